Context: an optimization exercise on an open-source flow, tuned for small area. The choices shown serve that exercise and are no tape-out recipe. Function was checked by simulation only, so behaviour that the tests miss may differ from the original. The runs stand in the order in which they began. Some may have run side by side, so a run need not build on the results above it, and the first need not be the original design. Some runs may be left out. An edit can pass the tests and still lose a function that they never use. The clock port is modelled as an ideal driver; clocking choices that lean on that would not hold on a real chip.

**flow/design.v**
```verilog
package cjg_stack_pkg;
  localparam logic [1:0] OP_NONE = 2'b00;
  localparam logic [1:0] OP_POP  = 2'b01;
  localparam logic [1:0] OP_PUSH = 2'b10;
  localparam logic [1:0] OP_REPL = 2'b11;
  function automatic int sp_width(input int addrw);
    sp_width = addrw + 1;
  endfunction
endpackage
module cjg_stack_ram #(
  parameter int unsigned WIDTH = 32,
  parameter int unsigned DEPTH = 32,
  parameter int unsigned ADDRW = 5
) (
  input  logic             clk,
  input  logic             reset,
  input  logic             we,
  input  logic [ADDRW-1:0] waddr,
  input  logic [WIDTH-1:0] wdata,
  input  logic [ADDRW-1:0] raddr,
  output logic [WIDTH-1:0] rdata
);
  logic [WIDTH-1:0] mem [DEPTH];
  always_ff @(posedge clk or negedge reset) begin
    if (!reset) begin
      for (int i = 0; i < int'(DEPTH); i++) mem[i] <= '0;
    end else if (we) begin
      mem[waddr] <= wdata;
    end
  end
  always_comb rdata = mem[raddr];
endmodule
module cjg_hw_stack #(
  parameter int unsigned WIDTH = 32,
  parameter int unsigned DEPTH = 32,
  parameter int unsigned ADDRW = 5
) (
  input  logic             clk,
  input  logic             reset,
  input  logic [WIDTH-1:0] d,
  input  logic             push,
  input  logic             pop,
  input  logic             clear,
  input  logic             err_clr,
  output logic [WIDTH-1:0] q,
  output logic [ADDRW:0]   sp,
  output logic             empty,
  output logic             full,
  output logic             overflow,
  output logic             underflow,
  input  logic             scan_in0,
  input  logic             scan_en,
  input  logic             test_mode,
  output logic             scan_out0
);
  localparam int unsigned SPW = cjg_stack_pkg::sp_width(ADDRW);
  logic [1:0]       op;
  logic [SPW-1:0]   sp_n;
  logic [WIDTH-1:0] q_n;
  logic             ov_n;
  logic             un_n;
  logic             we;
  logic [ADDRW-1:0] waddr;
  logic [ADDRW-1:0] raddr;
  logic [WIDTH-1:0] rdata;
  logic             unused_dft;
  assign unused_dft = &{1'b0, scan_in0, scan_en, test_mode};
  assign scan_out0  = 1'b0;
  assign op    = {push, pop};
  assign empty = (sp == '0);
  assign full  = (sp == SPW'(DEPTH));
  assign raddr = ADDRW'(sp - SPW'(2));
  cjg_stack_ram #(
    .WIDTH (WIDTH),
    .DEPTH (DEPTH),
    .ADDRW (ADDRW)
  ) u_ram (
    .clk   (clk),
    .reset (reset),
    .we    (we),
    .waddr (waddr),
    .wdata (d),
    .raddr (raddr),
    .rdata (rdata)
  );
  always_comb begin
    sp_n  = sp;
    q_n   = q;
    ov_n  = overflow;
    un_n  = underflow;
    we    = 1'b0;
    waddr = ADDRW'(sp);
    if (clear) begin
      sp_n = '0;
      q_n  = '0;
      ov_n = 1'b0;
      un_n = 1'b0;
    end else begin
      if (err_clr) begin
        ov_n = 1'b0;
        un_n = 1'b0;
      end
      case (op)
        cjg_stack_pkg::OP_PUSH: begin
          if (full) begin
            ov_n = 1'b1;
          end else begin
            we   = 1'b1;
            sp_n = sp + SPW'(1);
            q_n  = d;
          end
        end
        cjg_stack_pkg::OP_POP: begin
          if (empty) begin
            un_n = 1'b1;
          end else begin
            sp_n = sp - SPW'(1);
            q_n  = (sp >= SPW'(2)) ? rdata : '0;
          end
        end
        cjg_stack_pkg::OP_REPL: begin
          we  = 1'b1;
          q_n = d;
          if (empty) begin
            sp_n = SPW'(1);
          end else begin
            waddr = ADDRW'(sp - SPW'(1));
          end
        end
        default: ;
      endcase
    end
  end
  always_ff @(posedge clk or negedge reset) begin
    if (!reset) begin
      sp        <= '0;
      q         <= '0;
      overflow  <= 1'b0;
      underflow <= 1'b0;
    end else begin
      sp        <= sp_n;
      q         <= q_n;
      overflow  <= ov_n;
      underflow <= un_n;
    end
  end
endmodule
```
**flow/run.sh**
```bash
#!/bin/bash
# synth_recipe.tcl (not shown) runs the flow's synth.tcl, then flattens the netlist and writes it again
# the make line also repeats each setting of config.mk as NAME=value (left out here)
make -C /OpenROAD-flow-scripts/flow DESIGN_CONFIG=/design/flow/config.mk WORK_HOME=/design/flow/orfs CLKGATE_MAP_FILE= SYNTH_SCRIPT=/design/flow/synth_recipe.tcl finish
```
**flow/config.mk**
```make
export PLATFORM = sky130hd
export DESIGN_NAME = cjg_hw_stack
export DESIGN_NICKNAME = cjg_hw_stack
export VERILOG_FILES = /design/flow/design.v
export SDC_FILE = /design/flow/constraint.sdc
export NUM_CORES = 4
export LEC_CHECK = 0
export CAP_MARGIN = 20
export CORE_MARGIN = 2
export CORE_UTILIZATION = 40
export SLEW_MARGIN = 20
```
**flow/constraint.sdc**
```tcl
create_clock -name core_clock -period 6.0 [get_ports {clk}]
set_input_delay 1.2000 -clock core_clock [delete_from_list [all_inputs] [get_ports {clk}]]
set_output_delay 1.2000 -clock core_clock [all_outputs]
set_load 0.01 [all_outputs]
```
==> run_results.csv, run 1 <==
group,metric,value,unit
yosys,muxShareOfSynthArea,0.2510,
setup_path,crit_type,"reg2reg",
worst_hold_path,hold_depth,1,
yosys,yosysTopAreaCell,"dfrtp_1",
cts,post_cts_resized,0,
outcome,status,"finished clean",
timing,setup_viol,0,
yosys,ys_seq_area_frac,0.5470,
job,max_cap_viol_count,0,
yosys,synth_seq_cells,1064,
yosys,synth_fa_ha_area_frac,0.002828,
setup_path,critPathRequiredTime,6640,ps
cts,cts_htree_levels,3,
yosys,postSynthCellCount,3866,
yosys,post-synth-top-count-cell,"dfrtp_1",
yosys,yosysWarningCount,3,
drt,via_count,35000,
drt,wl_met2,78020,um
die,core_area,120300,um^2
placement,globalplace.congestion,0.8094,
timing,clock_skew,34.44,ps
cts,cts_hold_buf,0,
timing,maxSlewViolCount,0,
timing,slew-limit-headroom,0.1917,
setup_path,critical_path.top_delay_family,"buffers and inverters",
timing,worst_slew_pin_slew,1210,ps
die,dieArea,124500,um^2
setup_path,reg2reg_from,"sp[1]",
worst_hold_path,min_to,"q[0]",
timing,finalHoldViolations,0,
layout,multiInputGateArea,20550,um^2
drt,met3_length,15800,um
yosys,netlist_top_cells_area,"dfrtp_1 55%, mux2_2 24%, a22oi_1 1.9%",
drt,wire_per_inst,31.85,um
timing,rsz0062_at_grt,"false",
layout,syn2layout_area_growth,13.58,%
global_route,antenna_found_initial,6,
setup_path,r2r-end,"q[10]",
layout,design_area,55280,um^2
yosys,yosys.area_share.simple,0.06221,
drt,ant_nets,0,
global_route,track_usage,0.2788,
timing,period_minus_slack,4612,ps
drt,detailedRoute.firstPassIterationCount,6,
yosys,netlist.area_leader.share,0.5470,
global_route,grt_max_degree,157,
setup_path,worst_path_max_delay_cell,"a211o_1",
setup_path,cp.depth,11,
cts,clock_latency,720,ps
yosys,synthFlopType,"dfrtp_1",
layout,drive_gt1_frac,0.3711,
setup_path,cp_common_cell,"buf_4",
cts,cts_root_buffer,"clkbuf_16",
setup_path,cp.buffers_inverters,5,
global_route,grt_pass1_vias,34450,
timing,fin_crit_sh,0.7686,
setup_path,path_max_fanout,67,
cts,postCtsSetupBuffers,0,
global_route,grt_pass1_wl,254700,um
worst_hold_path,hold_class,"reg2reg",
yosys,avgSynthCellArea,12.59,um^2
timing,hold_slack,482.9,ps
layout,fillers,10900,
setup_path,path_cells,"inv_1 > ha_1 > xnor2_2 > buf_12 > buf_4 > a211o_1 > buf_4 > nand2_1 > buf_4 > a31oi_1 > a211o_1",
cts,cts_buffers,112,
setup_path,critPathArrivalTime,5250,ps
yosys,synth-async-reset-ratio,1.000,
yosys,synth.top_cells.by_count,"1064 x dfrtp_1, 1028 x mux2_2, 228 x nand2_1",
yosys,synth_xor_area_frac,0.001594,
timing,fmax,216.8,MHz
timing,setup_ws,1388,ps
die,io-pin-count,84,
die,die_w,352.8,um
yosys,synth_comb_area_leader,"multiplexers",
setup_path,worst_setup_path_end_kind,"register",
die,initial_core_util,0.4046,
yosys,ys_types,81,
drt,drt-met1-wl,75460,um
placement,dp_hpwl,102200,um
layout,fin_nets,3886,
drt,top_layer_used,"met5",
placement,pre_cts_slack,1159,ps
die,die_h,352.8,um
cts,clockBufferDepth,3,
setup_path,worstRegToRegCells,11,
timing,setup_tns,0,ps
yosys,synth-edff-count,0,
placement,portBuffers,79,
drt,via_per_inst,6.323,
yosys,syn_area,48670,um^2
layout,ff_latch_area,26630,um^2
setup_path,max_stage_delay,700,ps
drt,drt_wl_total,176300,um
die,row_count,127,
setup_path,cp-start-kind,"register",
cts,cts_sinks,1064,
cts,cts_tree,"built",
yosys,synth_compound_area_frac,0.09840,
drt,drtIter0Drc,4317,
drt,drc,0,
placement,placed_area,51680,um^2
worst_hold_path,holdCritStartpoint,"u_ram.mem[0][0]",
setup_path,r2r_setup_slack,1390,ps
cts,clk_transition_reported_paths,60,ps
global_route,overflow,0,
[cell families (layout without fill, tap and decap cells)]
kind of cell / count (synthesis) / in the layout
muxes: 1091 / 1091
DFF: 1064 / 1064
AOI/OAI and AO/OA: 672 / 672
and+or+nand+nor: 621 / 621
buffers and inverters: 398 / 455
adders and majority gates: 11 / 11
xor gates and xnor gates: 8 / 8
other: 1 / 2
[flip-flops by register name, indices dropped and copies added, names as in the netlist]
register   count
overflow       1
q             32
u_ram.mem   1024
underflow      1
sp             6
[cell usage in the layout, fill, tap and decap left out, types with 26 or more instances in the layout]
cell type        synthesis  routed
a21oi_1                124     124
a221oi_1                74      74
a222oi_1                31      31
a22o_1                  26      26
a22oi_1                121     121
a31oi_1                 56      55
and3_1                  51      51
buf_12                   0      37
buf_4                   27     121
clkbuf_1               188      35
clkbuf_16                0     115
clkbuf_8                 0      28
clkdlybuf4s50_1          0      58
dfrtp_1               1064    1064
mux2_2                1028    1028
mux2i_1                 54      54
nand2_1                228     204
nand3_1                166     166
nor2_1                  49      33
o21ai_0                 79      79
o22ai_1                 26      26
[worst max-delay path by stage]
stage | startpoint | endpoint | slack [ps]
floorplan | push | u_ram.mem[3][21] | 2750
global placement | push | u_ram.mem[0][8] | 1180
detailed placement | pop | u_ram.mem[0][7] | 1160
CTS | sp[1] | q[14] | 1470
global route | sp[1] | q[14] | 1220
finish | sp[1] | q[10] | 1390
[metrics by stage]
| step | utilization | std cells |
|---|---|---|
| floorplan | - | 3866 |
| global placement | 0.4298 | 5331 |
| detailed placement | 0.4296 | 5331 |
| CTS | 0.4602 | 5534 |
| global route | 0.4596 | 5535 |
| finish | 0.4596 | 5536 |
[worst reg2reg max path: stages, from the launching register on]
cell and delay (ps):
dfrtp_1 650, inv_1 270, ha_1 400, xnor2_2 280, buf_12 420, buf_4 530, a211o_1 700, buf_4 340
nand2_1 90, buf_4 250, a31oi_1 440, a211o_1 160
[layer usage]
metal | up-vias | track usage
li1 | 14220 | -
met1 | 18740 | 0.3934
met2 | 1664 | 0.4212
met3 | 380 | 0.05876
met4 | 2 | 0.1050
met5 | - | 0
[final cells by class]
| type | count | area share |
|---|---|---|
| antenna | 1 | 0.00004526 |
| clock buffer | 178 | 0.06140 |
| clock inverter | 25 | 0.005024 |
| inverter | 14 | 0.0009505 |
| multi-input combinational | 2404 | 0.3718 |
| sequential | 1064 | 0.4816 |
| tap | 1612 | 0.03648 |
| timing repair buffer | 238 | 0.04268 |
Power of run 1 is not shown: the default activity estimate is doubtful for this run.
==> inputs of run 2 (changes only) <==
==> flow/design.v (replaced) <==
package cjg_stack_pkg;
  localparam logic [1:0] OP_NONE = 2'b00;
  localparam logic [1:0] OP_POP  = 2'b01;
  localparam logic [1:0] OP_PUSH = 2'b10;
  localparam logic [1:0] OP_REPL = 2'b11;
  function automatic int sp_width(input int addrw);
    sp_width = addrw + 1;
  endfunction
endpackage
module cjg_stack_ram #(
  parameter int unsigned WIDTH = 32,
  parameter int unsigned DEPTH = 32
) (
  input  logic [WIDTH*DEPTH-1:0] rows,
  input  logic [DEPTH-1:0]       rsel,
  output logic [WIDTH-1:0]       rdata
);
  localparam int unsigned NG = (DEPTH + 2) / 3;
  logic [3*NG-1:0]       sel;
  logic [WIDTH*3*NG-1:0] rw;
  always_comb begin
    sel = '0;
    rw  = '0;
    sel[DEPTH-1:0]       = rsel;
    rw[WIDTH*DEPTH-1:0]  = rows;
  end
  for (genvar b = 0; b < int'(WIDTH); b++) begin : g_bit
    logic [NG-1:0] grp_n;
    for (genvar g = 0; g < int'(NG); g++) begin : g_grp
      cjg_stack_aoi3 u_aoi (
        .s (sel[3*g +: 3]),
        .x ({rw[WIDTH*(3*g+2)+b], rw[WIDTH*(3*g+1)+b], rw[WIDTH*(3*g)+b]}),
        .y (grp_n[g])
      );
    end
    assign rdata[b] = ~&grp_n;
  end
endmodule
module cjg_stack_aoi3 (
  input  logic [2:0] s,
  input  logic [2:0] x,
  output logic       y
);
  assign y = ~|(s & x);
endmodule
module cjg_hw_stack #(
  parameter int unsigned WIDTH = 32,
  parameter int unsigned DEPTH = 32,
  parameter int unsigned ADDRW = 5
) (
  input  logic             clk,
  input  logic             reset,
  input  logic [WIDTH-1:0] d,
  input  logic             push,
  input  logic             pop,
  input  logic             clear,
  input  logic             err_clr,
  output logic [WIDTH-1:0] q,
  output logic [ADDRW:0]   sp,
  output logic             empty,
  output logic             full,
  output logic             overflow,
  output logic             underflow,
  input  logic             scan_in0,
  input  logic             scan_en,
  input  logic             test_mode,
  output logic             scan_out0
);
  localparam int unsigned SPW = cjg_stack_pkg::sp_width(ADDRW);
  logic [WIDTH*DEPTH-1:0] mem;
  logic [DEPTH-1:0]       dec;
  logic [DEPTH-1:0]       rsel;
  logic [DEPTH-1:0]       wsel;
  logic                   do_push;
  logic                   do_repl;
  logic                   do_pop;
  logic                   unused_dft;
  assign unused_dft = &{1'b0, scan_in0, scan_en, test_mode};
  assign scan_out0  = 1'b0;
  assign empty = (sp == '0);
  assign full  = sp[ADDRW];
  assign do_push = push & ~clear & (~pop | empty) & ~full;
  assign do_repl = push & pop & ~clear & ~empty;
  assign do_pop  = pop & ~push & ~clear & ~empty;
  always_comb begin
    for (int i = 0; i < int'(DEPTH); i++) dec[i] = (sp[ADDRW-1:0] == ADDRW'(i));
  end
  always_comb begin
    rsel    = dec;
    rsel[0] = full;
    for (int i = 0; i < int'(DEPTH); i++)
      wsel[i] = (do_repl & dec[i]) | (do_push & dec[(i + int'(DEPTH) - 1) % int'(DEPTH)]);
  end
  for (genvar i = 0; i < int'(DEPTH); i++) begin : g_row
    always_ff @(posedge clk) begin
      if (wsel[i]) mem[WIDTH*i +: WIDTH] <= d;
    end
  end
  cjg_stack_ram #(
    .WIDTH (WIDTH),
    .DEPTH (DEPTH)
  ) u_rd (
    .rows  (mem),
    .rsel  (rsel),
    .rdata (q)
  );
  always_ff @(posedge clk or negedge reset) begin
    if (!reset) begin
      sp        <= '0;
      overflow  <= 1'b0;
      underflow <= 1'b0;
    end else begin
      if (clear) sp <= '0;
      else if (do_push) sp <= sp + SPW'(1);
      else if (do_pop) sp <= sp - SPW'(1);
      overflow  <= ~clear & ((push & ~pop & full) | (overflow & ~err_clr));
      underflow <= ~clear & ((pop & ~push & empty) | (underflow & ~err_clr));
    end
  end
endmodule
--- a/flow/config.mk
+++ b/flow/config.mk
@@ -9,3 +9,4 @@
 export CORE_MARGIN = 2
 export CORE_UTILIZATION = 40
 export SLEW_MARGIN = 20
+export SYNTH_HIERARCHICAL = 1
==> run 2 against run 1 <==
Sequential share of layout area increased by 24 points. Setup slack got worse by 1100 ps. Die area decreased by 25%. Non-clock buffer count decreased by 77. Synthesized cell count decreased by 56%. Global-route usage decreased by 6.1 points. Final cell count decreased by 41%. First-iteration DRC count decreased by 19%. Highest routed layer is now met4.
==> run_results.csv, run 2 <==
group,metric,value,unit
drt,drc,0,
yosys,ys_types,42,
timing,slew-limit-headroom,0.1766,
cts,post_cts_resized,0,
placement,globalplace.congestion,0.8204,
layout,mostFrequentLayoutCells,"1024 x edfxtp_1, 352 x a222oi_1, 102 x clkbuf_16",
timing,period_minus_slack,5698,ps
layout,syn2layout_area_growth,18.75,%
worst_hold_path,holdCritStartpoint,"overflow",
layout,drive_gt1_frac,0.1529,
placement,portBuffers,79,
yosys,netlist.area_leader.share,0.8489,
job,max_cap_viol_count,0,
layout,reg_top3,"mem: 1024 flops, sp: 6 flops",
placement,dp_hpwl,57320,um
die,dieArea,92980,um^2
cts,clk_transition_reported_paths,60,ps
timing,clock_skew,27.80,ps
die,die_h,304.9,um
setup_path,path_max_fanout,32,
layout,top_register,"mem",
cts,cts_tree,"built",
cts,clockBufferDepth,3,
setup_path,critPathRequiredTime,4800,ps
timing,worst_slew_pin_slew,1235,ps
timing,maxSlewViolCount,0,
setup_path,crit_type,"reg2out",
yosys,ys_seq_area_frac,0.8544,
die,die_w,304.9,um
timing,finalHoldViolations,0,
cts,cts_root_buffer,"clkbuf_16",
cts,cts_hold_buf,0,
yosys,post-synth-top-count-cell,"edfxtp_1",
yosys,netlist_top_cells_area,"edfxtp_1 85%, a222oi_1 9.7%, nand4_1 1.2%",
yosys,yosysWarningCount,8,
cts,cts_buffers,99,
die,io-pin-count,84,
yosys,synth.top_cells.by_count,"1024 x edfxtp_1, 352 x a222oi_1, 67 x nand4_1",
global_route,grt_pass1_wl,145100,um
drt,drtIter0Drc,3509,
layout,fillers,7278,
setup_path,cp-start-kind,"register",
die,row_count,110,
die,initial_core_util,0.4030,
timing,fmax,175.5,MHz
die,core_area,89870,um^2
cts,cts_htree_levels,3,
yosys,synth_seq_cells,1032,
setup_path,crit_start,"sp[0]",
yosys,synthFlopType,"edfxtp_1",
drt,drt_wl_total,103000,um
drt,detailedRoute.firstPassIterationCount,9,
drt,wire_per_inst,31.62,um
setup_path,critPathArrivalTime,4500,ps
yosys,synth-async-reset-ratio,0.007752,
yosys,synth-edff-count,1024,
setup_path,reg2reg_from,"sp[5]",
yosys,yosysTopAreaCell,"edfxtp_1",
cts,postCtsSetupBuffers,0,
global_route,grt_max_degree,39,
timing,setup_viol,0,
yosys,syn_area,36220,um^2
timing,rsz0062_at_grt,"false",
drt,via_count,20520,
worst_hold_path,hold_class,"reg2reg",
layout,largest_reg_flops,1024,
timing,setup_tns,0,ps
cts,cts_sinks,1032,
layout,layout_commonest_cell,"edfxtp_1",
outcome,status,"finished clean",
cts,clock_latency,670,ps
timing,fin_crit_sh,0.9497,
yosys,avgSynthCellArea,21.42,um^2
yosys,postSynthCellCount,1691,
drt,via_per_inst,6.297,
global_route,overflow,0,
drt,ant_nets,0,
setup_path,worst_setup_path_end_kind,"output pin",
layout,fin_nets,2046,
global_route,grt_pass1_vias,20500,
global_route,track_usage,0.2176,
global_route,antenna_found_initial,3,
[run 2: cell types whose count changed in the layout (fill, tap and decap cells not counted), sizes merged, moves of 130 or more]
cell    delta
edfxtp  +1024
mux2    -1031
dfrtp   -1056
nand3    -130
a222oi   +321
nand2    -218
[run 2: final timing paths]
kind	end	slack, ps	cells past startpoint
hold reg to reg	overflow	540	2
setup reg to reg	mem[891]	2050	7
min in group asynchronous	overflow	830	1
max in group asynchronous	sp[5]	4870	1
setup / recovery	q[27]	300	7
hold / removal	overflow	540	2
[run 2: worst max-delay path: stages (launching register included)]
cell and delay (ps):
dfrtp_1 670, nand2_2 290, or2_0 540, nor2_4 940, a222oi_1 300, nand4_1 200
or3_1 300, clkdlybuf4s50_1 600
[run 2: kinds of logic after synthesis]
kind of cell,after synthesis,synth area share
compound gates,381,0.1029
other cells,2,0.0002073
buf+inv,20,0.002452
mux,6,0.001865
flops,1032,0.8544
simple gates,245,0.03620
fa+ha+maj,5,0.001934
[run 2: final cells by class]
| type | count | area (um^2) | area share |
|---|---|---|---|
| flip-flops and latches | 1032 | 30950 | 0.7195 |
| multi-input cells | 702 | 5941 | 0.1381 |
| clock buffers | 124 | 2635 | 0.06126 |
| well taps | 1176 | 1471 | 0.03421 |
| repair buffers | 161 | 1434 | 0.03333 |
| clock inverters | 57 | 560.5 | 0.01303 |
| inverters | 4 | 15.01 | 0.0003491 |
| diodes | 3 | 7.507 | 0.0001745 |
[run 2: stage by stage]
stage               hold slack (ps)  setup WS [ps]  std cells  instance area, um^2    util
global placement              537.0           1068       3072                39840  0.4433
detailed placement            539.1           1002       3075                39910  0.4441
finish                        540.2          301.7       3259                43020  0.4786
CTS                           548.5          275.1       3256                43110  0.4796
global route                  598.6          64.07       3258                43010  0.4786
floorplan                     563.5           1102       1754                36460       -
[run 2: modules after synthesis, one instance, submodules excluded, a selection]
module,area [um^2],cells inside
cjg_stack_aoi3,10.01,1
cjg_hw_stack,31940,1210
[run 2: per-layer routing]
| metal | global-route usage | part of all wire | vias up |
|---|---|---|---|
| li1 | - | - | 8470 |
| met3 | 0.04304 | 0.098 | 184 |
| met4 | 0.08750 | 0.032 | 0 |
| met1 | 0.2781 | 0.37 | 10630 |
| met5 | 0 | 0 | - |
| met2 | 0.3656 | 0.50 | 1236 |
Power of run 2 is not shown: the default activity estimate is doubtful for this run.
==> inputs of run 3 (changes only) <==
--- a/flow/design.v
+++ b/flow/design.v
@@ -16,22 +16,21 @@
   output logic [WIDTH-1:0]       rdata
 );
   localparam int unsigned NG = (DEPTH + 2) / 3;
-  logic [3*NG-1:0]       sel;
-  logic [WIDTH*3*NG-1:0] rw;
-  always_comb begin
-    sel = '0;
-    rw  = '0;
-    sel[DEPTH-1:0]       = rsel;
-    rw[WIDTH*DEPTH-1:0]  = rows;
-  end
   for (genvar b = 0; b < int'(WIDTH); b++) begin : g_bit
     logic [NG-1:0] grp_n;
     for (genvar g = 0; g < int'(NG); g++) begin : g_grp
-      cjg_stack_aoi3 u_aoi (
-        .s (sel[3*g +: 3]),
-        .x ({rw[WIDTH*(3*g+2)+b], rw[WIDTH*(3*g+1)+b], rw[WIDTH*(3*g)+b]}),
-        .y (grp_n[g])
-      );
+      localparam int unsigned N = (int'(DEPTH) - 3*g >= 3) ? 3 : int'(DEPTH) - 3*g;
+      logic [N-1:0] x;
+      for (genvar k = 0; k < int'(N); k++) begin : g_x
+        assign x[k] = rows[WIDTH*(3*g+k)+b];
+      end
+      if (N == 3) begin : g_aoi3
+        cjg_stack_aoi3 u_aoi (.s (rsel[3*g +: 3]), .x (x), .y (grp_n[g]));
+      end else if (N == 2) begin : g_aoi2
+        cjg_stack_aoi2 u_aoi (.s (rsel[3*g +: 2]), .x (x), .y (grp_n[g]));
+      end else begin : g_nand
+        assign grp_n[g] = ~(rsel[3*g] & x[0]);
+      end
     end
     assign rdata[b] = ~&grp_n;
   end
@@ -39,6 +38,13 @@
 module cjg_stack_aoi3 (
   input  logic [2:0] s,
   input  logic [2:0] x,
+  output logic       y
+);
+  assign y = ~|(s & x);
+endmodule
+module cjg_stack_aoi2 (
+  input  logic [1:0] s,
+  input  logic [1:0] x,
   output logic       y
 );
   assign y = ~|(s & x);
--- a/flow/config.mk
+++ b/flow/config.mk
@@ -8,5 +8,7 @@
 export CAP_MARGIN = 20
 export CORE_MARGIN = 2
 export CORE_UTILIZATION = 40
+export CTS_CLUSTER_DIAMETER = 100
+export CTS_CLUSTER_SIZE = 24
 export SLEW_MARGIN = 20
 export SYNTH_HIERARCHICAL = 1
==> run 3 against run 2 <==
Utilization decreased by 2.2 points. Synthesized cell count about the same. Via count decreased by 2.2%. Flip-flop and latch count unchanged. First-iteration DRC count increased by 0.51%. Die area increased by 0.21%. Fmax increased by 2.3%. Critical path type unchanged. Highest routed layer unchanged.
==> run_results.csv, run 3 <==
group,metric,value,unit
drt,via_count,20080,
timing,finalHoldViolations,0,
global_route,track_usage,0.2155,
global_route,grt_pass1_wl,143800,um
setup_path,cp.depth,7,
timing,rsz0062_at_grt,"false",
timing,fmax,179.5,MHz
timing,slew-limit-headroom,0.1931,
cts,cts_htree_levels,2,
setup_path,worstRegToRegCells,7,
cts,post_cts_resized,0,
setup_path,path_max_fanout,20,
yosys,synth-async-reset-ratio,0.007752,
layout,largest_reg_flops,1024,
die,dieArea,93170,um^2
cts,cts_tree,"built",
setup_path,crit_type,"reg2out",
cts,postCtsSetupBuffers,0,
yosys,netlist_top_cells_area,"edfxtp_1 85%, a222oi_1 8.8%, nand4_1 1.2%",
drt,drt_wl_total,103100,um
yosys,ys_seq_area_frac,0.8526,
global_route,grt_pass1_vias,19630,
setup_path,critPathArrivalTime,4370,ps
cts,clockBufferDepth,3,
yosys,ys_types,43,
die,io-pin-count,84,
global_route,antenna_found_initial,7,
setup_path,path_cells,"nand2b_1 > nor2_4 > buf_4 > a222oi_1 > nand4_1 > or3_1 > clkdlybuf4s50_1",
die,die_w,305.2,um
yosys,post-synth-top-count-cell,"edfxtp_1",
job,max_cap_viol_count,0,
yosys,syn_area,36300,um^2
outcome,status,"finished clean",
setup_path,critical_path.top_delay_family,"simple AND/OR/NAND/NOR gates",
setup_path,max_stage_delay,740,ps
yosys,yosysTopAreaCell,"edfxtp_1",
drt,wire_per_inst,33.49,um
drt,via_per_inst,6.526,
yosys,synth.top_cells.by_count,"1024 x edfxtp_1, 320 x a222oi_1, 67 x nand4_1",
layout,n_antenna_cell,0,
setup_path,critPathRequiredTime,4800,ps
layout,layout_commonest_cell,"edfxtp_1",
layout,fillers,7490,
global_route,grt_max_degree,33,
yosys,netlist.area_leader.share,0.8471,
layout,drive_gt1_frac,0.1352,
timing,period_minus_slack,5572,ps
yosys,synth-edff-count,1024,
global_route,overflow,0,
cts,clk_transition_reported_paths,90,ps
placement,globalplace.congestion,0.8174,
timing,clock_skew,55.36,ps
timing,setup_viol,0,
setup_path,endpoint,"q[15]",
timing,fin_crit_sh,0.9287,
drt,detailedRoute.firstPassIterationCount,6,
layout,mostFrequentLayoutCells,"1024 x edfxtp_1, 320 x a222oi_1, 78 x buf_4",
layout,top_register,"mem",
die,die_h,305.2,um
placement,portBuffers,79,
yosys,postSynthCellCount,1690,
yosys,yosysWarningCount,7,
yosys,synth_seq_cells,1032,
cts,cts_buffers,49,
layout,reg_top3,"mem: 1024 flops, sp: 6 flops",
cts,cts_root_buffer,"clkbuf_16",
setup_path,r2r-end,"mem[687]",
placement,dp_hpwl,58000,um
setup_path,worst_setup_path_end_kind,"output pin",
die,core_area,90010,um^2
setup_path,reg2reg_from,"sp[5]",
drt,drtIter0Drc,3527,
layout,syn2layout_area_growth,13.18,%
setup_path,crit_start,"sp[3]",
timing,setup_tns,0,ps
setup_path,r2r_setup_slack,1960,ps
layout,fin_nets,1937,
setup_path,cp.buffers_inverters,2,
cts,clock_latency,670,ps
cts,cts_sinks,1032,
setup_path,cp-start-kind,"register",
cts,cts_hold_buf,0,
yosys,synthFlopType,"edfxtp_1",
die,row_count,110,
timing,maxSlewViolCount,0,
setup_path,worst_path_max_delay_cell,"nand2b_1",
die,initial_core_util,0.4033,
worst_hold_path,hold_class,"reg2reg",
timing,worst_slew_pin_slew,1207,ps
yosys,avgSynthCellArea,21.48,um^2
drt,drc,0,
drt,ant_nets,0,
-- run 3: how the worst min path moves through the flow --
| stage | startpoint | to | slack (ps) | depth (start not counted) |
|---|---|---|---|---|
| after floorplan | overflow | overflow | 560 | 2 |
| after global placement | overflow | overflow | 530 | 2 |
| after detailed placement | overflow | overflow | 540 | 2 |
| after CTS | overflow | overflow | 560 | 2 |
| after global routing | overflow | overflow | 590 | 2 |
| final | overflow | overflow | 550 | 2 |
-- run 3: area by class of cell --
| cell class | instances | area (um^2) | area share |
|---|---|---|---|
| Timing Repair Buffer | 166 | 1520 | 0.03700 |
| Clock buffer | 56 | 1252 | 0.03048 |
| Clock inverter | 5 | 93.84 | 0.002284 |
| Tap cell | 1176 | 1471 | 0.03581 |
| Inverter | 4 | 15.01 | 0.0003655 |
| Sequential cell | 1032 | 30950 | 0.7533 |
| Multi-Input combinational cell | 638 | 5781 | 0.1407 |
-- run 3: metal layers --
| layer | vias up | global-route usage | wire [um] |
|---|---|---|---|
| met5 | - | 0 | 0 |
| met4 | 0 | 0.05659 | 2638 |
| met3 | 168 | 0.03959 | 10420 |
| met2 | 1221 | 0.3706 | 51670 |
| met1 | 10510 | 0.2825 | 38330 |
| li1 | 8176 | - | - |
-- run 3: worst min-delay path, cell delays in order, from the launching register on --
cell      delay [ps]
dfrtp_1          380
nand2b_1          70
a21oi_1           60
-- run 3: modules after synthesis, one instance, submodules excluded, excerpt --
module	cells inside	area, um^2	flops+latches
cjg_hw_stack	1210	31940	1032
cjg_stack_aoi2	1	12.51	0
cjg_stack_aoi3	1	10.01	0
-- run 3: logic make-up after synthesis --
family          synth area share
other cells            0.0001033
flops                     0.8526
mux                     0.001861
simple gates             0.03612
buf+inv                 0.002447
compound gates            0.1049
fa+ha+maj               0.001930
-- run 3: stage by stage --
step	utilization	setup WS [ps]	instances	hold slack [ps]	instance area (um^2)
6_report	0.4564	427.8	3077	547.8	41080
5_1_grt	0.4564	256.2	3077	588.2	41080
4_1_cts	0.4564	395.4	3075	555.5	41080
2_1_floorplan	-	1102	1690	563.5	36300
3_5_place_dp	0.4414	1086	3014	541.6	39730
3_3_place_gp	0.4414	1130	3014	531.3	39730
Power of run 3 is not shown: the default activity estimate is doubtful for this run.
==> inputs of run 4 (changes only) <==
==> flow/flow/run.sh (new file) <==
#!/bin/bash
# The standard ORFS layout (standard.sh, standard synthesis unchanged) with two
# placement/CTS options changed:
#  - buffer_ports inserts sky130_fd_sc_hd__buf_2 on every input and output port
#    instead of the delay buffer (clkdlybuf4s50_1) it picks by default;
#  - CTS clusters up to 24 sinks within 100 um per leaf buffer and inserts no
#    dummy loads.
# The full make output goes to standard.log; each ORFS step keeps its own log
# under orfs/logs/.
set -euo pipefail
bash standard.sh \
  "BUFFER_PORTS_ARGS=-buffer_cell sky130_fd_sc_hd__buf_2" \
  "CTS_ARGS=-sink_clustering_enable -repair_clock_nets -dont_use_dummy_load -sink_clustering_size 24 -sink_clustering_max_diameter 100" \
  finish > standard.log 2>&1
==> flow/standard.sh (new file) <==
#!/bin/bash
# synth_recipe.tcl (not shown) runs the flow's synth.tcl, then flattens the netlist and writes it again
# the make line also repeats each setting of config.mk as NAME=value (left out here)
make -C /OpenROAD-flow-scripts/flow DESIGN_CONFIG=/design/flow/config.mk WORK_HOME=/design/flow/orfs CLKGATE_MAP_FILE= SYNTH_SCRIPT=/design/flow/synth_recipe.tcl "${@:-finish}"
--- a/flow/config.mk
+++ b/flow/config.mk
@@ -8,7 +8,5 @@
 export CAP_MARGIN = 20
 export CORE_MARGIN = 2
 export CORE_UTILIZATION = 40
-export CTS_CLUSTER_DIAMETER = 100
-export CTS_CLUSTER_SIZE = 24
 export SLEW_MARGIN = 20
 export SYNTH_HIERARCHICAL = 1
removed: flow/run.sh
==> run 4 against run 3 <==
Still clean. Via count decreased by 1.4%. Flip-flop and latch count unchanged. Clock skew decreased by 19 ps. First-iteration DRC count rose by 4.6%. Global-route usage is 0.65 points lower. Register-to-register slack worse by 80 ps. Critical path type unchanged. Critical endpoint is now q[26]. Largest cell class unchanged.
==> run_results.csv, run 4 <==
group,metric,value,unit
layout,multiInputGateArea,5781,um^2
global_route,grt_max_degree,33,
timing,finalHoldViolations,0,
die,dieArea,93170,um^2
timing,setup_viol,0,
cts,cts_buffers,49,
drt,drtIter0Drc,3691,
yosys,synth_seq_cells,1032,
placement,pre_cts_slack,1244,ps
placement,globalplace.congestion,0.8334,
setup_path,worst_setup_path_end_kind,"output pin",
layout,mostFrequentLayoutCells,"1024 x edfxtp_1, 320 x a222oi_1, 79 x buf_2",
yosys,postSynthCellCount,1690,
drt,via_count,19800,
job,max_cap_viol_count,0,
cts,cts_htree_levels,2,
global_route,antenna_found_initial,6,
yosys,netlist.area_leader.share,0.8471,
layout,layout_commonest_cell,"edfxtp_1",
setup_path,path_max_fanout,20,
placement,dp_hpwl,59090,um
cts,cts_tree,"built",
layout,reg_top3,"mem: 1024 flops, sp: 6 flops",
die,io-pin-count,84,
placement,portBuffers,79,
outcome,status,"finished clean",
drt,ant_nets,0,
yosys,netlist_top_cells_area,"edfxtp_1 85%, a222oi_1 8.8%, nand4_1 1.2%",
cts,post_cts_resized,0,
layout,final_cells,3060,
worst_hold_path,hold_class,"in2async",
setup_path,cp-start-kind,"register",
global_route,grt_pass1_vias,19200,
die,row_count,110,
yosys,ys_types,43,
drt,drc,0,
cts,cts_sinks,1032,
global_route,track_usage,0.2090,
timing,maxSlewViolCount,0,
cts,postCtsSetupBuffers,0,
cts,cts_root_buffer,"clkbuf_16",
die,die_h,305.2,um
timing,period_minus_slack,5459,ps
die,initial_core_util,0.4033,
yosys,syn_area,36300,um^2
yosys,yosysTopAreaCell,"edfxtp_1",
drt,drt_wl_total,99680,um
setup_path,crit_type,"reg2out",
setup_path,critPathArrivalTime,4260,ps
timing,setup_ws,540.5,ps
yosys,synth.top_cells.by_count,"1024 x edfxtp_1, 320 x a222oi_1, 67 x nand4_1",
cts,clockBufferDepth,3,
yosys,synth-async-reset-ratio,0.007752,
setup_path,worst_path_max_delay_cell,"dfrtp_1",
layout,ff_latch_area,30950,um^2
timing,rsz0062_at_grt,"false",
layout,fillers,7616,
yosys,ys_seq_area_frac,0.8526,
global_route,grt_pass1_wl,139100,um
yosys,synth-edff-count,1024,
setup_path,critPathRequiredTime,4800,ps
yosys,yosysWarningCount,7,
global_route,overflow,0,
drt,wire_per_inst,32.57,um
layout,top_register,"mem",
die,die_w,305.2,um
yosys,avgSynthCellArea,21.48,um^2
yosys,synthFlopType,"edfxtp_1",
drt,via_per_inst,6.471,
timing,slew-limit-headroom,0.2014,
die,core_area,90010,um^2
yosys,post-synth-top-count-cell,"edfxtp_1",
drt,detailedRoute.firstPassIterationCount,10,
placement,dp.cells,3009,
cts,clock_latency,630,ps
layout,largest_reg_flops,1024,
layout,syn2layout_area_growth,11.52,%
cts,clk_transition_reported_paths,70,ps
cts,cts_hold_buf,0,
timing,clock_skew,36.48,ps
setup_path,path_cells,"nand2_2 > or2_0 > nor2_4 > buf_4 > a222oi_1 > nand4_1 > or3_1 > buf_2",
setup_path,max_stage_delay,670,ps
layout,fin_nets,1930,
timing,worst_slew_pin_slew,1198,ps
timing,hold_slack,430.2,ps
layout,drive_gt1_frac,0.1684,
timing,fmax,183.2,MHz
timing,fin_crit_sh,0.9099,
timing,setup_tns,0,ps
## run 4: cell counts after synthesis
No cell type changed its count.
## run 4: per-layer routing
layer | wire (um) | vias to the layer above | global-route usage
met1 | 37260 | 10410 | 0.2701
met2 | 50360 | 1132 | 0.3661
li1 | - | 8125 | -
met4 | 2449 | 0 | 0.05568
met5 | 0 | - | 0
met3 | 9610 | 135 | 0.03508
## run 4: cells by family (layout without fill, tap and decap cells)
family                   count (synthesis)  count (layout)  share of synthesized area
AO/OA/AOI/OAI                          381             381                     0.1049
adder cells (fa/ha/maj)                  5               5                   0.001930
buffers and inverters                   20             212                   0.002447
flip-flops                            1032            1032                     0.8526
multiplexers                             6               6                   0.001861
other                                    1               3                  0.0001033
AND/OR/NAND/NOR                        245             245                    0.03612
## run 4: layout make-up
class	instances	area share
multi-input combinational	638	0.1428
clock buffer	49	0.03029
antenna	2	0.0001236
inverter	4	0.0003709
timing repair buffer	159	0.02553
tap	1176	0.03635
sequential	1032	0.7645
## run 4: stage by stage
step,area [um^2],utilization
after floorplan,36300,-
after global placement,39250,0.4361
after detailed placement,39250,0.4361
after CTS,40480,0.4497
after global routing,40480,0.4497
final,40480,0.4498
## run 4: worst max-delay path: cells and delay by family (launching register included)
family | cells | cell delay [ps]
buffers and inverters | 2 | 490
DFF | 1 | 670
and+or+nand+nor | 5 | 2070
AOI/OAI and AO/OA | 1 | 410
## run 4: worst paths after layout
kind,start,endpoint,slack (ps),cells after the start
hold reg to reg,overflow,overflow,540,2
setup / recovery,sp[1],q[26],540,8
hold / removal,reset,overflow,430,1
setup reg to reg,sp[1],mem[131],1880,6
min in group core_clock,overflow,overflow,540,2
max in group asynchronous,reset,sp[5],5380,1
## run 4: Yosys stat by module (local to each module, per instance), excerpt
module          cell area [um^2]  flip-flops and latches
cjg_stack_aoi2             12.51                       0
cjg_hw_stack               31940                    1032
cjg_stack_aoi3             10.01                       0
Power of run 4 is not shown: the default activity estimate is doubtful for this run.
==> inputs of run 5 (changes only) <==
--- a/flow/design.v
+++ b/flow/design.v
@@ -15,22 +15,23 @@
   input  logic [DEPTH-1:0]       rsel,
   output logic [WIDTH-1:0]       rdata
 );
-  localparam int unsigned NG = (DEPTH + 2) / 3;
+  localparam int unsigned NG = DEPTH / 3;
+  localparam int unsigned NR = DEPTH - 3 * NG;
   for (genvar b = 0; b < int'(WIDTH); b++) begin : g_bit
-    logic [NG-1:0] grp_n;
+    logic [NG+NR-1:0] grp_n;
     for (genvar g = 0; g < int'(NG); g++) begin : g_grp
-      localparam int unsigned N = (int'(DEPTH) - 3*g >= 3) ? 3 : int'(DEPTH) - 3*g;
-      logic [N-1:0] x;
-      for (genvar k = 0; k < int'(N); k++) begin : g_x
-        assign x[k] = rows[WIDTH*(3*g+k)+b];
-      end
-      if (N == 3) begin : g_aoi3
-        cjg_stack_aoi3 u_aoi (.s (rsel[3*g +: 3]), .x (x), .y (grp_n[g]));
-      end else if (N == 2) begin : g_aoi2
-        cjg_stack_aoi2 u_aoi (.s (rsel[3*g +: 2]), .x (x), .y (grp_n[g]));
-      end else begin : g_nand
-        assign grp_n[g] = ~(rsel[3*g] & x[0]);
-      end
+      cjg_stack_aoi3 u_aoi (
+        .s (rsel[3*g +: 3]),
+        .x ({rows[WIDTH*(3*g+2)+b], rows[WIDTH*(3*g+1)+b], rows[WIDTH*(3*g)+b]}),
+        .y (grp_n[g])
+      );
+    end
+    for (genvar k = 0; k < int'(NR); k++) begin : g_rest
+      cjg_stack_nand2 u_nand (
+        .a (rsel[3*NG+k]),
+        .b (rows[WIDTH*(3*NG+k)+b]),
+        .y (grp_n[NG+k])
+      );
     end
     assign rdata[b] = ~&grp_n;
   end
@@ -42,12 +43,19 @@
 );
   assign y = ~|(s & x);
 endmodule
-module cjg_stack_aoi2 (
-  input  logic [1:0] s,
-  input  logic [1:0] x,
-  output logic       y
+module cjg_stack_nand2 (
+  input  logic a,
+  input  logic b,
+  output logic y
 );
-  assign y = ~|(s & x);
+  assign y = ~(a & b);
+endmodule
+module cjg_stack_and2 (
+  input  logic a,
+  input  logic b,
+  output logic y
+);
+  assign y = a & b;
 endmodule
 module cjg_hw_stack #(
   parameter int unsigned WIDTH = 32,
@@ -73,10 +81,15 @@
   output logic             scan_out0
 );
   localparam int unsigned SPW = cjg_stack_pkg::sp_width(ADDRW);
+  localparam int unsigned NLO = 4;                
+  localparam int unsigned NHI = DEPTH / NLO;      
   logic [WIDTH*DEPTH-1:0] mem;
-  logic [DEPTH-1:0]       dec;
   logic [DEPTH-1:0]       rsel;
   logic [DEPTH-1:0]       wsel;
+  logic [ADDRW-1:0]       sp_inc;
+  logic [ADDRW-1:0]       waddr;
+  logic [NLO-1:0]         r_lo, w_lo;
+  logic [NHI-1:0]         r_hi, w_hi;
   logic                   do_push;
   logic                   do_repl;
   logic                   do_pop;
@@ -88,14 +101,21 @@
   assign do_push = push & ~clear & (~pop | empty) & ~full;
   assign do_repl = push & pop & ~clear & ~empty;
   assign do_pop  = pop & ~push & ~clear & ~empty;
+  assign sp_inc = sp[ADDRW-1:0] + ADDRW'(1);
+  assign waddr  = do_push ? sp_inc : sp[ADDRW-1:0];
   always_comb begin
-    for (int i = 0; i < int'(DEPTH); i++) dec[i] = (sp[ADDRW-1:0] == ADDRW'(i));
+    for (int j = 0; j < int'(NLO); j++) begin
+      r_lo[j] = (sp[1:0] == 2'(j));
+      w_lo[j] = (waddr[1:0] == 2'(j)) & (do_push | do_repl);
+    end
+    for (int k = 0; k < int'(NHI); k++) begin
+      r_hi[k] = (sp[ADDRW-1:2] == (ADDRW-2)'(k));
+      w_hi[k] = (waddr[ADDRW-1:2] == (ADDRW-2)'(k));
+    end
   end
-  always_comb begin
-    rsel    = dec;
-    rsel[0] = full;
-    for (int i = 0; i < int'(DEPTH); i++)
-      wsel[i] = (do_repl & dec[i]) | (do_push & dec[(i + int'(DEPTH) - 1) % int'(DEPTH)]);
+  for (genvar i = 0; i < int'(DEPTH); i++) begin : g_sel
+    cjg_stack_and2 u_rsel (.a (i == 0 ? full : r_lo[i % NLO]), .b (r_hi[i / NLO]), .y (rsel[i]));
+    cjg_stack_and2 u_wsel (.a (w_lo[i % NLO]), .b (w_hi[i / NLO]), .y (wsel[i]));
   end
   for (genvar i = 0; i < int'(DEPTH); i++) begin : g_row
     always_ff @(posedge clk) begin
==> flow/flow/run.sh (replaced) <==
#!/bin/bash
# The standard ORFS layout (standard.sh, standard synthesis unchanged) with
# these placement/CTS options changed:
#  - buffer_ports inserts sky130_fd_sc_hd__buf_2 on every input and output port
#    instead of the delay buffer (clkdlybuf4s50_1) it picks by default;
#  - before global placement, flow/upsz.tcl gives the high-fanout select-line
#    drivers their 4x-drive variant;
#  - CTS clusters up to 30 sinks within 100 um per leaf buffer and inserts no
#    dummy loads.
# The full make output goes to standard.log; each ORFS step keeps its own log
# under orfs/logs/.
set -euo pipefail
bash standard.sh \
  "BUFFER_PORTS_ARGS=-buffer_cell sky130_fd_sc_hd__buf_2" \
  "PRE_GLOBAL_PLACE_TCL=$PWD/flow/upsz.tcl" \
  "CTS_ARGS=-sink_clustering_enable -repair_clock_nets -dont_use_dummy_load -sink_clustering_size 30 -sink_clustering_max_diameter 100" \
  finish > standard.log 2>&1
==> flow/flow/upsz.tcl (new file) <==
# PRE_GLOBAL_PLACE hook: give each logic gate that drives 16 or more loads (the
# row and column select lines) its 4x-drive variant before placement, so
# repair_design does not have to split these nets with buffers.
set db [ord::get_db]
set nup 0
foreach net [[ord::get_db_block] getNets] {
  if {[$net getSigType] ne "SIGNAL"} continue
  set drv ""
  set nl 0
  foreach it [$net getITerms] {
    if {[$it isOutputSignal]} { set drv $it } else { incr nl }
  }
  if {$drv eq "" || $nl < 16} continue
  set inst [$drv getInst]
  set m [[$inst getMaster] getName]
  if {![regexp {^(sky130_fd_sc_hd__[a-z0-9]+)_([0-9]+)$} $m -> base sz]} continue
  if {[string match "*df*" $base] || $sz >= 4} continue
  set nm [$db findMaster "${base}_4"]
  if {$nm eq "NULL"} continue
  $inst swapMaster $nm
  incr nup
}
puts "upsz: resized $nup drivers"
==> run 5 against run 4 <==
Die area grew 0.76%. Clock skew grew 1.1 ps. Hold slack lost 9.7 ps. Synthesized area grew 0.78%. Final area shrank 2.3%. Critical path depth shrank 1. Flip-flop and latch count is the same. Count of clock-buffer cells in the layout shrank 9. Global-route usage shrank 1.2 points. First-iteration DRC count grew 2.8%. Still clean on timing, DRC and antenna.
==> run_results.csv, run 5 <==
group,metric,value,unit
yosys,synth_seq_cells,1032,
setup_path,crit_start,"sp[0]",
cts,postCtsSetupBuffers,0,
yosys,ys_seq_area_frac,0.8461,
setup_path,path_cells,"inv_1 > ha_1 > and2_4 > a222oi_1 > nand4_1 > or3_1 > buf_2",
yosys,yosysTopAreaCell,"edfxtp_1",
placement,dp_hpwl,47460,um
cts,cts_tree,"built",
setup_path,r2r_setup_slack,1900,ps
cts,post_cts_resized,0,
timing,setup_viol,0,
timing,maxSlewViolCount,0,
layout,reg_top3,"mem: 1024 flops, sp: 6 flops",
yosys,avgSynthCellArea,20.82,um^2
yosys,netlist.area_leader.share,0.8406,
cts,cts_hold_buf,0,
global_route,overflow,0,
placement,dp.cells,3000,
layout,drive_gt1_frac,0.1041,
global_route,track_usage,0.1967,
cts,cts_root_buffer,"clkbuf_16",
die,die_h,306.4,um
setup_path,cp.buffers_inverters,2,
placement,globalplace.congestion,0.7791,
yosys,postSynthCellCount,1757,
timing,period_minus_slack,4933,ps
timing,finalHoldViolations,0,
drt,via_count,19450,
layout,largest_reg_flops,1024,
drt,wire_per_inst,31.32,um
die,row_count,110,
drt,drt_wl_total,95240,um
timing,clock_skew,37.54,ps
setup_path,critPathRequiredTime,4800,ps
timing,setup_tns,0,ps
worst_hold_path,hold_class,"in2async",
job,max_cap_viol_count,0,
drt,ant_nets,0,
drt,via_per_inst,6.397,
setup_path,worst_path_max_delay_cell,"dfrtp_1",
drt,drtIter0Drc,3795,
cts,clockBufferDepth,3,
die,die_w,306.4,um
layout,mostFrequentLayoutCells,"1024 x edfxtp_1, 320 x a222oi_1, 99 x nand4_1",
die,dieArea,93890,um^2
setup_path,critPathArrivalTime,3730,ps
die,initial_core_util,0.4052,
outcome,status,"finished clean",
setup_path,endpoint,"q[25]",
setup_path,critical_path.top_delay_family,"simple AND/OR/NAND/NOR gates",
yosys,yosysWarningCount,7,
timing,slew-limit-headroom,0.4718,
yosys,syn_area,36580,um^2
yosys,synthFlopType,"edfxtp_1",
cts,clock_latency,620,ps
drt,drc,0,
timing,fmax,202.7,MHz
cts,cts_sinks,1032,
timing,worst_slew_pin_slew,792.3,ps
die,io-pin-count,84,
yosys,post-synth-top-count-cell,"edfxtp_1",
cts,clk_transition_reported_paths,110,ps
timing,fin_crit_sh,0.8221,
yosys,ys_types,55,
layout,syn2layout_area_growth,8.144,%
yosys,synth.top_cells.by_count,"1024 x edfxtp_1, 320 x a222oi_1, 99 x nand4_1",
die,core_area,90290,um^2
yosys,synth-edff-count,1024,
placement,portBuffers,79,
layout,fin_nets,1916,
global_route,antenna_found_initial,3,
setup_path,worstRegToRegCells,7,
layout,layout_commonest_cell,"edfxtp_1",
setup_path,cp.depth,7,
setup_path,max_stage_delay,650,ps
yosys,synth-async-reset-ratio,0.007752,
yosys,netlist_top_cells_area,"edfxtp_1 84%, a222oi_1 8.8%, nand4_1 1.7%",
setup_path,worst_setup_path_end_kind,"output pin",
cts,cts_htree_levels,2,
timing,rsz0062_at_grt,"false",
setup_path,cp-start-kind,"register",
layout,top_register,"mem",
setup_path,r2r-end,"mem[561]",
global_route,grt_max_degree,33,
drt,detailedRoute.firstPassIterationCount,6,
layout,final_cells,3041,
global_route,grt_pass1_vias,18970,
setup_path,path_max_fanout,32,
cts,cts_buffers,40,
setup_path,crit_type,"reg2out",
global_route,grt_pass1_wl,132900,um
setup_path,reg2reg_from,"sp[0]",
==> run 5: changes by cell type in the layout (fill, tap and decap cells not counted), sizes merged, moves of 7 or more <==
cell,previous run,this run
clkbuf,49,40
nand2,11,74
and2,1,68
nand4,67,99
buf,159,79
nor2,66,12
a21oi,5,12
nand3,36,7
a22oi,32,1
==> run 5: cell families after synthesis <==
kind of cell | Yosys count | synth area share
adders and majority gates | 9 | 0.003284
DFF | 1032 | 0.8461
and+or+nand+nor | 320 | 0.04922
buffers and inverters | 20 | 0.002565
muxes | 1 | 0.0002736
other | 1 | 0.0001025
AOI/OAI and AO/OA | 373 | 0.09827
xor gates and xnor gates | 1 | 0.0002395
==> run 5: worst min path at each step <==
stage / end
final: sp[4]
after global routing: sp[4]
after CTS: sp[4]
after detailed placement: underflow
after global placement: underflow
after floorplan: overflow
==> run 5: worst register-to-register path: stages (launching register included) <==
cell and delay, ps:
dfrtp_1 570, inv_1 320, ha_1 410, or4b_1 680, a211oi_2 330, nand2_1 80
a21oi_1 560, and2_4 660
==> run 5: metal layers <==
metal / global-route usage / up-vias / wire length [um]
met5: 0 / - / 14
met3: 0.02772 / 143 / 8378
met1: 0.2507 / 10140 / 35830
li1: - / 8162 / -
met4: 0.05244 / 4 / 2253
met2: 0.3520 / 1006 / 48760
==> run 5: stage by stage <==
stage                     worst slack, ps  hold WS, ps  instance area (um^2)    util
after CTS                            1049        397.1                 39560  0.4381
after global routing                861.8        405.0                 39560  0.4381
after detailed placement             1725        617.2                 38560  0.4271
final                                1067        420.6                 39560  0.4382
after global placement               1769        606.8                 38560  0.4271
after floorplan                      2311        646.1                 36580       -
==> run 5: layout make-up <==
| cell class | count | area, um^2 |
|---|---|---|
| antenna | 1 | 2.502 |
| clock buffer | 40 | 1001 |
| fill | 7667 | 50730 |
| inverter | 8 | 30.03 |
| multi-input combinational | 705 | 5710 |
| sequential | 1032 | 30950 |
| tap | 1176 | 1471 |
| timing repair buffer | 79 | 395.4 |
==> run 5: per-module statistics from Yosys (local to each module, per instance), a selection <==
module	flops+latches	cells inside
cjg_hw_stack	1032	1181
cjg_stack_aoi3	0	1
cjg_stack_and2	0	1
cjg_stack_nand2	0	1
Power of run 5 is not shown: the default activity estimate is doubtful for this run.
==> inputs of run 6 (changes only) <==
--- a/flow/design.v
+++ b/flow/design.v
@@ -86,8 +86,6 @@
   logic [WIDTH*DEPTH-1:0] mem;
   logic [DEPTH-1:0]       rsel;
   logic [DEPTH-1:0]       wsel;
-  logic [ADDRW-1:0]       sp_inc;
-  logic [ADDRW-1:0]       waddr;
   logic [NLO-1:0]         r_lo, w_lo;
   logic [NHI-1:0]         r_hi, w_hi;
   logic                   do_push;
@@ -101,17 +99,13 @@
   assign do_push = push & ~clear & (~pop | empty) & ~full;
   assign do_repl = push & pop & ~clear & ~empty;
   assign do_pop  = pop & ~push & ~clear & ~empty;
-  assign sp_inc = sp[ADDRW-1:0] + ADDRW'(1);
-  assign waddr  = do_push ? sp_inc : sp[ADDRW-1:0];
   always_comb begin
-    for (int j = 0; j < int'(NLO); j++) begin
-      r_lo[j] = (sp[1:0] == 2'(j));
-      w_lo[j] = (waddr[1:0] == 2'(j)) & (do_push | do_repl);
-    end
-    for (int k = 0; k < int'(NHI); k++) begin
-      r_hi[k] = (sp[ADDRW-1:2] == (ADDRW-2)'(k));
-      w_hi[k] = (waddr[ADDRW-1:2] == (ADDRW-2)'(k));
-    end
+    for (int j = 0; j < int'(NLO); j++) r_lo[j] = (sp[1:0] == 2'(j));
+    for (int k = 0; k < int'(NHI); k++) r_hi[k] = (sp[ADDRW-1:2] == (ADDRW-2)'(k));
+    for (int j = 0; j < int'(NLO); j++)
+      w_lo[j] = (do_repl & r_lo[j]) | (do_push & r_lo[(j + int'(NLO) - 1) % int'(NLO)]);
+    for (int k = 0; k < int'(NHI); k++)
+      w_hi[k] = (do_push & r_lo[NLO-1]) ? r_hi[(k + int'(NHI) - 1) % int'(NHI)] : r_hi[k];
   end
   for (genvar i = 0; i < int'(DEPTH); i++) begin : g_sel
     cjg_stack_and2 u_rsel (.a (i == 0 ? full : r_lo[i % NLO]), .b (r_hi[i / NLO]), .y (rsel[i]));
@@ -130,15 +124,24 @@
     .rsel  (rsel),
     .rdata (q)
   );
+  logic [SPW-1:0] all1, all0, sp_n;
+  always_comb begin
+    all1[0] = 1'b1;
+    all0[0] = 1'b1;
+    for (int i = 1; i < int'(SPW); i++) begin
+      all1[i] = all1[i-1] & sp[i-1];
+      all0[i] = all0[i-1] & ~sp[i-1];
+    end
+    for (int i = 0; i < int'(SPW); i++)
+      sp_n[i] = ~clear & (sp[i] ^ ((do_push & all1[i]) | (do_pop & all0[i])));
+  end
   always_ff @(posedge clk or negedge reset) begin
     if (!reset) begin
       sp        <= '0;
       overflow  <= 1'b0;
       underflow <= 1'b0;
     end else begin
-      if (clear) sp <= '0;
-      else if (do_push) sp <= sp + SPW'(1);
-      else if (do_pop) sp <= sp - SPW'(1);
+      sp        <= sp_n;
       overflow  <= ~clear & ((push & ~pop & full) | (overflow & ~err_clr));
       underflow <= ~clear & ((pop & ~push & empty) | (underflow & ~err_clr));
     end
==> run 6 against run 5 <==
Critical path depth unchanged. Count of clock-buffer cells in the layout unchanged. Synthesized cell count down 2.8%. Final area down 1.0%. Sequential share of layout area up 0.82 points. Critical path type unchanged. Largest cell class unchanged. Still clean on timing, DRC and antenna. First-iteration DRC count up 2.9%. Fmax up 6.0%.
==> run_results.csv, run 6 <==
group,metric,value,unit
outcome,status,"finished clean",
global_route,track_usage,0.2121,
die,initial_core_util,0.4027,
cts,cts_hold_buf,0,
timing,rsz0062_at_grt,"false",
layout,top_register,"mem",
placement,dp.cells,2950,
die,row_count,110,
drt,wire_per_inst,33.74,um
cts,cts_htree_levels,2,
cts,cts_buffers,40,
job,max_cap_viol_count,0,
timing,maxSlewViolCount,0,
setup_path,cp-start-kind,"register",
die,die_h,304.8,um
layout,drive_gt1_frac,0.1042,
layout,reg_top3,"mem: 1024 flops, sp: 6 flops",
yosys,syn_area,36190,um^2
timing,fmax,214.8,MHz
setup_path,reg2reg_from,"sp[2]",
cts,clk_transition_reported_paths,100,ps
timing,setup_viol,0,
drt,drt_wl_total,100900,um
layout,final_cells,2992,
yosys,netlist.area_leader.share,0.8496,
setup_path,crit_type,"reg2out",
layout,fin_nets,1857,
global_route,antenna_found_initial,5,
yosys,netlist_top_cells_area,"edfxtp_1 85%, a222oi_1 8.9%, nand4_1 1.7%",
setup_path,crit_start,"sp[2]",
drt,via_per_inst,6.490,
cts,clockBufferDepth,3,
cts,post_cts_resized,0,
yosys,synth.top_cells.by_count,"1024 x edfxtp_1, 320 x a222oi_1, 96 x nand4_1",
drt,ant_nets,0,
cts,cts_sinks,1032,
yosys,postSynthCellCount,1707,
yosys,yosysWarningCount,7,
die,die_w,304.8,um
yosys,avgSynthCellArea,21.20,um^2
timing,fin_crit_sh,0.7758,
global_route,grt_pass1_vias,19010,
drt,detailedRoute.firstPassIterationCount,9,
setup_path,critPathArrivalTime,3450,ps
cts,cts_tree,"built",
drt,drtIter0Drc,3906,
cts,clock_latency,610,ps
yosys,synthFlopType,"edfxtp_1",
placement,globalplace.congestion,0.7590,
die,core_area,89870,um^2
timing,slew-limit-headroom,0.3366,
die,io-pin-count,84,
yosys,synth-edff-count,1024,
global_route,grt_pass1_wl,140100,um
global_route,overflow,0,
layout,layout_commonest_cell,"edfxtp_1",
cts,cts_root_buffer,"clkbuf_16",
timing,clock_skew,26.39,ps
drt,via_count,19420,
layout,largest_reg_flops,1024,
timing,period_minus_slack,4655,ps
yosys,ys_types,38,
yosys,post-synth-top-count-cell,"edfxtp_1",
cts,postCtsSetupBuffers,0,
setup_path,worst_setup_path_end_kind,"output pin",
placement,dp_hpwl,46720,um
yosys,synth_seq_cells,1032,
layout,syn2layout_area_growth,8.180,%
layout,mostFrequentLayoutCells,"1024 x edfxtp_1, 320 x a222oi_1, 96 x nand4_1",
yosys,synth-async-reset-ratio,0.007752,
die,dieArea,92900,um^2
yosys,ys_seq_area_frac,0.8552,
placement,portBuffers,79,
global_route,grt_max_degree,33,
drt,drc,0,
timing,setup_tns,0,ps
worst_hold_path,hold_class,"in2async",
setup_path,path_max_fanout,32,
timing,worst_slew_pin_slew,984.7,ps
timing,finalHoldViolations,0,
yosys,yosysTopAreaCell,"edfxtp_1",
setup_path,critPathRequiredTime,4800,ps
==> run 6: critical path, stage by stage, from the launching register on <==
cell and delay (ps):
dfrtp_1 560, or3_1 380, inv_1 160, and2_4 370, a222oi_1 440, nand4_1 240, or3_1 500, buf_2 190
==> run 6: layer usage <==
layer  vias to the layer above  share of wire  track usage
met2                      1171           0.50       0.3663
met1                     10110           0.37       0.2706
li1                       7941              -            -
met5                         -              0            0
met4                         0          0.039      0.07886
met3                       197          0.099      0.03386
==> run 6: final timing paths <==
kind,slack (ps),end,cells past startpoint
min in group core_clock,570,overflow,2
min,430,sp[0],1
max,1350,q[3],7
max in group asynchronous,5400,sp[5],1
min reg2reg,570,overflow,2
max reg2reg,2430,mem[561],5
==> run 6: kinds of logic (layout without fill, tap and decap cells) <==
family	after synthesis	in the layout	synth area share
multiplexers	3	3	0.001002
AND/OR/NAND/NOR	311	311	0.04799
flip-flops	1032	1032	0.8552
buffers and inverters	15	122	0.002316
other	1	3	0.0001036
AO/OA/AOI/OAI	345	345	0.09341
==> run 6: final cells by class <==
| type | instances | area (um^2) |
|---|---|---|
| multi-input cells | 660 | 5318 |
| repair buffers | 79 | 395.4 |
| well taps | 1176 | 1471 |
| fillers | 7618 | 50720 |
| flip-flops and latches | 1032 | 30950 |
| diodes | 2 | 5.005 |
| inverters | 3 | 11.26 |
| clock buffers | 40 | 1001 |
==> run 6: modules after synthesis (local to each module, per instance), excerpt <==
module	cell area (um^2)	copies in the design
cjg_stack_and2	6.256	64
cjg_stack_aoi3	10.01	320
cjg_stack_nand2	3.754	64
cjg_hw_stack	31550	1
==> run 6: stage by stage <==
stage | worst slack, ps | hold slack (ps) | util | area [um^2]
6_report | 1345 | 431.5 | 0.4356 | 39150
3_3_place_gp | 1987 | 519.6 | 0.4244 | 38150
5_1_grt | 1148 | 427.0 | 0.4356 | 39150
3_5_place_dp | 1954 | 553.5 | 0.4244 | 38150
2_1_floorplan | 2522 | 563.4 | - | 36190
4_1_cts | 1297 | 414.3 | 0.4356 | 39150
Power of run 6 is not shown: the default activity estimate is doubtful for this run.
==> inputs of run 7 (changes only) <==
==> flow/flow/run.sh (replaced) <==
#!/bin/bash
# The standard ORFS layout (standard.sh, standard synthesis unchanged) with
# these placement/CTS options changed:
#  - buffer_ports inserts sky130_fd_sc_hd__buf_1 on every input and output port
#    instead of the delay buffer (clkdlybuf4s50_1) it picks by default;
#  - before global placement, flow/upsz.tcl gives the high-fanout select-line
#    drivers their 4x-drive variant;
#  - CTS clusters up to 30 sinks within 100 um per clkbuf_16 leaf buffer, may
#    use smaller clock buffers above the leaves, and inserts no dummy loads.
# The full make output goes to standard.log; each ORFS step keeps its own log
# under orfs/logs/.
set -euo pipefail
bash standard.sh \
  "BUFFER_PORTS_ARGS=-buffer_cell sky130_fd_sc_hd__buf_1" \
  "PRE_GLOBAL_PLACE_TCL=$PWD/flow/upsz.tcl" \
  "CTS_ARGS=-sink_clustering_enable -repair_clock_nets -dont_use_dummy_load -sink_clustering_size 30 -sink_clustering_max_diameter 100 -buf_list {sky130_fd_sc_hd__clkbuf_4 sky130_fd_sc_hd__clkbuf_8 sky130_fd_sc_hd__clkbuf_16} -sink_clustering_buffer sky130_fd_sc_hd__clkbuf_16 -root_buf sky130_fd_sc_hd__clkbuf_8" \
  finish > standard.log 2>&1
==> run 7 against run 6 <==
Routed wire length rose by 0.59%. Count of clock-buffer cells in the layout did not move. Die area did not move. Global-route usage rose by 0.082 points. Fmax fell by 4.8%. Flip-flop and latch count did not move. Critical path depth fell by 1. Critical endpoint unchanged.
==> run_results.csv, run 7 <==
group,metric,value,unit
outcome,status,"finished clean",
yosys,syn_area,36190,um^2
placement,portBuffers,79,
global_route,grt_pass1_wl,140900,um
die,core_area,89870,um^2
layout,drive_gt1_frac,0.07819,
yosys,synth-edff-count,1024,
yosys,post-synth-top-count-cell,"edfxtp_1",
timing,maxSlewViolCount,0,
die,io-pin-count,84,
yosys,avgSynthCellArea,21.20,um^2
layout,layout_commonest_cell,"edfxtp_1",
global_route,overflow,0,
layout,syn2layout_area_growth,7.889,%
yosys,synthFlopType,"edfxtp_1",
cts,cts_buffers,40,
cts,cts_tree,"built",
global_route,grt_max_degree,33,
global_route,antenna_found_initial,5,
yosys,synth.top_cells.by_count,"1024 x edfxtp_1, 320 x a222oi_1, 96 x nand4_1",
drt,via_count,19470,
cts,clock_latency,710,ps
timing,period_minus_slack,4888,ps
cts,cts_sinks,1032,
layout,mostFrequentLayoutCells,"1024 x edfxtp_1, 320 x a222oi_1, 96 x nand4_1",
die,initial_core_util,0.4027,
timing,setup_tns,0,ps
timing,setup_viol,0,
drt,drc,0,
yosys,postSynthCellCount,1707,
drt,wire_per_inst,33.92,um
setup_path,critPathArrivalTime,3690,ps
yosys,yosysWarningCount,7,
worst_hold_path,hold_class,"in2async",
drt,drt-met1-wl,38600,um
setup_path,worst_setup_path_end_kind,"output pin",
drt,wl_met2,50480,um
drt,detailedRoute.firstPassIterationCount,8,
yosys,ys_types,38,
die,dieArea,92900,um^2
cts,post_cts_resized,0,
timing,fmax,204.6,MHz
layout,fin_nets,1859,
timing,clock_skew,32.82,ps
timing,rsz0062_at_grt,"false",
timing,worst_slew_pin_slew,970.8,ps
job,max_cap_viol_count,0,
drt,via_per_inst,6.505,
die,die_w,304.8,um
yosys,netlist_top_cells_area,"edfxtp_1 85%, a222oi_1 8.9%, nand4_1 1.7%",
die,die_h,304.8,um
cts,cts_htree_levels,2,
die,row_count,110,
yosys,yosysTopAreaCell,"edfxtp_1",
setup_path,critPathRequiredTime,4800,ps
cts,cts_hold_buf,0,
yosys,netlist.area_leader.share,0.8496,
drt,drtIter0Drc,3559,
cts,cts_root_buffer,"clkbuf_8",
timing,fin_crit_sh,0.8147,
drt,top_layer_used,"met5",
layout,top_register,"mem",
cts,clockBufferDepth,3,
setup_path,worst_path_max_delay_cell,"and2_4",
placement,dp_hpwl,46710,um
cts,clk_transition_reported_paths,100,ps
timing,finalHoldViolations,0,
timing,slew-limit-headroom,0.3460,
yosys,ys_seq_area_frac,0.8552,
setup_path,crit_type,"reg2out",
global_route,grt_pass1_vias,18900,
layout,reg_top3,"mem: 1024 flops, sp: 6 flops",
drt,drt_wl_total,101500,um
setup_path,cp-start-kind,"register",
layout,fillers,7598,
layout,largest_reg_flops,1024,
yosys,synth-async-reset-ratio,0.007752,
cts,postCtsSetupBuffers,0,
drt,met3_length,9291,um
yosys,synth_seq_cells,1032,
setup_path,max_stage_delay,710,ps
setup_path,path_cells,"nor2b_1 > and2_4 > a222oi_1 > nand4_1 > or3_1 > buf_1",
drt,ant_nets,0,
placement,globalplace.congestion,0.7705,
setup_path,path_max_fanout,32,
global_route,track_usage,0.2130,
## run 7: stage by stage
stage	hold slack (ps)	setup WS [ps]	instances	cell area, um^2	utilization
2_1_floorplan	563.4	2522	1707	36190	-
3_3_place_gp	521.5	1969	2952	38060	0.4235
3_5_place_dp	539.9	1922	2952	38060	0.4235
4_1_cts	358.9	1118	2992	39010	0.4340
5_1_grt	421.5	956.7	2993	39050	0.4345
6_report	394.9	1112	2993	39050	0.4345
## run 7: final timing paths
path | startpoint | end | cells past startpoint | slack, ps
max | sp[0] | q[3] | 6 | 1110
min | reset | overflow | 1 | 390
max reg2reg | sp[2] | mem[563] | 5 | 2520
min reg2reg | overflow | overflow | 2 | 560
max in group asynchronous | reset | sp[5] | 1 | 5300
min in group core_clock | overflow | overflow | 2 | 560
## run 7: logic make-up after synthesis
| kind of cell | count (synthesis) | synth area share |
|---|---|---|
| DFF | 1032 | 0.8552 |
| other | 1 | 0.0001036 |
| muxes | 3 | 0.001002 |
| AOI/OAI and AO/OA | 345 | 0.09341 |
| buffers and inverters | 15 | 0.002316 |
| and+or+nand+nor | 311 | 0.04799 |
## run 7: per-module statistics from Yosys (local to each module, per instance), excerpt
| module | area, um^2 | cells | flip-flops and latches |
|---|---|---|---|
| cjg_stack_aoi3 | 10.01 | 1 | 0 |
| cjg_hw_stack | 31550 | 1131 | 1032 |
| cjg_stack_nand2 | 3.754 | 1 | 0 |
| cjg_stack_and2 | 6.256 | 1 | 0 |
## run 7: cell type report
| type | count | area, um^2 | area share |
|---|---|---|---|
| Sequential cell | 1032 | 30950 | 0.7926 |
| Timing Repair Buffer | 81 | 349.1 | 0.008940 |
| Tap cell | 1176 | 1471 | 0.03768 |
| Inverter | 3 | 11.26 | 0.0002884 |
| Clock buffer | 40 | 944.7 | 0.02419 |
| Antenna cell | 1 | 2.502 | 0.00006409 |
| Multi-Input combinational cell | 660 | 5318 | 0.1362 |
## run 7: critical path, delay by kind of cell (launching register included)
family,cells,cell delay [ps]
simple gates,4,1850
flops,1,660
buf+inv,1,210
compound gates,1,240
## run 7: layer usage
layer | track usage | vias up
met5 | 0 | -
met4 | 0.06700 | 2
met3 | 0.03254 | 176
met2 | 0.3678 | 1139
met1 | 0.2776 | 10210
li1 | - | 7939
Power of run 7 is not shown: the default activity estimate is doubtful for this run.
==> inputs of run 8 (changes only) <==
==> flow/run.sh (new file) <==
#!/bin/bash
# synth_recipe.tcl (not shown) runs the flow's synth.tcl, then flattens the netlist and writes it again
# the make line also repeats each setting of config.mk as NAME=value (left out here)
make -C /OpenROAD-flow-scripts/flow DESIGN_CONFIG=/design/flow/config.mk WORK_HOME=/design/flow/orfs CLKGATE_MAP_FILE= SYNTH_SCRIPT=/design/flow/synth_recipe.tcl finish
--- a/flow/config.mk
+++ b/flow/config.mk
@@ -8,5 +8,7 @@
 export CAP_MARGIN = 20
 export CORE_MARGIN = 2
 export CORE_UTILIZATION = 40
+export CTS_CLUSTER_DIAMETER = 100
+export CTS_CLUSTER_SIZE = 30
 export SLEW_MARGIN = 20
 export SYNTH_HIERARCHICAL = 1
removed: flow/flow/run.sh
removed: flow/flow/upsz.tcl
removed: flow/standard.sh
==> run 8 against run 7 <==
Utilization grew 1.0 points. Register-to-register slack lost 310 ps. Critical path type unchanged. Count of clock-buffer cells in the layout grew 8. Final area grew 2.4%. Synthesized cell count is the same. Hold slack gained 170 ps. Still clean on timing, DRC and antenna. First-iteration DRC count grew 13%. Global-route usage shrank 0.078 points. Routed wire length shrank 0.46%.
==> run_results.csv, run 8 <==
group,metric,value,unit
timing,slew-limit-headroom,0.1958,
setup_path,reg2reg_from,"sp[2]",
drt,drtIter0Drc,4025,
timing,setup_viol,0,
setup_path,worst_setup_path_end_kind,"output pin",
die,die_h,304.8,um
cts,cts_htree_levels,2,
worst_hold_path,holdCritStartpoint,"overflow",
setup_path,max_stage_delay,1040,ps
cts,cts_root_buffer,"clkbuf_16",
die,row_count,110,
yosys,synth-async-reset-ratio,0.007752,
layout,fin_nets,1913,
global_route,grt_pass1_vias,19230,
yosys,netlist_top_cells_area,"edfxtp_1 85%, a222oi_1 8.9%, nand4_1 1.7%",
timing,rsz0062_at_grt,"false",
layout,top_register,"mem",
yosys,post-synth-top-count-cell,"edfxtp_1",
global_route,grt_max_degree,33,
placement,dp_hpwl,56580,um
timing,period_minus_slack,5402,ps
yosys,synth.top_cells.by_count,"1024 x edfxtp_1, 320 x a222oi_1, 96 x nand4_1",
layout,n_antenna_cell,0,
layout,multiInputGateArea,5238,um^2
setup_path,cp.buffers_inverters,1,
job,max_cap_viol_count,0,
cts,postCtsSetupBuffers,0,
yosys,synth-edff-count,1024,
cts,cts_tree,"built",
yosys,yosysWarningCount,7,
timing,finalHoldViolations,0,
die,initial_core_util,0.4027,
cts,cts_hold_buf,0,
cts,clk_transition_reported_paths,120,ps
layout,drive_gt1_frac,0.09192,
yosys,synthFlopType,"edfxtp_1",
worst_hold_path,hold_class,"reg2reg",
yosys,synth_seq_cells,1032,
timing,fin_crit_sh,0.9003,
global_route,antenna_found_initial,3,
setup_path,critical_path.top_delay_family,"simple AND/OR/NAND/NOR gates",
global_route,grt_pass1_wl,140900,um
drt,via_per_inst,6.444,
cts,cts_buffers,40,
global_route,overflow,0,
timing,worst_slew_pin_slew,1206,ps
drt,via_count,19710,
yosys,ys_seq_area_frac,0.8552,
setup_path,crit_type,"reg2out",
yosys,syn_area,36190,um^2
die,dieArea,92900,um^2
setup_path,path_cells,"nor2b_1 > and2_2 > a222oi_1 > nand4_1 > or3_1 > clkdlybuf4s50_1",
layout,ff_latch_area,30950,um^2
yosys,avgSynthCellArea,21.20,um^2
cts,clock_latency,620,ps
layout,post-route-util,0.4449,
cts,clockBufferDepth,3,
placement,portBuffers,79,
setup_path,path_max_fanout,32,
drt,ant_nets,0,
cts,cts_sinks,1032,
layout,largest_reg_flops,1024,
placement,globalplace.congestion,0.8061,
setup_path,critPathRequiredTime,4800,ps
timing,fmax,185.1,MHz
timing,setup_tns,0,ps
drt,drc,0,
setup_path,worst_path_max_delay_cell,"and2_2",
layout,fillers,7545,
die,core_area,89870,um^2
layout,layout_commonest_cell,"edfxtp_1",
setup_path,critPathArrivalTime,4200,ps
layout,reg_top3,"mem: 1024 flops, sp: 6 flops",
layout,syn2layout_area_growth,10.49,%
die,die_w,304.8,um
die,io-pin-count,84,
timing,clock_skew,15.83,ps
yosys,ys_types,38,
yosys,netlist.area_leader.share,0.8496,
setup_path,crit_start,"sp[1]",
cts,post_cts_resized,0,
placement,pre_cts_slack,1377,ps
timing,setup_ws,598.0,ps
outcome,status,"finished clean",
global_route,track_usage,0.2122,
layout,mostFrequentLayoutCells,"1024 x edfxtp_1, 320 x a222oi_1, 96 x nand4_1",
timing,maxSlewViolCount,0,
yosys,yosysTopAreaCell,"edfxtp_1",
setup_path,cp-start-kind,"register",
yosys,postSynthCellCount,1707,
drt,wire_per_inst,33.05,um
drt,detailedRoute.firstPassIterationCount,8,
drt,drt_wl_total,101100,um
==> run 8: cell counts after synthesis <==
No cell type changed its count.
==> run 8: Yosys stat by module, one instance, submodules excluded, excerpt <==
module,area [um^2],flops+latches
cjg_hw_stack,31550,1032
cjg_stack_aoi3,10.01,0
cjg_stack_and2,6.256,0
cjg_stack_nand2,3.754,0
==> run 8: path summary, 6_finish.rpt <==
kind | to | depth (start not counted) | slack [ps]
min | overflow | 2 | 570
min reg2reg | overflow | 2 | 570
max | q[9] | 6 | 600
max reg2reg | mem[48] | 6 | 2210
max in group asynchronous | sp[4] | 1 | 4880
min in group asynchronous | sp[3] | 1 | 850
==> run 8: kinds of logic after synthesis <==
group | share of synthesized area
flip-flops | 0.8552
AO/OA/AOI/OAI | 0.09341
AND/OR/NAND/NOR | 0.04799
buffers and inverters | 0.002316
multiplexers | 0.001002
other | 0.0001036
==> run 8: cell type report <==
class	count	area share
Sequential cell	1032	0.7740
Multi-Input combinational cell	660	0.1310
Inverter	3	0.0002816
Clock inverter	4	0.001596
Timing Repair Buffer	135	0.03004
Tap cell	1176	0.03680
Clock buffer	48	0.02631
==> run 8: metrics by stage <==
| step | hold WS (ps) | cells | area, um^2 |
|---|---|---|---|
| 2_1_floorplan | 563.4 | 1707 | 36190 |
| 3_3_place_gp | 531.2 | 3006 | 38880 |
| 3_5_place_dp | 551.5 | 3006 | 38880 |
| 4_1_cts | 565.6 | 3058 | 40000 |
| 5_1_grt | 584.6 | 3058 | 39990 |
| 6_report | 565.2 | 3058 | 39990 |
==> run 8: per-layer routing <==
metal | wire length [um] | track usage
met2 | 50410 | 0.3638
met3 | 9453 | 0.02733
met5 | 0 | 0
met1 | 38370 | 0.2820
met4 | 2824 | 0.06793
==> run 8: worst reg2reg max path, stage by stage (launching register included) <==
cell and delay (ps):
dfrtp_1 520, or3_1 570, a211oi_1 270, a21oi_1 60
nor3_1 740, and2_2 940, buf_4 370
Power of run 8 is not shown: the default activity estimate is doubtful for this run.

separate check: timing with driven ports:
Ports are ideal in the flow. The routed layouts listed here were re-timed in OpenROAD. Step 1 (the two cells are an assumption about what drives the block):
set clk [get_ports {clk}]
set_driving_cell -lib_cell sky130_fd_sc_hd__clkbuf_16 $clk
set_driving_cell -lib_cell sky130_fd_sc_hd__buf_2 [delete_from_list [all_inputs] $clk]
Step 2 times the ports against the registers' clock, not the clock port: input delays grow and output delays shrink by t, the midpoint of the rising clock arrivals with the driver on. Slacks: ideal ports / drivers / drivers and shift; pairs: ideal ports / drivers.
| run | shift t [ns] | setup WS [ns] | hold slack, ns |
|---|---|---|---|
| run 1 | 0.784 | 1.388 / 1.388 / 1.071 | 0.483 / 0.483 / 0.483 |
| run 2 | 0.722 | 0.302 / 0.237 / 0.959 | 0.540 / 0.540 / 0.540 |
| run 3 | 0.711 | 0.428 / 0.362 / 1.072 | 0.548 / 0.548 / 0.548 |
| run 4 | 0.691 | 0.541 / 0.465 / 1.155 | 0.430 / 0.380 / 0.537 |
| run 5 | 0.663 | 1.067 / 1.002 / 1.665 | 0.421 / 0.381 / 0.648 |
| run 6 | 0.663 | 1.345 / 1.276 / 1.940 | 0.431 / 0.388 / 0.565 |
| run 7 | 0.771 | 1.112 / 1.046 / 1.817 | 0.395 / 0.353 / 0.555 |
| run 8 | 0.682 | 0.598 / 0.531 / 1.213 | 0.565 / 0.565 / 0.565 |
After both steps setup and hold are still met in every run listed. The setup slack of run 1, which loses most, moves by 0.000 ns with the drivers and by -0.317 ns with both steps.
